From an optimization exercise on the open Yosys and OpenROAD flow, aimed at small area, a short achievable clock period and few clock cycles; shortcuts taken in it are not production practice. At most, simulation tests tie the RTL to the original design; equivalence was not proved. Order is by start time. A run may have started before the one above it ended, and the first run may already hold edits. Some runs may be left out. An edit can pass the tests and still lose a function that they never use. Function not checked in run 6: the RTL went through the layout flow alone. Power is estimated from default activity; no workload was simulated.

[design/flow/run.sh]
#!/bin/bash
# synth_recipe.tcl (not shown) runs the flow's synth.tcl, then flattens the netlist and writes it again
# the make line also repeats each setting of config.mk as NAME=value (left out here)
make -C /OpenROAD-flow-scripts/flow DESIGN_CONFIG=/design/flow/config.mk WORK_HOME=/design/flow/orfs CLKGATE_MAP_FILE= SYNTH_SCRIPT=/design/flow/synth_recipe.tcl finish
[design/flow/config.mk]
export PLATFORM = sky130hd
export DESIGN_NAME = lenet_classifier_top
export DESIGN_NICKNAME = lenet_classifier_top
export VERILOG_FILES = /design/flow/design.v
export SDC_FILE = /design/flow/constraint.sdc
export NUM_CORES = 4
export LEC_CHECK = 0
export CAP_MARGIN = 20
export CORE_MARGIN = 2
export CORE_UTILIZATION = 55
export PLACE_DENSITY = 0.65
export SLEW_MARGIN = 20
[design/flow/design.v]
package lenet_pkg;
	localparam int N_IN       = 84;
	localparam int N_OUT      = 10;
	localparam int FEAT_BYTES = (N_IN + 7) / 8;
	localparam int W_BYTES    = N_OUT * N_IN;
	localparam int WW         = 8;
	localparam int SCORE_W    = 15;
	localparam int LABEL_W    = 4;
	localparam int N_TAP      = 7;
	localparam int SEG        = N_IN / N_TAP;
	localparam int N_BLK      = N_IN / SEG;
	localparam int TAP_B      = 11;
	localparam int A_START    = ((-(TAP_B + 2)) % SEG + SEG) % SEG;
	localparam int M_OFF      = ((TAP_B + A_START + 2) / SEG) % N_BLK;
	localparam logic [SCORE_W-1:0] ACC_OFFSET = SCORE_W'(-(N_IN * 128));
	localparam logic [1:0] KIND_WEIGHTS  = 2'd0;
	localparam logic [1:0] KIND_BIASES   = 2'd1;
	localparam logic [1:0] KIND_FEATURES = 2'd2;
	localparam logic [1:0] KIND_RESERVED = 2'd3;
endpackage
`timescale 1ns/1ns
import lenet_pkg::*;
module weight_ram
(
	input  logic                         i_sclk,
	input  logic [N_OUT-1:0]             i_we,
	input  logic [WW-1:0]                i_wdata,
	output logic [N_OUT-1:0][N_TAP-1:0][WW-1:0] o_tap
);
	logic [N_IN-1:0][N_OUT*WW-1:0] ring;
	logic [N_OUT*WW-1:0]           wrap;
	always_comb
	begin
		for (int c = 0; c < N_OUT; c++)
			wrap[c*WW +: WW] = i_we[c] ? i_wdata : ring[0][c*WW +: WW];
	end
	always_ff @(posedge i_sclk)
		ring <= {wrap, ring[N_IN-1:1]};
	always_comb
	begin
		for (int c = 0; c < N_OUT; c++)
			for (int k = 0; k < N_TAP; k++)
				o_tap[c][k] = ring[(SEG * k + TAP_B - c + N_IN) % N_IN][c*WW +: WW];
	end
endmodule
`timescale 1ns/1ns
import lenet_pkg::*;
module param_arbiter
(
	input  logic                         i_sclk,
	input  logic                         i_we,
	input  logic [3:0]                   i_waddr,
	input  logic [WW-1:0]                i_wdata,
	output logic [N_OUT-1:0][WW-1:0]     o_bias
);
	always_ff @(posedge i_sclk)
	begin
		for (int c = 0; c < N_OUT; c++)
			if (i_we && i_waddr == 4'(c))
				o_bias[c] <= i_wdata;
	end
endmodule
`timescale 1ns/1ns
import lenet_pkg::*;
module param_stream_loader
(
	input  logic                     i_sclk,
	input  logic                     i_rstn,
	input  logic                     i_in_valid,
	output logic                     o_in_ready,
	input  logic [7:0]               i_in_data,
	output logic [N_OUT-1:0]         o_w_we,
	output logic                     o_b_we,
	output logic [3:0]               o_b_addr,
	output logic                     o_start,
	output logic [2:0]               o_m,
	output logic [N_IN-1:0]          o_features
);
	localparam logic [1:0] ST_HDR = 2'd0;
	localparam logic [1:0] ST_W   = 2'd1;
	localparam logic [1:0] ST_B   = 2'd2;
	localparam logic [1:0] ST_F   = 2'd3;
	logic [1:0]       st;
	logic [3:0]       cs;
	logic [2:0]       cb;
	logic [N_OUT-1:0] wcls;
	logic [3:0]       ph_s;
	logic [2:0]       ph_b;
	logic [3:0]       ph_s_inc;
	logic [2:0]       ph_b_inc;
	logic             pending;
	logic [4:0]       bz;
	logic [4:0]       bz_n;
	logic             pend_n;
	logic             accept;
	logic             w_first;
	logic             w_last;
	logic             rdy_a;
	logic             rdy_n;
	logic [1:0]       in_kind;
	assign in_kind = i_in_data[7:6];
	assign accept  = i_in_valid && o_in_ready;
	assign w_first = (cs == 4'd0) && (cb == 3'd0) && wcls[0];
	assign w_last  = (cs == 4'(SEG - 1)) && (cb == 3'(N_BLK - 1)) && wcls[N_OUT-1];
	always_comb
	begin
		if (ph_s == 4'(SEG - 1))
		begin
			ph_s_inc = 4'd0;
			ph_b_inc = (ph_b == 3'(N_BLK - 1)) ? 3'd0 : ph_b + 3'd1;
		end
		else
		begin
			ph_s_inc = ph_s + 4'd1;
			ph_b_inc = ph_b;
		end
	end
	assign o_start = pending && (ph_s == 4'(A_START));
	assign pend_n  = pending && !o_start;
	assign bz_n    = o_start ? 5'd22 : (bz != 5'd0) ? bz - 5'd1 : 5'd0;
	always_comb
	begin
		rdy_a = 1'b1;
		if (st == ST_HDR)
			case (in_kind)
				KIND_WEIGHTS,
				KIND_BIASES:   rdy_a = !pend_n && (bz_n == 5'd0);
				KIND_FEATURES: rdy_a = !pend_n;
				default:       rdy_a = 1'b1;
			endcase
		case (st)
			ST_HDR: rdy_n = 1'b1;
			ST_W:   rdy_n = !pend_n && (bz_n == 5'd0)
			                && (w_first || (ph_s_inc == cs && ph_b_inc == cb));
			ST_B:   rdy_n = !pend_n && (bz_n == 5'd0);
			default: rdy_n = !pend_n;
		endcase
	end
	assign o_w_we   = (accept && st == ST_W) ? wcls : '0;
	assign o_b_we   = accept && st == ST_B;
	assign o_b_addr = cs;
	always_ff @(posedge i_sclk)
	begin
		if (!i_rstn)
		begin
			st         <= ST_HDR;
			pending    <= 1'b0;
			bz         <= '0;
			o_in_ready <= 1'b1;
		end
		else
		begin
			o_in_ready <= accept ? rdy_a : rdy_n;
			bz         <= bz_n;
			pending    <= pend_n || (accept && st == ST_F && cs == 4'(FEAT_BYTES - 1));
			if (accept)
				case (st)
					ST_HDR:
						case (in_kind)
							KIND_WEIGHTS:  st <= ST_W;
							KIND_BIASES:   st <= ST_B;
							KIND_FEATURES: st <= ST_F;
							default:       st <= ST_HDR;
						endcase
					ST_W:
						if (w_last)
							st <= ST_HDR;
					ST_B:
						if (cs == 4'(N_OUT - 1))
							st <= ST_HDR;
					default:
						if (cs == 4'(FEAT_BYTES - 1))
							st <= ST_HDR;
				endcase
		end
	end
	always_ff @(posedge i_sclk)
	begin
		if (accept && st == ST_W && w_first)
		begin
			ph_s <= 4'd1;
			ph_b <= 3'd0;
		end
		else
		begin
			ph_s <= ph_s_inc;
			ph_b <= ph_b_inc;
		end
		if (accept)
		begin
			if (st == ST_HDR)
			begin
				cs   <= '0;
				cb   <= '0;
				wcls <= N_OUT'(1);
			end
			else if (cs == 4'(SEG - 1))
			begin
				cs <= '0;
				if (cb == 3'(N_BLK - 1))
				begin
					cb   <= '0;
					wcls <= {wcls[N_OUT-2:0], 1'b0};
				end
				else
					cb <= cb + 3'd1;
			end
			else
				cs <= cs + 4'd1;
		end
		if (accept && st == ST_F)
			for (int i = 0; i < N_IN; i++)
				if (int'(cs) == i / 8)
					o_features[i] <= i_in_data[i % 8];
		if (o_start)
			o_m <= (ph_b >= 3'(N_BLK - M_OFF)) ? ph_b - 3'(N_BLK - M_OFF) : ph_b + 3'(M_OFF);
	end
endmodule
`timescale 1ns/1ns
import lenet_pkg::*;
module fc_layer_engine
(
	input  logic                                 i_sclk,
	input  logic                                 i_rstn,
	input  logic                                 i_start,
	input  logic [2:0]                           i_m,
	input  logic [N_IN-1:0]                      i_features,
	input  logic [N_OUT-1:0][N_TAP-1:0][WW-1:0] i_tap,
	input  logic [N_OUT-1:0][WW-1:0]             i_bias,
	output logic                                 o_score_valid,
	output logic                                 o_score_first,
	output logic                                 o_score_last,
	output logic signed [SCORE_W-1:0]            o_score
);
	localparam int NTOK = SEG + N_OUT + 2;
	logic [N_TAP-1:0][SEG-1:0]   fp;
	logic [N_TAP-1:0][N_OUT-1:0] fd;
	logic [NTOK-1:0]             tok;
	always_ff @(posedge i_sclk)
	begin
		for (int s = 0; s < N_TAP; s++)
			if (i_start)
				fp[s] <= i_features[s*SEG +: SEG];
			else
				fp[s] <= fp[s] >> 1;
	end
	always_ff @(posedge i_sclk)
	begin
		for (int k = 0; k < N_TAP; k++)
		begin
			fd[k][0] <= fp[(k + int'(i_m)) % N_TAP][0];
			for (int c = 1; c < N_OUT; c++)
				fd[k][c] <= fd[k][c-1];
		end
	end
	always_ff @(posedge i_sclk)
	begin
		if (!i_rstn)
			tok <= '0;
		else
			tok <= {tok[NTOK-2:0], i_start};
	end
	logic [N_OUT-1:0][SCORE_W-1:0] acc_s;
	logic [N_OUT-1:0][SCORE_W-1:0] acc_c;
	for (genvar c = 0; c < N_OUT; c++)
	begin : g_cls
		logic [SCORE_W-1:0] op [9];
		logic [SCORE_W-1:0] s1a, c1a, s1b, c1b, s1c, c1c;
		logic [SCORE_W-1:0] s2a, c2a, s2b, c2b;
		logic [SCORE_W-1:0] s3, c3, s4, c4;
		logic               first;
		assign first = tok[1 + c];
		assign op[0] = first ? SCORE_W'(signed'(i_bias[c])) : acc_s[c];
		assign op[1] = first ? ACC_OFFSET : acc_c[c];
		for (genvar k = 0; k < N_TAP; k++)
		begin : g_tap
			assign op[2 + k] = SCORE_W'({~(fd[k][c] & i_tap[c][k][WW-1]),
			                             {(WW-1){fd[k][c]}} & i_tap[c][k][WW-2:0]});
		end
		assign s1a = op[0] ^ op[1] ^ op[2];
		assign c1a = ((op[0] & op[1]) | (op[0] & op[2]) | (op[1] & op[2])) << 1;
		assign s1b = op[3] ^ op[4] ^ op[5];
		assign c1b = ((op[3] & op[4]) | (op[3] & op[5]) | (op[4] & op[5])) << 1;
		assign s1c = op[6] ^ op[7] ^ op[8];
		assign c1c = ((op[6] & op[7]) | (op[6] & op[8]) | (op[7] & op[8])) << 1;
		assign s2a = s1a ^ c1a ^ s1b;
		assign c2a = ((s1a & c1a) | (s1a & s1b) | (c1a & s1b)) << 1;
		assign s2b = c1b ^ s1c ^ c1c;
		assign c2b = ((c1b & s1c) | (c1b & c1c) | (s1c & c1c)) << 1;
		assign s3 = s2a ^ c2a ^ s2b;
		assign c3 = ((s2a & c2a) | (s2a & s2b) | (c2a & s2b)) << 1;
		assign s4 = s3 ^ c3 ^ c2b;
		assign c4 = ((s3 & c3) | (s3 & c2b) | (c3 & c2b)) << 1;
		always_ff @(posedge i_sclk)
		begin
			acc_s[c] <= s4;
			acc_c[c] <= c4;
		end
	end
	logic [SCORE_W-1:0] rs, rc;
	logic               rv, rfirst, rlast;
	always_ff @(posedge i_sclk)
	begin
		rs <= '0;
		rc <= '0;
		for (int c = 0; c < N_OUT; c++)
			if (tok[SEG + 1 + c])
			begin
				rs <= acc_s[c];
				rc <= acc_c[c];
			end
	end
	always_ff @(posedge i_sclk)
	begin
		if (!i_rstn)
		begin
			rv            <= 1'b0;
			o_score_valid <= 1'b0;
		end
		else
		begin
			rv            <= |tok[SEG + N_OUT : SEG + 1];
			o_score_valid <= rv;
		end
		rfirst        <= tok[SEG + 1];
		rlast         <= tok[SEG + N_OUT];
		o_score_first <= rfirst;
		o_score_last  <= rlast;
		o_score       <= rs + rc;
	end
endmodule
`timescale 1ns/1ns
import lenet_pkg::*;
module max_label_picker
(
	input  logic                      i_sclk,
	input  logic                      i_rstn,
	input  logic                      i_score_valid,
	input  logic                      i_score_first,
	input  logic                      i_score_last,
	input  logic signed [SCORE_W-1:0] i_score,
	output logic [LABEL_W-1:0]        o_label,
	output logic                      o_label_valid
);
	logic signed [SCORE_W-1:0] max_score;
	logic [LABEL_W-1:0]        max_cls;
	logic [LABEL_W-1:0]        cls;
	logic                      take;
	assign take = i_score_first || (i_score > max_score);
	always_ff @(posedge i_sclk)
	begin
		if (i_score_valid)
		begin
			cls <= i_score_first ? LABEL_W'(1) : cls + 1'b1;
			if (take)
			begin
				max_score <= i_score;
				max_cls   <= i_score_first ? '0 : cls;
			end
			if (i_score_last)
				o_label <= take ? cls : max_cls;
		end
	end
	always_ff @(posedge i_sclk)
	begin
		if (!i_rstn)
			o_label_valid <= 1'b0;
		else
			o_label_valid <= i_score_valid && i_score_last;
	end
endmodule
`timescale 1ns/1ns
import lenet_pkg::*;
module lenet_classifier_top
(
	input  logic               i_sclk,
	input  logic               i_rstn,
	input  logic               i_in_valid,
	output logic               o_in_ready,
	input  logic [7:0]         i_in_data,
	output logic [LABEL_W-1:0] o_label,
	output logic               o_label_valid
);
	logic [N_OUT-1:0]                     w_we;
	logic                                 b_we;
	logic [3:0]                           b_addr;
	logic                                 start;
	logic [2:0]                           m;
	logic [N_IN-1:0]                      features;
	logic [N_OUT-1:0][N_TAP-1:0][WW-1:0] tap;
	logic [N_OUT-1:0][WW-1:0]             bias;
	logic                                 score_valid;
	logic                                 score_first;
	logic                                 score_last;
	logic signed [SCORE_W-1:0]            score;
	param_stream_loader param_stream_loader_i (
		.i_sclk     (i_sclk),
		.i_rstn     (i_rstn),
		.i_in_valid (i_in_valid),
		.o_in_ready (o_in_ready),
		.i_in_data  (i_in_data),
		.o_w_we     (w_we),
		.o_b_we     (b_we),
		.o_b_addr   (b_addr),
		.o_start    (start),
		.o_m        (m),
		.o_features (features)
	);
	weight_ram weight_ram_i (
		.i_sclk  (i_sclk),
		.i_we    (w_we),
		.i_wdata (i_in_data),
		.o_tap   (tap)
	);
	param_arbiter param_arbiter_i (
		.i_sclk  (i_sclk),
		.i_we    (b_we),
		.i_waddr (b_addr),
		.i_wdata (i_in_data),
		.o_bias  (bias)
	);
	fc_layer_engine fc_layer_engine_i (
		.i_sclk        (i_sclk),
		.i_rstn        (i_rstn),
		.i_start       (start),
		.i_m           (m),
		.i_features    (features),
		.i_tap         (tap),
		.i_bias        (bias),
		.o_score_valid (score_valid),
		.o_score_first (score_first),
		.o_score_last  (score_last),
		.o_score       (score)
	);
	max_label_picker max_label_picker_i (
		.i_sclk        (i_sclk),
		.i_rstn        (i_rstn),
		.i_score_valid (score_valid),
		.i_score_first (score_first),
		.i_score_last  (score_last),
		.i_score       (score),
		.o_label       (o_label),
		.o_label_valid (o_label_valid)
	);
endmodule
[design/flow/constraint.sdc]
create_clock -name core_clock -period 10.0 [get_ports {i_sclk}]
set_input_delay 2.0000 -clock core_clock [delete_from_list [all_inputs] [get_ports {i_sclk}]]
set_output_delay 2.0000 -clock core_clock [all_outputs]
set_load 0.01 [all_outputs]
==> notes.md, run 1 <==
buffer and inverter count on the worst path 1; Clock Tree Buf Depth 4; vias in the first global route 81200; final HPWL from detailed placement 194 mm; Post-Syn Nets 12500; CORE AREA 334000 um2; setup TNS 0 ns; Max FO, Critical Path 18; placer congestion estimate 0.835; Setup-failing EPs final 0; layout cell share with drive strength beyond 1 10.7%; max-slew violations 0; CTS root buf clkbuf_16; PortBufs 16; first-pass GRT wire length 477 mm; EDFF count, synth 211; crit path capture type flop; Clock Sinks 7454; area fraction of the dominant cell type after synthesis 78.4%; commonest non-fill, non-tap cell in the layout dfxtp_1; Die ar. 341000 um2; Worst Tran Pin Value 1.27 ns; Die W 584 um; pin count of the biggest net entering global routing 81; Avg WL per Cell 18.2 um; synthesized area 185000 um2; outcome no timing/DRC/antenna violations; Reg2Reg Depth 17; crit-path cells clkinv_1 -> ha_1 -> ha_1 -> ha_1 -> nor2_1 -> xnor2_1 -> ha_1 -> o211a_1 -> nor2_1 -> or2_2 -> xnor2_1 -> ha_1 -> a21oi_1 -> xnor2_1 -> o311a_1 -> a311o_1 -> a211oi_2; I/O pins 17; Die H 584 um; via count 77300; cell taking the most area after synthesis dfxtp_1; CP startpoint param_stream_loader_i.o_m[1]; Post-CTS Setup Bufs 0; Area Overhead vs Synth 15.3%; total grt overflow 0; Worst IR Drop VDD 0.197 mV; worst setup path class flop to flop; Syn Area/Cell 16.0 um2; hold_buf cts 0; Worst setup SP type flop; FMAX 154 MHz; slowest stage delay, CP 0.93 ns; yosys warns 15; CP arrival 7.41 ns; post-synthesis sequential area ratio 81.8%; CTS H-Tree Depth 6; worst r2r dst fc_layer_engine_i.fd[10]; Synth Register Bits 7454; Max Cap Viol 0; Initial Utilization 55.4%; Resized cells post-CTS 0; GRT Overall Usage 18.4%; Yosys cell types 97; largest cells by area after synthesis dfxtp_1, fa_1, edfxtp_1, ha_1, and2_1; max_slew headroom 12.9%; Layout Skew 0.0703 ns; Starting DRT DRC Count 4393; initial antenna violation count 49; Hold WC Path Type flop to flop; Worst EP required 10.93 ns; most frequent cells in the layout dfxtp_1, inv_1, clkbuf_16; Worst-Skew Late Latency 1.06 ns; R2R setup slack 3.51 ns; Site Rows 212; final WL 311 mm; Leak 88.7 nW; power density over the cells 274 nW/um2; CTS tree done; ys flop type dfxtp_1; CP dominant cell by count ha_1; DR pass1 iterations 5; final setup margin 3.51 ns; min cycle time layout 6.49 ns; worst slack at placement 3.51 ns; crit share post-route 64.9%; cts bufs inserted 656; cell family with most CP delay adder cells; Post-Synthesis Cells 11600; Post-DRT Antenna Nets 0; RR Startpoint param_stream_loader_i.o_m[1]; clock-pin transition on the worst setup and hold timing paths 0.06 ns; final hold violation count 0; crit path to fc_layer_engine_i.fd[10]; Async SR Flop Fraction 0%; Worst path slowest cell ha_1; nets 13100; RSZ-0062 raised after global routing false; WP depth 17; Vias/cell 4.52; # DRC 0
worst reg2reg max path: stages, from the launching register on:
cell and delay, ns:
edfxtp_1 0.89, clkinv_1 0.63, ha_1 0.93, ha_1 0.29
ha_1 0.46, nor2_1 0.13, xnor2_1 0.23, ha_1 0.27
o211a_1 0.33, nor2_1 0.18, or2_2 0.35, xnor2_1 0.23
ha_1 0.31, a21oi_1 0.25, xnor2_1 0.20, o311a_1 0.17
a311o_1 0.33, a211oi_2 0.23
metrics by stage:
step | power, mW | instance area, um2 | hold slack, ns | util [%] | cells
2_1_floorplan | 32.6 | 185000 | 0.310 | - | 11600
3_3_place_gp | 33.1 | 190000 | 0.310 | 57.0 | 15900
3_5_place_dp | 33.2 | 190000 | 0.312 | 57.0 | 15900
4_1_cts | 58.9 | 213000 | 0.259 | 63.8 | 17100
5_1_grt | 60.5 | 213000 | 0.263 | 63.8 | 17100
6_report | 58.3 | 213000 | 0.256 | 63.8 | 17100
metal layers:
layer  GRT usage, %  vias to the layer above  part of all wire, %  wire length (um)
met4           6.04                        0                  2.8              8720
met3           3.72                      547                  5.8             18000
li1               -                    37600                    -                 -
met5              0                        -                    0                 0
met2           27.5                     1577                   43            135000
met1           26.9                    37600                   48            150000
state kept, by name (all words and copies together), names as in the netlist, 3 cells and up:
signal and count:
param_stream_loader_i.cs 4, param_arbiter_i.o_bias 80, param_stream_loader_i.ph_s 4, param_stream_loader_i.wcls 10, fc_layer_engine_i.tok 23, fc_layer_engine_i.o_score 15, fc_layer_engine_i.fp 84, param_stream_loader_i.bz 5
fc_layer_engine_i.rc 13, fc_layer_engine_i.fd 70, param_stream_loader_i.o_m 3, weight_ram_i.ring 6720, max_label_picker_i.max_score 15, max_label_picker_i.max_cls 4, max_label_picker_i.o_label 4, fc_layer_engine_i.acc_s 150
param_stream_loader_i.o_features 84, max_label_picker_i.cls 4, fc_layer_engine_i.acc_c 130, param_stream_loader_i.cb 3, fc_layer_engine_i.rs 15, param_stream_loader_i.ph_b 3
area by class of cell:
cell class / count / area [um2]
Fill cell: 23300 / 121000
Multi-Input combinational cell: 3172 / 30100
Timing Repair Buffer: 53 / 398
Antenna cell: 19 / 47.5
Clock buffer: 942 / 19300
Clock inverter: 250 / 3610
Tap cell: 4387 / 5490
Inverter: 827 / 3100
Sequential cell: 7454 / 151000
kinds of logic after synthesis:
kind of cell	after synthesis	share of synthesized area, %
fa+ha+maj	906	8.26
flops	7454	81.8
compound gates	504	1.77
mux	226	1.51
xor+xnor	106	0.536
buf+inv	967	1.97
simple gates	1430	4.16
worst min-delay path by stage:
stage                            start                      endpoint  slack (ns)  cells past startpoint
6_report       weight_ram_i.ring[1225]       weight_ram_i.ring[1145]        0.26                      0
5_1_grt         weight_ram_i.ring[986]        weight_ram_i.ring[906]        0.26                      0
4_1_cts        weight_ram_i.ring[1225]       weight_ram_i.ring[1145]        0.26                      0
3_5_place_dp   weight_ram_i.ring[1919]       weight_ram_i.ring[1839]        0.31                      0
3_3_place_gp    weight_ram_i.ring[827]        weight_ram_i.ring[747]        0.31                      0
2_1_floorplan  fc_layer_engine_i.rs[0]  fc_layer_engine_i.o_score[0]        0.31                      0
report_power, final:
| group | total (mW) | leakage [nW] | internal [mW] | switching [mW] |
|---|---|---|---|---|
| Combinational | 1.77 | 17.2 | 0.778 | 0.997 |
| Sequential | 30.8 | 60.3 | 30.4 | 0.330 |
| Clock | 25.8 | 11.2 | 15.1 | 10.7 |
| Total | 58.3 | 88.7 | 46.3 | 12.0 |
cell usage after synthesis, drive strengths merged (17+ instances only):
cell and instances:
a211oi 22, a21o 17, a21oi 100, a221oi 43, a22oi 17, and2 599
buf 24, clkbuf 116, dfxtp 7243, edfxtp 211, fa 526, ha 379
inv 826, mux2 147, mux2i 51, mux4 28, nand2 399, nand3 23
nor2 109, nor2b 145, nor3 38, o21ai 203, or2 33, xnor2 74
xor2 31
Testbench counts, summed over its fixed seeds: cycles 10,864.
==> run 2: changes to the inputs <==
--- a/design/flow/config.mk
+++ b/design/flow/config.mk
@@ -9,4 +9,5 @@
 export CORE_MARGIN = 2
 export CORE_UTILIZATION = 55
 export PLACE_DENSITY = 0.65
+export SETUP_SLACK_MARGIN = 5
 export SLEW_MARGIN = 20
==> run 2 against run 1 <==
Net effect:
- maximum frequency grew 38%
- non-clock buffer count grew 9
- utilization grew 0.092 points
- largest power group unchanged
- highest routed layer unchanged
- first-iteration DRC count grew 0.64%
- largest cell class unchanged
- still clean
- sequential cell count did not move
- combinational power barely moved
==> notes.md, run 2 <==
post-synthesis adder-cell area fraction 8.26%; DR pass1 iterations 6; crit share post-route 47.2%; RSZ-0062 raised after global routing true; largest cells by area after synthesis dfxtp_1, fa_1, edfxtp_1, ha_1, and2_1; GRT Overall Usage 18.4%; post-synthesis sequential area ratio 81.8%; crit path capture type flop; Starting DRT DRC Count 4421; CORE AREA 334000 um2; Die ar. 341000 um2; largest family of logic cells by synthesized area adder cells; Pwr Total 58.3 mW; commonest non-fill, non-tap cell in the layout dfxtp_1; buffer and inverter count on the worst path 2; Max Cap Viol 0; crit-path cells buf_12 -> ha_1 -> inv_1 -> ha_2 -> ha_1 -> ha_4 -> a31oi_4 -> xnor2_1 -> ha_1 -> nand2_1 -> nor3b_4 -> a21o_1 -> mux2_2 -> ha_1 -> a21oi_2 -> nor2b_1 -> o21ai_0 -> nand2b_1 -> or2_2 -> o22a_1 -> nor4_2; cell taking the most area after synthesis dfxtp_1; Post-DRT Antenna Nets 0; setup TNS 0 ns; Layout Skew 0.0698 ns; Compound-Gate Fraction of Synth Area 1.77%; area fraction of the dominant cell type after synthesis 78.4%; met1 WL 151 mm; Biggest register weight_ram_i.ring; xor/xnor share of the synthesized area 0.536%; Hold Worst Slack 0.257 ns; CTS tree done; Die W 584 um; CTS root buf clkbuf_16; most frequent cells in the layout dfxtp_1, inv_1, clkbuf_16; Worst IR Drop VDD 0.197 mV; Syn Area/Cell 16.0 um2; Worst setup SP type flop; Worst EP required 10.92 ns; Clock Tree Buf Depth 4; placer congestion estimate 0.835; final WL 312 mm; Design Area, Final 214000 um2; Post-Synthesis Cells 11600; layout cell share with drive strength beyond 1 11.0%; Initial Utilization 55.4%; Met2 Wirelength 135 mm; final hold violation count 0; # DRC 0; Synth Register Bits 7454; cell family with most CP delay adder cells; Vias/cell 4.53; Post-Syn Nets 12500; clock-pin transition on the worst setup and hold timing paths 0.06 ns; most common cell in the netlist dfxtp_1; Site Rows 212; Area Overhead vs Synth 15.5%; dpl cell area 190000 um2; Leak 88.8 nW; Worst-Skew Late Latency 1.06 ns; Top Registers weight_ram_i.ring x6720, fc_layer_engine_i.acc_s x150, fc_layer_engine_i.acc_c x130; Yosys cell types 97; Avg WL per Cell 18.2 um; CP arrival 5.63 ns; Die H 584 um; Clock Sinks 7454; FMAX 212 MHz; PortBufs 16; hold_buf cts 0; Filler cells 23200; total grt overflow 0; min cycle time layout 4.72 ns; initial antenna violation count 49; outcome no timing/DRC/antenna violations; power density over the cells 273 nW/um2; max layer used met4; Hold WC Path Type flop to flop; via count 77500; max reg flops 6720; Post-synth top cells dfxtp_1, inv_1, and2_1, fa_1, nand2_1; I/O pins 17; max-slew violations 0; vias in the first global route 81300; ys flop type dfxtp_1; post-synthesis simple-gate area fraction 4.16%; nets 13100; first-pass GRT wire length 478 mm; Worst Tran Pin Value 1.24 ns; met3 WL post-DR 17.2 mm; Worst path slowest cell edfxtp_1; final HPWL from detailed placement 194 mm; mux contribution to synthesized area 1.51%; slowest stage delay, CP 0.43 ns; Setup-failing EPs final 0; pin count of the biggest net entering global routing 81; synthesized area 185000 um2; CP dominant cell by count ha_1; worst setup path class flop to flop; EDFF count, synth 211; cts bufs inserted 656; Async SR Flop Fraction 0%; yosys warns 15; max_slew headroom 15.4%; Max FO, Critical Path 12; CTS H-Tree Depth 6
run 2: changes by cell type in the layout (fill, tap and decap cells not counted), moves of 2 or more:
cell | previous run | this run
ha_1 | 379 | 370
diode_2 | 19 | 26
ha_4 | 0 | 5
buf_4 | 37 | 41
ha_2 | 0 | 4
a21oi_1 | 97 | 94
a21oi_2 | 2 | 4
buf_12 | 0 | 2
inv_4 | 5 | 7
nor2_1 | 108 | 106
nor2_2 | 1 | 3
xnor2_1 | 70 | 68
xnor2_2 | 3 | 5
run 2: cell type report:
type | count | area (um2) | area share [%]
inverters | 827 | 3110 | 1.46
clock buffers | 942 | 19300 | 9.03
repair buffers | 62 | 537 | 0.251
diodes | 26 | 65.1 | 0.0305
multi-input cells | 3172 | 30200 | 14.1
flip-flops and latches | 7454 | 151000 | 70.8
clock inverters | 250 | 3610 | 1.69
well taps | 4387 | 5490 | 2.57
run 2: per-layer routing:
metal / vias to the layer above / global-route usage, %
met3: 546 / 3.72
met4: 0 / 6.05
met5: - / 0
met1: 37800 / 26.9
li1: 37600 / -
met2: 1550 / 27.6
run 2: through the flow:
step,std cells,setup slack (ns),util (%)
floorplan,11600,5.09,-
finish,17100,5.28,63.9
global route,17100,4.98,63.9
CTS,17100,5.05,63.9
detailed placement,15900,3.51,57.0
global placement,15900,3.47,57.0
run 2: what timing repair did:
item                       4_1_cts  5_1_grt
setup buffers                    4        3
cloned                           1        1
resized for setup               17       22
setup endpoints to repair        5        3
pin swaps                        1        2
run 2: final timing paths:
check | startpoint | endpoint | cells after the start | slack [ns]
worst min register to register | weight_ram_i.ring[1225] | weight_ram_i.ring[1145] | 0 | 0.26
worst max register to register | param_stream_loader_i.o_m[0] | fc_layer_engine_i.fd[50] | 21 | 5.28
worst min-delay path | weight_ram_i.ring[1225] | weight_ram_i.ring[1145] | 0 | 0.26
worst max-delay path | param_stream_loader_i.o_m[0] | fc_layer_engine_i.fd[50] | 21 | 5.28
run 2: where the power goes:
group / switching (mW) / internal [mW]
clock: 10.7 / 15.1
sequential: 0.331 / 30.4
combinational: 0.997 / 0.779
run 2: cells by family after synthesis:
kind of cell    Yosys count
compound gates          504
fa+ha+maj               906
buf+inv                 967
flops                  7454
mux                     226
simple gates           1430
xor+xnor                106
run 2: worst register-to-register path, stage by stage (launching register included):
cell,delay (ns)
edfxtp_1,0.43
buf_12,0.18
ha_1,0.22
inv_1,0.09
ha_2,0.35
ha_1,0.24
ha_4,0.21
a31oi_4,0.18
xnor2_1,0.11
ha_1,0.24
nand2_1,0.10
nor3b_4,0.26
a21o_1,0.14
mux2_2,0.35
ha_1,0.29
a21oi_2,0.21
nor2b_1,0.09
o21ai_0,0.16
nand2b_1,0.09
or2_2,0.27
o22a_1,0.23
nor4_2,0.19
==> run 3: changes to the inputs <==
--- a/design/flow/design.v
+++ b/design/flow/design.v
@@ -73,7 +73,7 @@
 	output logic                     o_b_we,
 	output logic [3:0]               o_b_addr,
 	output logic                     o_start,
-	output logic [2:0]               o_m,
+	output logic [N_BLK-1:0]         o_m,
 	output logic [N_IN-1:0]          o_features
 );
 	localparam logic [1:0] ST_HDR = 2'd0;
@@ -213,7 +213,8 @@
 				if (int'(cs) == i / 8)
 					o_features[i] <= i_in_data[i % 8];
 		if (o_start)
-			o_m <= (ph_b >= 3'(N_BLK - M_OFF)) ? ph_b - 3'(N_BLK - M_OFF) : ph_b + 3'(M_OFF);
+			for (int b = 0; b < N_BLK; b++)
+				o_m[(b + M_OFF) % N_BLK] <= (ph_b == 3'(b));
 	end
 endmodule
 `timescale 1ns/1ns
@@ -223,7 +224,7 @@
 	input  logic                                 i_sclk,
 	input  logic                                 i_rstn,
 	input  logic                                 i_start,
-	input  logic [2:0]                           i_m,
+	input  logic [N_BLK-1:0]                     i_m,
 	input  logic [N_IN-1:0]                      i_features,
 	input  logic [N_OUT-1:0][N_TAP-1:0][WW-1:0] i_tap,
 	input  logic [N_OUT-1:0][WW-1:0]             i_bias,
@@ -248,7 +249,10 @@
 	begin
 		for (int k = 0; k < N_TAP; k++)
 		begin
-			fd[k][0] <= fp[(k + int'(i_m)) % N_TAP][0];
+			fd[k][0] <= 1'b0;
+			for (int m = 0; m < N_BLK; m++)
+				if (i_m[m])
+					fd[k][0] <= fp[(k + m) % N_TAP][0];
 			for (int c = 1; c < N_OUT; c++)
 				fd[k][c] <= fd[k][c-1];
 		end
@@ -385,7 +389,7 @@
 	logic                                 b_we;
 	logic [3:0]                           b_addr;
 	logic                                 start;
-	logic [2:0]                           m;
+	logic [N_BLK-1:0]                     m;
 	logic [N_IN-1:0]                      features;
 	logic [N_OUT-1:0][N_TAP-1:0][WW-1:0] tap;
 	logic [N_OUT-1:0][WW-1:0]             bias;
--- a/design/flow/config.mk
+++ b/design/flow/config.mk
@@ -7,7 +7,7 @@
 export LEC_CHECK = 0
 export CAP_MARGIN = 20
 export CORE_MARGIN = 2
-export CORE_UTILIZATION = 55
-export PLACE_DENSITY = 0.65
+export CORE_UTILIZATION = 70
+export PLACE_DENSITY = 0.75
 export SETUP_SLACK_MARGIN = 5
 export SLEW_MARGIN = 20
==> run 3 against run 2 <==
Net effect:
- synthesized cell count is 4.8% lower
- still clean
- synthesized area down 2.7%
- final cell count shrank 9.6%
==> notes.md, run 3 <==
Vias/cell 4.90; Post-CTS Setup Bufs 0; Post-Syn Nets 11900; Post-synth top cells dfxtp_1, inv_1, nand2_1, fa_1, and2_1; Sw Pwr 12.4 mW; R2R setup slack 6.32 ns; post-layout util 80.3%; Die W 511 um; Clock Sinks 7458; Initial Utilization 70.2%; first-pass GRT wire length 512 mm; # DRC 0; final WL 337 mm; nets 12400; CTS root buf clkbuf_16; Filler cells 12200; vias in the first global route 84200; Hold WC Path Type flop to flop; max-slew violations 0; Resized cells post-CTS 0; CORE AREA 256000 um2; GRT Overall Usage 26.1%; Worst-Skew Late Latency 1.03 ns; cts bufs inserted 635; most common cell in the netlist dfxtp_1; crit path capture type flop; Die ar. 261000 um2; Max Cap Viol 0; PortBufs 16; Biggest register weight_ram_i.ring; Comb pwr share 2.7%; internal power 45.7 mW; DR pass1 iterations 6; Yosys cell types 63; final hold violation count 0; switching part of the total power 21.3%; Top Registers weight_ram_i.ring x6720, fc_layer_engine_i.acc_s x150, fc_layer_engine_i.acc_c x130; Worst setup SP type input port; CP arrival 5.05 ns; RSZ-0062 raised after global routing false; Area Overhead vs Synth 14.4%; max_slew headroom 7.99%; via count 75800; Worst IR Drop VDD 0.274 mV; FMAX 226 MHz; Seq pwr share 53.6%; EDFF count, synth 215; yosys warns 15; min cycle time layout 4.42 ns; final HPWL from detailed placement 182 mm; initial antenna violation count 35; dpl cell area 184000 um2; Site Rows 186; most frequent cells in the layout dfxtp_1, inv_1, clkbuf_16; max reg flops 6720; setup TNS 0 ns; Clock Tree Buf Depth 4; CTS H-Tree Depth 6; pin count of the biggest net entering global routing 82; clock-pin transition on the worst setup and hold timing paths 0.06 ns; largest cells by area after synthesis dfxtp_1, fa_1, edfxtp_1, ha_1, inv_1; Synth Register Bits 7458; post-synthesis sequential area ratio 84.1%; Syn Area/Cell 16.3 um2; Starting DRT DRC Count 4885; worst setup path class input port to flop; Post-DRT Antenna Nets 0; ys flop type dfxtp_1; Leak 84.9 nW; CTS tree done; placer congestion estimate 0.869; crit share post-route 44.2%; Async SR Flop Fraction 0%; Worst Tran Pin Value 1.37 ns; Max FO, Critical Path 9; Post-Synthesis Cells 11000; Clock Power Share 43.6%; hold_buf cts 0; Worst EP required 10.63 ns; cell taking the most area after synthesis dfxtp_1; Avg WL per Cell 21.8 um; synthesized area 180000 um2; outcome no timing/DRC/antenna violations; total grt overflow 0; commonest non-fill, non-tap cell in the layout dfxtp_1; Die H 511 um; Layout Skew 0.0383 ns; Design Area, Final 206000 um2; Setup-failing EPs final 0; layout cell share with drive strength beyond 1 10.2%; area fraction of the dominant cell type after synthesis 80.5%; I/O pins 17; power density over the cells 282 nW/um2
## run 3: cell count changes after synthesis, moves of 23 or more
cell,previous run,this run
nor2_1,109,70
nor2b_1,145,106
xnor2_1,70,44
and2_1,599,383
ha_1,379,312
nand2_1,397,596
o21ai_0,200,163
mux4_2,28,0
mux2i_1,51,24
inv_1,821,655
mux2_2,146,123
## run 3: kinds of logic after synthesis
logic type      synth area share (%)
compound gates                  1.41
flops                           84.1
buf+inv                         1.70
fa+ha+maj                       7.97
simple gates                    3.63
xor+xnor                       0.292
mux                            0.902
## run 3: power groups by stage
stage | logic, mW | clock network [mW] | registers [mW]
4_1_cts | 1.60 | 25.7 | 31.2
3_5_place_dp | 1.56 | 0 | 31.8
3_3_place_gp | 1.40 | 0 | 31.8
2_1_floorplan | 1.12 | 0 | 31.6
5_1_grt | 1.85 | 26.8 | 31.2
6_report | 1.58 | 25.3 | 31.2
## run 3: final timing paths
kind,start,end,cells past startpoint
max,i_in_valid,param_arbiter_i.o_bias[3],6
min,weight_ram_i.ring[6311],weight_ram_i.ring[6231],0
max reg2reg,fc_layer_engine_i.tok[9],fc_layer_engine_i.acc_s[123],7
min reg2reg,weight_ram_i.ring[6311],weight_ram_i.ring[6231],0
## run 3: final cells by class
cell class / instances / area, um2 / area share [%]
inverter: 656 / 2460 / 1.20
clock inverter: 237 / 3290 / 1.60
timing repair buffer: 46 / 355 / 0.172
antenna: 11 / 27.5 / 0.0134
tap: 3384 / 4230 / 2.06
sequential: 7458 / 151000 / 73.5
clock buffer: 919 / 18600 / 9.01
multi-input combinational: 2770 / 25600 / 12.4
## run 3: metal layers
layer	global-route usage (%)	vias up	wire, um
met1	34.9	37900	144000
met3	4.29	589	16000
met2	44.1	1840	167000
met4	7.99	8	9890
li1	-	35500	-
met5	0	-	61
## run 3: critical path: stages
cell and delay, ns:
clkdlybuf4s50_1 0.66, nand2_1 0.33, inv_1 0.30, nand3_1 0.39, nor3_2 0.74, and2_1 0.60
## run 3: through the flow
| step | std cells | hold slack [ns] | total power, mW | worst slack, ns |
|---|---|---|---|---|
| floorplan | 11000 | 0.310 | 32.7 | 6.63 |
| global placement | 14300 | 0.310 | 33.2 | 4.64 |
| detailed placement | 14300 | 0.312 | 33.3 | 4.65 |
| CTS | 15500 | 0.292 | 58.5 | 5.66 |
| global route | 15500 | 0.297 | 59.8 | 5.61 |
| finish | 15500 | 0.294 | 58.1 | 5.58 |
Testbench counts for the RTL of run 3, summed over its fixed seeds: cycles 10,864.
==> run 4: changes to the inputs <==
--- a/design/flow/config.mk
+++ b/design/flow/config.mk
@@ -8,6 +8,8 @@
 export CAP_MARGIN = 20
 export CORE_MARGIN = 2
 export CORE_UTILIZATION = 70
+export CTS_BUF_LIST = sky130_fd_sc_hd__clkbuf_8
+export CTS_CLUSTER_SIZE = 24
 export PLACE_DENSITY = 0.75
 export SETUP_SLACK_MARGIN = 5
 export SLEW_MARGIN = 20
==> run 4 against run 3 <==
Net effect:
- non-clock buffer count unchanged
- via count increased by 1.1%
- sequential share of layout area increased by 0.29 points
==> notes.md, run 4 <==
Hold WC Path Type flop to flop; synthesized area 180000 um2; Clock Sinks 7458; Max Cap Viol 0; crit share post-route 43.8%; max reg flops 6720; yosys warns 15; final HPWL from detailed placement 182 mm; CORE AREA 256000 um2; Resized cells post-CTS 0; Die H 511 um; Initial Utilization 70.2%; # DRC 0; multi-input logic area 25600 um2; Post-Synthesis Cells 11000; layout cell share with drive strength beyond 1 13.4%; slowest stage delay, CP 0.63 ns; Synth Register Bits 7458; Leak 86.3 nW; Storage cell area 151000 um2; Syn Area/Cell 16.3 um2; Worst EP required 8.00 ns; crit-path cells clkdlybuf4s50_1; Post-CTS Setup Bufs 0; final hold violation count 0; Avg WL per Cell 19.4 um; I/O pins 17; PortBufs 16; Starting DRT DRC Count 4670; Post-synth top cells dfxtp_1, inv_1, nand2_1, fa_1, and2_1; worst slack at placement 4.65 ns; CTS root buf clkbuf_8; outcome no timing/DRC/antenna violations; post-synthesis sequential area ratio 84.1%; final setup margin 5.62 ns; first-pass GRT wire length 484 mm; pin count of the biggest net entering global routing 82; setup TNS 0 ns; Post-DRT Antenna Nets 0; Setup-failing EPs final 0; ys flop type dfxtp_1; CTS H-Tree Depth 7; cell taking the most area after synthesis dfxtp_1; most frequent cells in the layout dfxtp_1, clkbuf_8, inv_1; Top Registers weight_ram_i.ring x6720, fc_layer_engine_i.acc_s x150, fc_layer_engine_i.acc_c x130; Worst path slowest cell clkdlybuf4s50_1; CP arrival 2.38 ns; buffer and inverter count on the worst path 1; initial antenna violation count 31; hold_buf cts 0; Die W 511 um; Biggest register weight_ram_i.ring; power density over the cells 273 nW/um2; Worst-Skew Late Latency 1.25 ns; max_slew headroom 5.02%; Yosys cell types 63; Max FO, Critical Path 1; Worst setup SP type flop; via count 76700; most common cell in the netlist dfxtp_1; area fraction of the dominant cell type after synthesis 80.5%; clock-pin transition on the worst setup and hold timing paths 0.06 ns; Clock Tree Buf Depth 5; EDFF count, synth 215; GRT Overall Usage 24.8%; RSZ-0062 raised after global routing false; commonest non-fill, non-tap cell in the layout dfxtp_1; Vias/cell 4.75; total grt overflow 0; Worst IR Drop VDD 0.206 mV; max-slew violations 0; vias in the first global route 85100; min cycle time layout 4.38 ns; placer congestion estimate 0.869; crit path capture type output port; worst setup path class flop to output port; cts bufs inserted 1096; Site Rows 186; Layout Skew 0.0917 ns; DR pass1 iterations 5; Filler cells 12400; Worst Tran Pin Value 1.41 ns; Post-Syn Nets 11900; CTS tree done; largest cells by area after synthesis dfxtp_1, fa_1, edfxtp_1, ha_1, inv_1; Async SR Flop Fraction 0%; final WL 313 mm; FMAX 228 MHz; Area Overhead vs Synth 13.9%; cell family with most CP delay buffers and inverters; nets 12900; Die ar. 261000 um2
## run 4: changes by cell type in the layout (fill, tap and decap cells not counted), moves of 6 or more
cell / before / now
bufinv_16: 46 / 20
clkbuf_1: 132 / 0
clkbuf_16: 643 / 0
clkbuf_8: 144 / 1338
clkinv_16: 19 / 0
clkinv_4: 14 / 0
clkinv_8: 8 / 0
inv_1: 655 / 983
inv_16: 15 / 0
inv_4: 6 / 0
## run 4: area by class of cell
| type | instances | area share (%) |
|---|---|---|
| Multi-Input combinational cell | 2770 | 12.5 |
| Clock buffer | 1338 | 8.97 |
| Clock inverter | 484 | 1.29 |
| Antenna cell | 14 | 0.0171 |
| Sequential cell | 7458 | 73.8 |
| Timing Repair Buffer | 46 | 0.173 |
| Tap cell | 3384 | 2.06 |
| Inverter | 656 | 1.20 |
## run 4: metrics by stage
stage / hold WS [ns] / total power, mW / instance area (um2) / utilization [%] / instances
after floorplan: 0.310 / 32.7 / 180000 / - / 11000
final: 0.257 / 56.0 / 205000 / 80.0 / 16200
after detailed placement: 0.312 / 33.3 / 184000 / 71.8 / 14300
after global placement: 0.310 / 33.2 / 184000 / 71.8 / 14300
after CTS: 0.250 / 56.5 / 205000 / 80.0 / 16100
after global routing: 0.268 / 58.1 / 205000 / 80.0 / 16100
## run 4: path summary, 6_finish.rpt
kind | cells past startpoint | to | slack (ns) | start
hold / removal | 0 | weight_ram_i.ring[1410] | 0.26 | weight_ram_i.ring[1490]
setup / recovery | 1 | o_label[2] | 5.62 | max_label_picker_i.o_label[2]
setup reg to reg | 7 | fc_layer_engine_i.acc_s[50] | 6.38 | fc_layer_engine_i.tok[4]
hold reg to reg | 0 | weight_ram_i.ring[1410] | 0.26 | weight_ram_i.ring[1490]
## run 4: cells by family (layout without fill, tap and decap cells)
| family | after synthesis | in the layout | synth area share, % |
|---|---|---|---|
| AO/OA/AOI/OAI | 417 | 417 | 1.41 |
| XOR/XNOR | 60 | 60 | 0.292 |
| adder cells (fa/ha/maj) | 834 | 834 | 7.97 |
| buffers and inverters | 811 | 2524 | 1.70 |
| flip-flops | 7458 | 7458 | 84.1 |
| multiplexers | 147 | 147 | 0.902 |
| other | 0 | 14 | 0 |
| AND/OR/NAND/NOR | 1312 | 1312 | 3.63 |
## run 4: report_power, final
group | internal (mW) | switching, mW
logic | 0.708 | 0.855
registers | 30.7 | 0.417
clock network | 12.6 | 10.7
total | 44.0 | 12.0
## run 4: routing by layer
layer / global-route usage, % / share of wire (%) / routed length, um
met1: 33.3 / 45 / 140000
met2: 38.6 / 47 / 147000
met3: 5.96 / 5.0 / 15700
met4: 11.5 / 3.4 / 10600
met5: 0 / 0.0083 / 26
==> run 5: changes to the inputs <==
==> design/flow/flow/run.sh (new file) <==
#!/bin/bash
set -euo pipefail
bash standard.sh SETUP_SLACK_MARGIN=6.5 finish > flow_make.log 2>&1
==> design/flow/standard.sh (new file) <==
#!/bin/bash
# synth_recipe.tcl (not shown) runs the flow's synth.tcl, then flattens the netlist and writes it again
# the make line also repeats each setting of config.mk as NAME=value (left out here)
make -C /OpenROAD-flow-scripts/flow DESIGN_CONFIG=/design/flow/config.mk WORK_HOME=/design/flow/orfs CLKGATE_MAP_FILE= SYNTH_SCRIPT=/design/flow/synth_recipe.tcl "${@:-finish}"
--- a/design/flow/config.mk
+++ b/design/flow/config.mk
@@ -8,8 +8,6 @@
 export CAP_MARGIN = 20
 export CORE_MARGIN = 2
 export CORE_UTILIZATION = 70
-export CTS_BUF_LIST = sky130_fd_sc_hd__clkbuf_8
-export CTS_CLUSTER_SIZE = 24
 export PLACE_DENSITY = 0.75
 export SETUP_SLACK_MARGIN = 5
 export SLEW_MARGIN = 20
removed: design/flow/run.sh
==> run 5 against run 4 <==
Net effect:
- combinational power about the same
- largest power group unchanged
- first-iteration DRC count up 1.2%
- count of clock-buffer cells in the layout decreased by 419
- worst hold slack improved by 0.037 ns
- critical endpoint is now o_label[1]
==> notes.md, run 5 <==
outcome no timing/DRC/antenna violations; crit-path cells buf_6; Clock Sinks 7458; max_slew headroom 7.47%; buffer and inverter count on the worst path 1; cts bufs inserted 635; total grt overflow 0; pin count of the biggest net entering global routing 82; final HPWL from detailed placement 182 mm; RSZ-0062 raised after global routing true; Post-DRT Antenna Nets 0; EDFF count, synth 215; Worst-Skew Late Latency 1.03 ns; final setup margin 6.22 ns; Layout Skew 0.0361 ns; DR pass1 iterations 6; Syn Area/Cell 16.3 um2; vias in the first global route 84200; CORE AREA 256000 um2; Yosys cell types 63; Clock Tree Buf Depth 4; # DRC 0; Vias/cell 4.90; Hold Worst Slack 0.294 ns; crit path capture type output port; commonest non-fill, non-tap cell in the layout dfxtp_1; nets 12400; clock-pin transition on the worst setup and hold timing paths 0.06 ns; Hold WC Path Type flop to flop; Avg WL per Cell 21.8 um; max-slew violations 0; worst slack at placement 4.65 ns; Initial Utilization 70.2%; CTS root buf clkbuf_16; Top Registers weight_ram_i.ring x6720, fc_layer_engine_i.acc_s x150, fc_layer_engine_i.acc_c x130; Site Rows 186; Die W 511 um; CP arrival 1.78 ns; area fraction of the dominant cell type after synthesis 80.5%; crit share post-route 37.8%; Worst EP required 8.00 ns; I/O pins 17; hold_buf cts 0; Area Overhead vs Synth 14.4%; initial antenna violation count 34; slowest stage delay, CP 0.56 ns; Async SR Flop Fraction 0%; Worst path slowest cell edfxtp_1; largest cells by area after synthesis dfxtp_1, fa_1, edfxtp_1, ha_1, inv_1; final WL 337 mm; multi-input logic area 25700 um2; Biggest register weight_ram_i.ring; CTS tree done; synthesized area 180000 um2; Synth Register Bits 7458; via count 75800; GRT Overall Usage 26.1%; layout cell share with drive strength beyond 1 10.5%; Worst IR Drop VDD 0.274 mV; PortBufs 16; FMAX 265 MHz; Max Cap Viol 0; most common cell in the netlist dfxtp_1; Die H 511 um; Storage cell area 151000 um2; cell taking the most area after synthesis dfxtp_1; first-pass GRT wire length 512 mm; Setup-failing EPs final 0; Max FO, Critical Path 1; Post-Syn Nets 11900; worst setup path class flop to output port; CTS H-Tree Depth 6; power density over the cells 282 nW/um2; Starting DRT DRC Count 4727; Post-Synthesis Cells 11000; post-synthesis sequential area ratio 84.1%; Post-synth top cells dfxtp_1, inv_1, nand2_1, fa_1, and2_1; max reg flops 6720; most frequent cells in the layout dfxtp_1, inv_1, clkbuf_16; cell family with most CP delay flip-flops; Worst setup SP type flop; Leak 85.0 nW; Worst Tran Pin Value 1.38 ns; final hold violation count 0; Die ar. 261000 um2; placer congestion estimate 0.869; min cycle time layout 3.78 ns; setup TNS 0 ns; Filler cells 12200; yosys warns 15; ys flop type dfxtp_1
[run 5: path summary, 6_finish.rpt]
kind	startpoint	end	slack (ns)	depth (start not counted)
worst min-delay path	weight_ram_i.ring[6311]	weight_ram_i.ring[6231]	0.29	0
worst max-delay path	max_label_picker_i.o_label[1]	o_label[1]	6.22	1
worst max register to register	fc_layer_engine_i.tok[14]	fc_layer_engine_i.rc[3]	6.64	6
worst min register to register	weight_ram_i.ring[6311]	weight_ram_i.ring[6231]	0.29	0
[run 5: metrics by stage]
step           util [%]  cells  power (mW)  instance area (um2)
6_report           80.4  15500        58.1               206000
5_1_grt            80.4  15500        59.8               206000
4_1_cts            80.3  15500        58.5               206000
3_5_place_dp       71.8  14300        33.3               184000
3_3_place_gp       71.8  14300        33.2               184000
2_1_floorplan         -  11000        32.7               180000
[run 5: cell type report]
cell class / count / share of cell area (%)
flip-flops and latches: 7458 / 73.5
well taps: 3384 / 2.05
inverters: 656 / 1.20
diodes: 8 / 0.00971
repair buffers: 47 / 0.183
multi-input cells: 2770 / 12.5
clock inverters: 237 / 1.60
clock buffers: 919 / 9.01
[run 5: repair_timing]
item	CTS	global route
setup buffers	1	0
gates cloned	0	0
endpoints found under the setup margin	245	157
gates resized for setup	58	7
pin swaps	1	0
[run 5: logic make-up (layout without fill, tap and decap cells)]
family | count (synthesis) | in the layout | synth area share [%]
compound gates | 417 | 417 | 1.41
xor+xnor | 60 | 60 | 0.292
fa+ha+maj | 834 | 834 | 7.97
buf+inv | 811 | 1859 | 1.70
flops | 7458 | 7458 | 84.1
mux | 147 | 147 | 0.902
other cells | 0 | 8 | 0
simple gates | 1312 | 1312 | 3.63
[run 5: power by group]
| group | leakage [nW] | total [mW] | switching (mW) | internal [mW] |
|---|---|---|---|---|
| combinational | 13.9 | 1.59 | 0.873 | 0.716 |
| sequential | 60.4 | 31.2 | 0.442 | 30.7 |
| clock | 10.7 | 25.3 | 11.0 | 14.3 |
| total | 85.0 | 58.1 | 12.4 | 45.7 |
[run 5: metal layers]
metal / share of wire, % / wire length, um / GRT usage [%]
met5: 0.014 / 48 / 0
met2: 49 / 167000 / 44.2
met3: 4.7 / 15800 / 4.28
met4: 3.0 / 10100 / 8.04
met1: 43 / 144000 / 34.9
==> run 6: changes to the inputs <==
--- a/design/flow/design.v
+++ b/design/flow/design.v
@@ -361,9 +361,8 @@
 				max_score <= i_score;
 				max_cls   <= i_score_first ? '0 : cls;
 			end
-			if (i_score_last)
-				o_label <= take ? cls : max_cls;
 		end
+		o_label <= take ? cls : max_cls;
 	end
 	always_ff @(posedge i_sclk)
 	begin
==> design/flow/flow/run.sh (replaced) <==
#!/bin/bash
# Standard ORFS layout with these changes in how it is made:
#  - ports are buffered with buf_4;
#  - clock tree synthesis without dummy loads and with larger sink clusters.
# The SDC (clock period, I/O delays) is the standard flow's, unchanged.
set -euo pipefail
bash standard.sh SETUP_SLACK_MARGIN=6.6 MATCH_CELL_FOOTPRINT=0 \
  "BUFFER_PORTS_ARGS=-buffer_cell sky130_fd_sc_hd__buf_4" \
  "CTS_ARGS=-sink_clustering_enable -repair_clock_nets -dont_use_dummy_load -sink_clustering_size 30 -sink_clustering_max_diameter 100" \
  finish > flow_make.log 2>&1
==> run 6 against run 5 <==
Net effect:
- sequential power shrank 2%
- global-route usage shrank 3.8 points
- sequential cell count is the same
- first-iteration DRC count grew 6.0%
- final cell count shrank 5.7%
- synthesized area is essentially flat
- maximum frequency grew 9.3%
- critical path type unchanged
- total power shrank 22%
- utilization shrank 5.6 points
- critical endpoint is now o_in_ready
- largest power group unchanged
==> notes.md, run 6 <==
pin count of the biggest net entering global routing 81; Avg WL per Cell 19.7 um; Starting DRT DRC Count 5009; nets 12100; Worst Tran Pin Value 0.982 ns; Hold WC Path Type flop to flop; placer congestion estimate 0.882; total grt overflow 0; R2R setup slack 6.70 ns; Post-Syn Nets 11900; CTS H-Tree Depth 5; PortBufs 16; Initial Utilization 70.2%; Layout Skew 0.0768 ns; max_slew headroom 34.5%; crit-path cells buf_6; Worst EP required 8.00 ns; Clock Tree Buf Depth 4; Synth Register Bits 7458; cts bufs inserted 299; synthesized area 180000 um2; Syn Area/Cell 16.3 um2; Worst setup SP type flop; max-slew violations 0; Max FO, Critical Path 2; vias in the first global route 74300; Clock Sinks 7458; buffer and inverter count on the worst path 1; Top Registers weight_ram_i.ring x6720, fc_layer_engine_i.acc_s x150, fc_layer_engine_i.acc_c x130; post-synthesis sequential area ratio 84.1%; setup TNS 0 ns; final hold violation count 0; Leak 77.9 nW; Setup-failing EPs final 0; RR Startpoint max_label_picker_i.max_score[14]; Area Overhead vs Synth 6.39%; Die W 511 um; Filler cells 14600; clock-pin transition on the worst setup and hold timing paths 0.11 ns; RSZ-0062 raised after global routing true; Hold Path Origin weight_ram_i.ring[3773]; layout cell share with drive strength beyond 1 4.63%; ys flop type dfxtp_1; Die H 511 um; commonest non-fill, non-tap cell in the layout dfxtp_1; power density over the cells 238 nW/um2; Biggest register weight_ram_i.ring; GRT Overall Usage 22.3%; crit path capture type output port; cell taking the most area after synthesis dfxtp_1; CP arrival 1.46 ns; Site Rows 186; Yosys cell types 58; CORE AREA 256000 um2; worst setup path class flop to output port; first-pass GRT wire length 441 mm; Post-CTS Setup Bufs 0; # DRC 0; min cycle time layout 3.46 ns; slowest stage delay, CP 0.42 ns; worst r2r dst max_label_picker_i.max_score[3]; Die ar. 261000 um2; area fraction of the dominant cell type after synthesis 80.6%; outcome no timing/DRC/antenna violations; max reg flops 6720; Worst IR Drop VDD 0.209 mV; Reg2Reg Depth 8; Worst-Skew Late Latency 0.97 ns; most common cell in the netlist dfxtp_1; final WL 288 mm; hold endpoint weight_ram_i.ring[3693]; largest cells by area after synthesis dfxtp_1, fa_1, edfxtp_1, ha_1, inv_1; Async SR Flop Fraction 0%; Post-synth top cells dfxtp_1, inv_1, nand2_1, fa_1, and2_1; initial antenna violation count 29; Post-Synthesis Cells 11000; most frequent cells in the layout dfxtp_1, inv_1, nand2_1; Worst path slowest cell dfxtp_4; post-layout util 74.7%; crit share post-route 34.6%; yosys warns 15; I/O pins 17; DR pass1 iterations 6; Max Cap Viol 0; Post-DRT Antenna Nets 0; CTS root buf clkbuf_16; CTS tree done; final HPWL from detailed placement 181 mm; EDFF count, synth 211; cell depth of the worst hold path 0; via count 70600; cell family with most CP delay flip-flops; Vias/cell 4.84; FMAX 289 MHz
run 6: changes by cell type after synthesis, moves of 6 or more:
cell / before / now
nand4_1: 8 / 2
nand2_2: 10 / 0
o21ai_1: 6 / 0
nand3_1: 8 / 14
nor2_1: 70 / 59
o21ai_0: 163 / 174
clkbuf_1: 127 / 140
and2_1: 383 / 389
a31oi_1: 7 / 1
buf_2: 10 / 0
run 6: worst max-delay path by stage:
stage / startpoint / to / slack, ns / cells past startpoint
2_1_floorplan: i_in_valid / weight_ram_i.ring[6640] / 6.68 / 5
3_3_place_gp: i_in_valid / param_arbiter_i.o_bias[24] / 5.46 / 6
3_5_place_dp: i_in_valid / param_arbiter_i.o_bias[51] / 5.59 / 6
4_1_cts: param_stream_loader_i.o_in_ready / o_in_ready / 6.45 / 1
5_1_grt: param_stream_loader_i.o_in_ready / o_in_ready / 6.49 / 1
6_report: param_stream_loader_i.o_in_ready / o_in_ready / 6.54 / 1
run 6: layout make-up:
class | instances | area [um2] | area share [%]
Clock buffer | 299 | 7480 | 3.91
Timing Repair Buffer | 33 | 270 | 0.141
Sequential cell | 7458 | 151000 | 79.1
Tap cell | 3384 | 4230 | 2.21
Inverter | 656 | 2460 | 1.29
Antenna cell | 10 | 25.0 | 0.0131
Multi-Input combinational cell | 2761 | 25600 | 13.3
run 6: repair_timing:
item / CTS / global route
endpoints found under the setup margin: 88 / 22
pin swaps: 0 / 1
hold buffers: 0 / 0
gates resized for setup: 21 / 3
gates cloned: 0 / 0
run 6: power breakdown:
| group | total [mW] | internal, mW | leakage (nW) | switching [mW] |
|---|---|---|---|---|
| registers | 30.7 | 30.4 | 60.3 | 0.284 |
| clock network | 13.6 | 5.41 | 3.68 | 8.15 |
| logic | 1.25 | 0.569 | 13.9 | 0.682 |
run 6: per-stage QoR:
step	cells	instance area [um2]	hold WS, ns	setup slack, ns	total power, mW
after floorplan	11000	180000	0.310	6.68	32.1
after global placement	14300	184000	0.310	5.46	32.5
after detailed placement	14300	184000	0.312	5.59	32.6
after CTS	14600	191000	0.269	6.45	45.8
after global routing	14600	191000	0.266	6.49	46.9
final	14600	191000	0.270	6.54	45.5
run 6: routing by layer:
layer	global-route usage [%]	routed length, um
met5	0	0
met4	5.98	7980
met3	2.66	10900
met2	34.7	129000
met1	33.5	140000
run 6: cell families (layout without fill, tap and decap cells):
group | count (synthesis) | in the layout | share of synthesized area, %
and+or+nand+nor | 1307 | 1307 | 3.64
adders and majority gates | 834 | 834 | 7.97
AOI/OAI and AO/OA | 410 | 410 | 1.37
xor gates and xnor gates | 62 | 62 | 0.302
muxes | 148 | 148 | 0.908
other | 0 | 10 | 0
DFF | 7458 | 7458 | 84.1
buffers and inverters | 809 | 988 | 1.69
==> run 7: changes to the inputs <==
--- a/design/flow/design.v
+++ b/design/flow/design.v
@@ -361,8 +361,9 @@
 				max_score <= i_score;
 				max_cls   <= i_score_first ? '0 : cls;
 			end
+			if (i_score_last)
+				o_label <= take ? cls : max_cls;
 		end
-		o_label <= take ? cls : max_cls;
 	end
 	always_ff @(posedge i_sclk)
 	begin
==> design/flow/flow/run.sh (replaced) <==
#!/bin/bash
set -euo pipefail
bash standard.sh SETUP_SLACK_MARGIN=6.5 finish > flow_make.log 2>&1
--- a/design/flow/config.mk
+++ b/design/flow/config.mk
@@ -8,6 +8,8 @@
 export CAP_MARGIN = 20
 export CORE_MARGIN = 2
 export CORE_UTILIZATION = 70
+export CTS_CLUSTER_DIAMETER = 100
+export CTS_CLUSTER_SIZE = 32
 export PLACE_DENSITY = 0.75
 export SETUP_SLACK_MARGIN = 5
 export SLEW_MARGIN = 20
==> run 7 against run 6 <==
Net effect:
- clock skew down 0.014 ns
- synthesized area hardly changed
- combinational power rose by 25%
- synthesized cell count about the same
- global-route usage is 0.25 points lower
- sequential power increased by 1%
- sequential share of layout area fell by 0.060 points
- register-to-register slack got worse by 0.02 ns
- via count about the same
- clock power about the same
- critical path depth did not move
- largest cell class unchanged
==> notes.md, run 7 <==
Site Rows 186; final HPWL from detailed placement 182 mm; total grt overflow 0; max-slew violations 0; Biggest register weight_ram_i.ring; CTS root buf clkbuf_16; pin count of the biggest net entering global routing 82; post-synthesis sequential area ratio 84.1%; max_slew headroom 17.0%; Pwr Total 46.1 mW; Worst EP required 8.00 ns; cell taking the most area after synthesis dfxtp_1; Worst IR Drop VDD 0.312 mV; synthesized area 180000 um2; Async SR Flop Fraction 0%; CTS H-Tree Depth 5; yosys warns 15; Hold WC Path Type flop to flop; CORE AREA 256000 um2; most common cell in the netlist dfxtp_1; final hold violation count 0; outcome no timing/DRC/antenna violations; FMAX 270 MHz; cts bufs inserted 283; Top Registers weight_ram_i.ring x6720, fc_layer_engine_i.acc_s x150, fc_layer_engine_i.acc_c x130; Post-Syn Nets 11900; placer congestion estimate 0.869; power density over the cells 241 nW/um2; Worst path slowest cell edfxtp_1; Yosys cell types 63; Storage cell area 151000 um2; CP arrival 1.70 ns; DR pass1 iterations 5; clock-pin transition on the worst setup and hold timing paths 0.11 ns; most frequent cells in the layout dfxtp_1, inv_1, nand2_1; Worst setup SP type flop; crit path capture type output port; Post-DRT Antenna Nets 0; crit-path cells buf_6; Avg WL per Cell 19.4 um; Clock Sinks 7458; Filler cells 14800; layout cell share with drive strength beyond 1 4.80%; # DRC 0; GRT Overall Usage 22.0%; cell family with most CP delay flip-flops; slowest stage delay, CP 0.58 ns; multi-input logic area 25600 um2; buffer and inverter count on the worst path 1; Synth Register Bits 7458; setup TNS 0 ns; initial antenna violation count 37; vias in the first global route 73800; Syn Area/Cell 16.3 um2; I/O pins 17; Clock Tree Buf Depth 4; largest cells by area after synthesis dfxtp_1, fa_1, edfxtp_1, ha_1, inv_1; worst setup path class flop to output port; Initial Utilization 70.2%; Max FO, Critical Path 1; Leak 77.9 nW; nets 12100; Die H 511 um; max reg flops 6720; CTS tree done; Worst-Skew Late Latency 0.96 ns; Die W 511 um; Vias/cell 4.82; Worst Tran Pin Value 1.23 ns; Area Overhead vs Synth 6.42%; Post-Synthesis Cells 11000; Post-synth top cells dfxtp_1, inv_1, nand2_1, fa_1, and2_1; Layout Skew 0.0629 ns; crit share post-route 37.0%; Max Cap Viol 0; PortBufs 16; area fraction of the dominant cell type after synthesis 80.5%; EDFF count, synth 215; RSZ-0062 raised after global routing true; Starting DRT DRC Count 4899; min cycle time layout 3.70 ns; commonest non-fill, non-tap cell in the layout dfxtp_1; Die ar. 261000 um2; first-pass GRT wire length 436 mm; via count 70700; ys flop type dfxtp_1; Setup-failing EPs final 0; final WL 284 mm
run 7: cell count changes after synthesis, moves of 6 or more:
cell      before  now
nor2_1        59   70
nand4_1        2    8
clkbuf_1     140  127
o21ai_0      174  163
and2_1       389  383
nand3_1       14    8
a31oi_1        1    7
buf_2          0   10
o21ai_1        0    6
nand2_2        0   10
run 7: through the flow:
stage               worst slack [ns]  util (%)  instance area [um2]  cells  hold WS (ns)
global route                    6.24      74.7               192000  14600         0.302
detailed placement              4.65      71.8               184000  14300         0.312
floorplan                       6.63         -               180000  11000         0.310
CTS                             6.24      74.7               192000  14600         0.293
finish                          6.30      74.7               192000  14700         0.293
global placement                4.64      71.8               184000  14300         0.310
run 7: layer usage:
metal / GRT usage (%) / up-vias / wire [um]
met5: 0 / - / 27
met4: 5.94 / 4 / 7840
met3: 2.80 / 445 / 11200
met2: 34.5 / 1212 / 128000
met1: 32.9 / 34700 / 137000
li1: - / 34300 / -
run 7: cell type report:
| type | instances | share of cell area, % |
|---|---|---|
| Sequential cell | 7458 | 79.0 |
| Multi-Input combinational cell | 2770 | 13.4 |
| Clock buffer | 314 | 3.79 |
| Tap cell | 3384 | 2.21 |
| Inverter | 656 | 1.29 |
| Timing Repair Buffer | 50 | 0.208 |
| Clock inverter | 14 | 0.0849 |
| Antenna cell | 8 | 0.0104 |
run 7: power by group:
part | total, mW | switching (mW) | internal [mW] | leakage (nW)
logic | 1.56 | 0.852 | 0.708 | 13.9
clock network | 13.4 | 8.16 | 5.28 | 3.64
registers | 31.1 | 0.414 | 30.7 | 60.4
run 7: path summary, 6_finish.rpt:
path | start | slack, ns | cells after the start | to
worst max-delay path | max_label_picker_i.o_label[1] | 6.30 | 1 | o_label[1]
worst min-delay path | weight_ram_i.ring[4823] | 0.29 | 0 | weight_ram_i.ring[4743]
worst max register to register | fc_layer_engine_i.tok[14] | 6.68 | 6 | fc_layer_engine_i.rc[3]
worst min register to register | weight_ram_i.ring[4823] | 0.29 | 0 | weight_ram_i.ring[4743]
run 7: cells by family after synthesis:
logic type               synth area share (%)
flip-flops                               84.1
AND/OR/NAND/NOR                          3.63
adder cells (fa/ha/maj)                  7.97
buffers and inverters                    1.70
AO/OA/AOI/OAI                            1.41
multiplexers                            0.902
XOR/XNOR                                0.292
run 7: timing repair:
item                       in CTS  in global routing
setup buffers                   3                  1
hold buffers                    0                  0
setup endpoints to repair     260                 44
resized for setup              45                  7
pin swaps                       1                  0
Testbench counts for the RTL of run 7, summed over its fixed seeds: cycles 10,864.
==> run 8: changes to the inputs <==
--- a/design/flow/design.v
+++ b/design/flow/design.v
@@ -12,7 +12,6 @@
 	localparam int TAP_B      = 11;
 	localparam int A_START    = ((-(TAP_B + 2)) % SEG + SEG) % SEG;
 	localparam int M_OFF      = ((TAP_B + A_START + 2) / SEG) % N_BLK;
-	localparam logic [SCORE_W-1:0] ACC_OFFSET = SCORE_W'(-(N_IN * 128));
 	localparam logic [1:0] KIND_WEIGHTS  = 2'd0;
 	localparam logic [1:0] KIND_BIASES   = 2'd1;
 	localparam logic [1:0] KIND_FEATURES = 2'd2;
@@ -231,7 +230,7 @@
 	output logic                                 o_score_valid,
 	output logic                                 o_score_first,
 	output logic                                 o_score_last,
-	output logic signed [SCORE_W-1:0]            o_score
+	output logic [SCORE_W-1:0]                   o_score
 );
 	localparam int NTOK = SEG + N_OUT + 2;
 	logic [N_TAP-1:0][SEG-1:0]   fp;
@@ -268,38 +267,20 @@
 	logic [N_OUT-1:0][SCORE_W-1:0] acc_c;
 	for (genvar c = 0; c < N_OUT; c++)
 	begin : g_cls
-		logic [SCORE_W-1:0] op [9];
-		logic [SCORE_W-1:0] s1a, c1a, s1b, c1b, s1c, c1c;
-		logic [SCORE_W-1:0] s2a, c2a, s2b, c2b;
-		logic [SCORE_W-1:0] s3, c3, s4, c4;
-		logic               first;
-		assign first = tok[1 + c];
-		assign op[0] = first ? SCORE_W'(signed'(i_bias[c])) : acc_s[c];
-		assign op[1] = first ? ACC_OFFSET : acc_c[c];
+		logic [N_TAP-1:0] feat;
 		for (genvar k = 0; k < N_TAP; k++)
 		begin : g_tap
-			assign op[2 + k] = SCORE_W'({~(fd[k][c] & i_tap[c][k][WW-1]),
-			                             {(WW-1){fd[k][c]}} & i_tap[c][k][WW-2:0]});
-		end
-		assign s1a = op[0] ^ op[1] ^ op[2];
-		assign c1a = ((op[0] & op[1]) | (op[0] & op[2]) | (op[1] & op[2])) << 1;
-		assign s1b = op[3] ^ op[4] ^ op[5];
-		assign c1b = ((op[3] & op[4]) | (op[3] & op[5]) | (op[4] & op[5])) << 1;
-		assign s1c = op[6] ^ op[7] ^ op[8];
-		assign c1c = ((op[6] & op[7]) | (op[6] & op[8]) | (op[7] & op[8])) << 1;
-		assign s2a = s1a ^ c1a ^ s1b;
-		assign c2a = ((s1a & c1a) | (s1a & s1b) | (c1a & s1b)) << 1;
-		assign s2b = c1b ^ s1c ^ c1c;
-		assign c2b = ((c1b & s1c) | (c1b & c1c) | (s1c & c1c)) << 1;
-		assign s3 = s2a ^ c2a ^ s2b;
-		assign c3 = ((s2a & c2a) | (s2a & s2b) | (c2a & s2b)) << 1;
-		assign s4 = s3 ^ c3 ^ c2b;
-		assign c4 = ((s3 & c3) | (s3 & c2b) | (c3 & c2b)) << 1;
-		always_ff @(posedge i_sclk)
-		begin
-			acc_s[c] <= s4;
-			acc_c[c] <= c4;
+			assign feat[k] = fd[k][c];
 		end
+		fc_class_acc acc_i (
+			.i_sclk  (i_sclk),
+			.i_first (tok[1 + c]),
+			.i_feat  (feat),
+			.i_w     (i_tap[c]),
+			.i_bias  (i_bias[c]),
+			.o_acc_s (acc_s[c]),
+			.o_acc_c (acc_c[c])
+		);
 	end
 	logic [SCORE_W-1:0] rs, rc;
 	logic               rv, rfirst, rlast;
@@ -334,6 +315,171 @@
 	end
 endmodule
 `timescale 1ns/1ns
+module fc_class_acc
+(
+	input  logic                   i_sclk,
+	input  logic                   i_first,
+	input  logic [6:0]             i_feat,
+	input  logic [6:0][7:0]        i_w,
+	input  logic [7:0]             i_bias,
+	output logic [14:0]            o_acc_s,
+	output logic [14:0]            o_acc_c
+);
+	logic [7:0] g0;
+	logic [7:0] g1;
+	logic [7:0] g2;
+	logic [7:0] g3;
+	logic [7:0] g4;
+	logic [7:0] g5;
+	logic [7:0] g6;
+	logic [14:0] bs, bc;
+	logic s1, k2, s3, k4, s5, k6, s7, k8, s9, k10, s11, k12, s13, k14, s15, k16, s17, k18, s19, k20, s21, k22, s23, k24, s25, k26, s27, k28, s29, k30, s31, k32, s33, k34, s35, k36, s37, k38, s39, k40, s41, k42, s43, k44, s45, k46, s47, k48, s49, k50, s51, k52, s53, k54, s55, k56, s57, k58, s59, k60, s61, k62, s63, k64, s65, k66, s67, k68, s69, k70, s71, k72, s73, k74, s75, k76, s77, k78, s79, k80, s81, k82, s83, k84, s85, k86, s87, k88, s89, k90, s91, k92, s93, k94, s95, k96, s97, k98, s99, k100, s101, k102, s103, k104, s105, k106, s107, k108, s109, k110, s111, k112, s113, k114, s115, k116, s117, k118, s119, k120, s121, k122, s123, k124, s125, k126, s127, k128, s129, k130;
+	assign g0 = {~(i_feat[0] & i_w[0][7]), {7{i_feat[0]}} & i_w[0][6:0]};
+	assign g1 = {~(i_feat[1] & i_w[1][7]), {7{i_feat[1]}} & i_w[1][6:0]};
+	assign g2 = {~(i_feat[2] & i_w[2][7]), {7{i_feat[2]}} & i_w[2][6:0]};
+	assign g3 = {~(i_feat[3] & i_w[3][7]), {7{i_feat[3]}} & i_w[3][6:0]};
+	assign g4 = {~(i_feat[4] & i_w[4][7]), {7{i_feat[4]}} & i_w[4][6:0]};
+	assign g5 = {~(i_feat[5] & i_w[5][7]), {7{i_feat[5]}} & i_w[5][6:0]};
+	assign g6 = {~(i_feat[6] & i_w[6][7]), {7{i_feat[6]}} & i_w[6][6:0]};
+	assign bs = i_first ? {7'd0, ~i_bias[7], i_bias[6:0]} : o_acc_s;
+	assign bc = i_first ? 15'd0 : o_acc_c;
+	assign s1 = bs[0] ^ bc[0] ^ g0[0];
+	assign k2 = (bs[0] & bc[0]) | (bs[0] & g0[0]) | (bc[0] & g0[0]);
+	assign s3 = g1[0] ^ g2[0];
+	assign k4 = g1[0] & g2[0];
+	assign s5 = bs[1] ^ bc[1] ^ g0[1];
+	assign k6 = (bs[1] & bc[1]) | (bs[1] & g0[1]) | (bc[1] & g0[1]);
+	assign s7 = g1[1] ^ g2[1] ^ g3[1];
+	assign k8 = (g1[1] & g2[1]) | (g1[1] & g3[1]) | (g2[1] & g3[1]);
+	assign s9 = g4[1] ^ g5[1];
+	assign k10 = g4[1] & g5[1];
+	assign s11 = bs[2] ^ bc[2] ^ g0[2];
+	assign k12 = (bs[2] & bc[2]) | (bs[2] & g0[2]) | (bc[2] & g0[2]);
+	assign s13 = g1[2] ^ g2[2] ^ g3[2];
+	assign k14 = (g1[2] & g2[2]) | (g1[2] & g3[2]) | (g2[2] & g3[2]);
+	assign s15 = g4[2] ^ g5[2] ^ g6[2];
+	assign k16 = (g4[2] & g5[2]) | (g4[2] & g6[2]) | (g5[2] & g6[2]);
+	assign s17 = bs[3] ^ bc[3] ^ g0[3];
+	assign k18 = (bs[3] & bc[3]) | (bs[3] & g0[3]) | (bc[3] & g0[3]);
+	assign s19 = g1[3] ^ g2[3] ^ g3[3];
+	assign k20 = (g1[3] & g2[3]) | (g1[3] & g3[3]) | (g2[3] & g3[3]);
+	assign s21 = g4[3] ^ g5[3] ^ g6[3];
+	assign k22 = (g4[3] & g5[3]) | (g4[3] & g6[3]) | (g5[3] & g6[3]);
+	assign s23 = bs[4] ^ bc[4] ^ g0[4];
+	assign k24 = (bs[4] & bc[4]) | (bs[4] & g0[4]) | (bc[4] & g0[4]);
+	assign s25 = g1[4] ^ g2[4] ^ g3[4];
+	assign k26 = (g1[4] & g2[4]) | (g1[4] & g3[4]) | (g2[4] & g3[4]);
+	assign s27 = g4[4] ^ g5[4] ^ g6[4];
+	assign k28 = (g4[4] & g5[4]) | (g4[4] & g6[4]) | (g5[4] & g6[4]);
+	assign s29 = bs[5] ^ bc[5] ^ g0[5];
+	assign k30 = (bs[5] & bc[5]) | (bs[5] & g0[5]) | (bc[5] & g0[5]);
+	assign s31 = g1[5] ^ g2[5] ^ g3[5];
+	assign k32 = (g1[5] & g2[5]) | (g1[5] & g3[5]) | (g2[5] & g3[5]);
+	assign s33 = g4[5] ^ g5[5] ^ g6[5];
+	assign k34 = (g4[5] & g5[5]) | (g4[5] & g6[5]) | (g5[5] & g6[5]);
+	assign s35 = bs[6] ^ bc[6] ^ g0[6];
+	assign k36 = (bs[6] & bc[6]) | (bs[6] & g0[6]) | (bc[6] & g0[6]);
+	assign s37 = g1[6] ^ g2[6] ^ g3[6];
+	assign k38 = (g1[6] & g2[6]) | (g1[6] & g3[6]) | (g2[6] & g3[6]);
+	assign s39 = g4[6] ^ g5[6] ^ g6[6];
+	assign k40 = (g4[6] & g5[6]) | (g4[6] & g6[6]) | (g5[6] & g6[6]);
+	assign s41 = bs[7] ^ bc[7] ^ g0[7];
+	assign k42 = (bs[7] & bc[7]) | (bs[7] & g0[7]) | (bc[7] & g0[7]);
+	assign s43 = g1[7] ^ g2[7] ^ g3[7];
+	assign k44 = (g1[7] & g2[7]) | (g1[7] & g3[7]) | (g2[7] & g3[7]);
+	assign s45 = g4[7] ^ g5[7] ^ g6[7];
+	assign k46 = (g4[7] & g5[7]) | (g4[7] & g6[7]) | (g5[7] & g6[7]);
+	assign s47 = g3[0] ^ g4[0] ^ g5[0];
+	assign k48 = (g3[0] & g4[0]) | (g3[0] & g5[0]) | (g4[0] & g5[0]);
+	assign s49 = k2 ^ k4 ^ g6[1];
+	assign k50 = (k2 & k4) | (k2 & g6[1]) | (k4 & g6[1]);
+	assign s51 = s5 ^ s7;
+	assign k52 = s5 & s7;
+	assign s53 = k6 ^ k8 ^ k10;
+	assign k54 = (k6 & k8) | (k6 & k10) | (k8 & k10);
+	assign s55 = s11 ^ s13 ^ s15;
+	assign k56 = (s11 & s13) | (s11 & s15) | (s13 & s15);
+	assign s57 = k12 ^ k14 ^ k16;
+	assign k58 = (k12 & k14) | (k12 & k16) | (k14 & k16);
+	assign s59 = s17 ^ s19 ^ s21;
+	assign k60 = (s17 & s19) | (s17 & s21) | (s19 & s21);
+	assign s61 = k18 ^ k20 ^ k22;
+	assign k62 = (k18 & k20) | (k18 & k22) | (k20 & k22);
+	assign s63 = s23 ^ s25 ^ s27;
+	assign k64 = (s23 & s25) | (s23 & s27) | (s25 & s27);
+	assign s65 = k24 ^ k26 ^ k28;
+	assign k66 = (k24 & k26) | (k24 & k28) | (k26 & k28);
+	assign s67 = s29 ^ s31 ^ s33;
+	assign k68 = (s29 & s31) | (s29 & s33) | (s31 & s33);
+	assign s69 = k30 ^ k32 ^ k34;
+	assign k70 = (k30 & k32) | (k30 & k34) | (k32 & k34);
+	assign s71 = s35 ^ s37 ^ s39;
+	assign k72 = (s35 & s37) | (s35 & s39) | (s37 & s39);
+	assign s73 = k36 ^ k38 ^ k40;
+	assign k74 = (k36 & k38) | (k36 & k40) | (k38 & k40);
+	assign s75 = s41 ^ s43 ^ s45;
+	assign k76 = (s41 & s43) | (s41 & s45) | (s43 & s45);
+	assign s77 = k42 ^ k44 ^ k46;
+	assign k78 = (k42 & k44) | (k42 & k46) | (k44 & k46);
+	assign s79 = bs[8] ^ bc[8];
+	assign k80 = bs[8] & bc[8];
+	assign s81 = g6[0] ^ s1;
+	assign k82 = g6[0] & s1;
+	assign s83 = k48 ^ s9 ^ s49;
+	assign k84 = (k48 & s9) | (k48 & s49) | (s9 & s49);
+	assign s85 = k50 ^ k52 ^ s53;
+	assign k86 = (k50 & k52) | (k50 & s53) | (k52 & s53);
+	assign s87 = k54 ^ k56 ^ s57;
+	assign k88 = (k54 & k56) | (k54 & s57) | (k56 & s57);
+	assign s89 = k58 ^ k60 ^ s61;
+	assign k90 = (k58 & k60) | (k58 & s61) | (k60 & s61);
+	assign s91 = k62 ^ k64 ^ s65;
+	assign k92 = (k62 & k64) | (k62 & s65) | (k64 & s65);
+	assign s93 = k66 ^ k68 ^ s69;
+	assign k94 = (k66 & k68) | (k66 & s69) | (k68 & s69);
+	assign s95 = k70 ^ k72 ^ s73;
+	assign k96 = (k70 & k72) | (k70 & s73) | (k72 & s73);
+	assign s97 = k74 ^ k76 ^ s77;
+	assign k98 = (k74 & k76) | (k74 & s77) | (k76 & s77);
+	assign s99 = k78 ^ k80 ^ bs[9];
+	assign k100 = (k78 & k80) | (k78 & bs[9]) | (k80 & bs[9]);
+	assign s101 = s3 ^ s47;
+	assign k102 = s3 & s47;
+	assign s103 = k82 ^ s51 ^ s83;
+	assign k104 = (k82 & s51) | (k82 & s83) | (s51 & s83);
+	assign s105 = k84 ^ s55 ^ s85;
+	assign k106 = (k84 & s55) | (k84 & s85) | (s55 & s85);
+	assign s107 = k86 ^ s59 ^ s87;
+	assign k108 = (k86 & s59) | (k86 & s87) | (s59 & s87);
+	assign s109 = k88 ^ s63 ^ s89;
+	assign k110 = (k88 & s63) | (k88 & s89) | (s63 & s89);
+	assign s111 = k90 ^ s67 ^ s91;
+	assign k112 = (k90 & s67) | (k90 & s91) | (s67 & s91);
+	assign s113 = k92 ^ s71 ^ s93;
+	assign k114 = (k92 & s71) | (k92 & s93) | (s71 & s93);
+	assign s115 = k94 ^ s75 ^ s95;
+	assign k116 = (k94 & s75) | (k94 & s95) | (s75 & s95);
+	assign s117 = k96 ^ s79 ^ s97;
+	assign k118 = (k96 & s79) | (k96 & s97) | (s79 & s97);
+	assign s119 = k98 ^ bc[9] ^ s99;
+	assign k120 = (k98 & bc[9]) | (k98 & s99) | (bc[9] & s99);
+	assign s121 = k100 ^ bs[10] ^ bc[10];
+	assign k122 = (k100 & bs[10]) | (k100 & bc[10]) | (bs[10] & bc[10]);
+	assign s123 = bs[11] ^ bc[11];
+	assign k124 = bs[11] & bc[11];
+	assign s125 = bs[12] ^ bc[12];
+	assign k126 = bs[12] & bc[12];
+	assign s127 = bs[13] ^ bc[13];
+	assign k128 = bs[13] & bc[13];
+	assign s129 = bs[14] ^ bc[14];
+	assign k130 = bs[14] & bc[14];
+	always_ff @(posedge i_sclk)
+	begin
+		o_acc_s <= {k128, k126, k124, k122, k120, k118, k116, k114, k112, k110, k108, k106, k104, k102, s81};
+		o_acc_c <= {s129, s127, s125, s123, s121, s119, s117, s115, s113, s111, s109, s107, s105, s103, s101};
+	end
+endmodule
+`timescale 1ns/1ns
 import lenet_pkg::*;
 module max_label_picker
 (
@@ -342,11 +488,11 @@
 	input  logic                      i_score_valid,
 	input  logic                      i_score_first,
 	input  logic                      i_score_last,
-	input  logic signed [SCORE_W-1:0] i_score,
+	input  logic [SCORE_W-1:0]        i_score,
 	output logic [LABEL_W-1:0]        o_label,
 	output logic                      o_label_valid
 );
-	logic signed [SCORE_W-1:0] max_score;
+	logic [SCORE_W-1:0]        max_score;
 	logic [LABEL_W-1:0]        max_cls;
 	logic [LABEL_W-1:0]        cls;
 	logic                      take;
@@ -361,9 +507,8 @@
 				max_score <= i_score;
 				max_cls   <= i_score_first ? '0 : cls;
 			end
-			if (i_score_last)
-				o_label <= take ? cls : max_cls;
 		end
+		o_label <= take ? cls : max_cls;
 	end
 	always_ff @(posedge i_sclk)
 	begin
@@ -396,7 +541,7 @@
 	logic                                 score_valid;
 	logic                                 score_first;
 	logic                                 score_last;
-	logic signed [SCORE_W-1:0]            score;
+	logic [SCORE_W-1:0]                   score;
 	param_stream_loader param_stream_loader_i (
 		.i_sclk     (i_sclk),
 		.i_rstn     (i_rstn),
==> design/flow/flow/run.sh (replaced) <==
#!/bin/bash
# Standard ORFS layout with these changes in how it is made:
#  - ports are buffered with buf_4;
#  - clock tree synthesis without dummy loads and with larger sink clusters.
# The SDC (clock period, I/O delays) is the standard flow's, unchanged.
set -euo pipefail
bash standard.sh SETUP_SLACK_MARGIN=6.6 MATCH_CELL_FOOTPRINT=0 \
  "BUFFER_PORTS_ARGS=-buffer_cell sky130_fd_sc_hd__buf_4" \
  "CTS_ARGS=-sink_clustering_enable -repair_clock_nets -dont_use_dummy_load -sink_clustering_size 30 -sink_clustering_max_diameter 100" \
  finish > flow_make.log 2>&1
--- a/design/flow/config.mk
+++ b/design/flow/config.mk
@@ -8,8 +8,6 @@
 export CAP_MARGIN = 20
 export CORE_MARGIN = 2
 export CORE_UTILIZATION = 70
-export CTS_CLUSTER_DIAMETER = 100
-export CTS_CLUSTER_SIZE = 32
 export PLACE_DENSITY = 0.75
 export SETUP_SLACK_MARGIN = 5
 export SLEW_MARGIN = 20
==> run 8 against run 7 <==
Net effect:
- final cell count shrank 1.2%
- via count down 1.1%
- sequential cell count grew 22
- worst hold slack lost 0.026 ns
- maximum frequency up 7.4%
- critical endpoint is now o_in_ready
- largest power group unchanged
- highest routed layer unchanged
==> notes.md, run 8 <==
Worst path slowest cell dfxtp_4; DR pass1 iterations 5; GRT Overall Usage 23.2%; CORE AREA 254000 um2; Worst IR Drop VDD 0.204 mV; initial antenna violation count 31; CTS H-Tree Depth 5; first-pass GRT wire length 445 mm; PortBufs 16; # DRC 0; Syn Area/Cell 16.4 um2; crit-path cells buf_6; area fraction of the dominant cell type after synthesis 81.5%; nets 11800; power density over the cells 238 nW/um2; pin count of the biggest net entering global routing 86; final WL 296 mm; Worst Tran Pin Value 1.10 ns; Area Overhead vs Synth 6.57%; RSZ-0062 raised after global routing true; hold_buf cts 0; Biggest register weight_ram_i.ring; Design Area, Final 190000 um2; crit share post-route 34.5%; Site Rows 185; CTS tree done; Post-DRT Antenna Nets 0; yosys warns 6; Post-synth top cells dfxtp_1, nand2_1, inv_1, fa_1, and2_1; most common cell in the netlist dfxtp_1; slowest stage delay, CP 0.41 ns; Die H 509 um; min cycle time layout 3.45 ns; crit path capture type output port; Post-Synthesis Cells 10900; setup TNS 0 ns; Worst-Skew Late Latency 0.97 ns; commonest non-fill, non-tap cell in the layout dfxtp_1; cell family with most CP delay flip-flops; Vias/cell 4.83; Avg WL per Cell 20.4 um; largest cells by area after synthesis dfxtp_1, fa_1, edfxtp_1, nand2_1, inv_1; cts bufs inserted 300; Max Cap Viol 0; Die W 509 um; Max FO, Critical Path 2; Post-Syn Nets 11600; post-layout util 74.9%; Clock Sinks 7480; Clock Tree Buf Depth 4; I/O pins 17; max_slew headroom 26.4%; CTS root buf clkbuf_16; placer congestion estimate 0.866; Worst EP required 8.00 ns; buffer and inverter count on the worst path 1; final HPWL from detailed placement 190 mm; max reg flops 6720; Initial Utilization 70.3%; ys flop type dfxtp_1; total grt overflow 0; Top Registers weight_ram_i.ring x6720, fc_layer_engine_i.g_cls.acc_i.o_acc_c x150, fc_layer_engine_i.g_cls.acc_i.o_acc_s x150; dpl cell area 183000 um2; Filler cells 14500; CP arrival 1.45 ns; worst setup path class flop to output port; via count 69900; synthesized area 179000 um2; vias in the first global route 73200; outcome no timing/DRC/antenna violations; most frequent cells in the layout dfxtp_1, nand2_1, inv_1; Setup-failing EPs final 0; Cells after DPL 14200; Worst setup SP type flop; post-synthesis sequential area ratio 85.1%; Layout Skew 0.0812 ns; Die ar. 259000 um2; Synth Register Bits 7480; Async SR Flop Fraction 0%; max-slew violations 0; Non-Filler Instances 14500; clock-pin transition on the worst setup and hold timing paths 0.11 ns; FMAX 290 MHz; Hold WC Path Type flop to flop; layout cell share with drive strength beyond 1 4.49%; EDFF count, synth 211; Starting DRT DRC Count 4680; cell taking the most area after synthesis dfxtp_1; Leak 78.0 nW; final hold violation count 0; Yosys cell types 57
## run 8: cell count changes after synthesis, moves of 30 or more
cell      change
and2_1      -126
clkbuf_1     -33
fa_1         +30
ha_1        -178
nand2_1      +88
nor2b_1     +130
o21ai_0      -87
o31ai_1      +40
or2_2        -30
## run 8: final cells by class
cell class | instances | area [um2] | area share (%)
diodes | 14 | 35.0 | 0.0184
repair buffers | 54 | 444 | 0.233
inverters | 669 | 2510 | 1.32
flip-flops and latches | 7480 | 152000 | 79.8
multi-input cells | 2589 | 23600 | 12.4
clock buffers | 300 | 7510 | 3.95
well taps | 3366 | 4210 | 2.21
## run 8: layer usage
layer | share of wire (%) | track usage, % | vias up
met2 | 45 | 35.5 | 1166
li1 | - | - | 33700
met5 | 0.014 | 0 | -
met4 | 2.6 | 5.84 | 6
met1 | 49 | 35.3 | 34600
met3 | 4.3 | 3.19 | 450
## run 8: what timing repair did
action | in CTS | in global routing
gates resized for setup | 10 | 8
setup buffers | 3 | 0
endpoints found under the setup margin | 28 | 34
## run 8: power by group
group / switching, mW / leakage, nW / total, mW / internal (mW)
Combinational: 0.496 / 13.7 / 0.891 / 0.395
Sequential: 0.355 / 60.6 / 30.9 / 30.5
Clock: 8.15 / 3.70 / 13.6 / 5.43
Total: 9.00 / 78.0 / 45.4 / 36.4
## run 8: cell families (layout without fill, tap and decap cells)
group           Yosys count  after routing  share of synthesized area, %
flops                  7480           7480                          85.1
simple gates           1375           1375                          3.74
buf+inv                 800           1023                          1.71
fa+ha+maj               685            685                          7.12
compound gates          356            356                          1.33
mux                     139            139                         0.861
xor+xnor                 34             34                         0.167
other cells               0             14                             0
## run 8: final timing paths
check                                         from                                     endpoint  slack (ns)  cells after the start
hold / removal             weight_ram_i.ring[2853]                      weight_ram_i.ring[2773]        0.27                      0
setup / recovery  param_stream_loader_i.o_in_ready                                   o_in_ready        6.55                      1
hold reg to reg            weight_ram_i.ring[2853]                      weight_ram_i.ring[2773]        0.27                      0
setup reg to reg          fc_layer_engine_i.tok[3]  fc_layer_engine_i.g_cls[2].acc_i.o_acc_c[7]        6.71                      8
## run 8: per-stage QoR
| step | setup slack, ns | hold slack, ns | total power [mW] |
|---|---|---|---|
| 2_1_floorplan | 6.70 | 0.310 | 32.0 |
| 3_3_place_gp | 5.51 | 0.310 | 32.3 |
| 3_5_place_dp | 5.48 | 0.312 | 32.4 |
| 4_1_cts | 6.42 | 0.264 | 45.6 |
| 5_1_grt | 6.48 | 0.265 | 46.8 |
| 6_report | 6.55 | 0.267 | 45.4 |
Testbench counts for the RTL of run 8, summed over its fixed seeds: cycles 10,864.
==> run 9: changes to the inputs <==
==> design/flow/flow/run.sh (replaced) <==
#!/bin/bash
# Standard ORFS layout with these changes in how it is made:
#  - ports are buffered with buf_4;
#  - clock tree synthesis without dummy loads and with larger sink clusters.
# The SDC (clock period, I/O delays) is the standard flow's, unchanged.
set -euo pipefail
bash standard.sh SETUP_SLACK_MARGIN=6.8 MATCH_CELL_FOOTPRINT=0 \
  "BUFFER_PORTS_ARGS=-buffer_cell sky130_fd_sc_hd__buf_4" \
  "CTS_ARGS=-sink_clustering_enable -repair_clock_nets -dont_use_dummy_load -sink_clustering_size 30 -sink_clustering_max_diameter 100" \
  finish > flow_make.log 2>&1
--- a/design/flow/config.mk
+++ b/design/flow/config.mk
@@ -7,7 +7,7 @@
 export LEC_CHECK = 0
 export CAP_MARGIN = 20
 export CORE_MARGIN = 2
-export CORE_UTILIZATION = 70
-export PLACE_DENSITY = 0.75
+export CORE_UTILIZATION = 85
+export PLACE_DENSITY = 0.9
 export SETUP_SLACK_MARGIN = 5
 export SLEW_MARGIN = 20
==> run 9 against run 8 <==
Net effect:
- the flow now stops in detailed placement
- synthesized cell count is the same
- synthesized area unchanged
==> notes.md, run 9 <==
outcome stopped before the end; failing step detailed placement; stop err [ERROR DPL-0033] detailed placement checks failed during check placement.; Syn Area/Cell 16.4 um2; Yosys cell types 57; PortBufs 16; EDFF count, synth 211; Synth Register Bits 7480; largest cells by area after synthesis dfxtp_1, fa_1, edfxtp_1, nand2_1, inv_1; Die H 462 um; Site Rows 168; Post-Synthesis Cells 10900; synthesized area 179000 um2; Async SR Flop Fraction 0%; ys flop type dfxtp_1; final HPWL from detailed placement 270 mm; I/O pins 17; placer congestion estimate 0.883; Post-Syn Nets 11600; Post-synth top cells dfxtp_1, nand2_1, inv_1, fa_1, and2_1; area fraction of the dominant cell type after synthesis 81.5%; most common cell in the netlist dfxtp_1; yosys warns 6; Initial Utilization 85.3%; cell taking the most area after synthesis dfxtp_1; post-synthesis sequential area ratio 85.1%; Die W 462 um
==> run 9: cell counts after synthesis <==
No cell type changed its count.
==> run 9: worst max-delay path by stage <==
stage / slack [ns] / to / startpoint
floorplan: 6.83 / param_arbiter_i.o_bias[0] / i_in_valid
global placement: 5.81 / weight_ram_i.ring[6657] / i_in_valid
==> run 9: cells by family after synthesis <==
logic type	after synthesis	share of synthesized area, %
DFF	7480	85.1
xor gates and xnor gates	34	0.167
buffers and inverters	800	1.71
AOI/OAI and AO/OA	356	1.33
adders and majority gates	685	7.12
and+or+nand+nor	1375	3.74
muxes	139	0.861
==> run 9: power by group through the flow <==
stage	Combinational, mW	Clock [mW]	Sequential [mW]
floorplan	0.625	0	31.4
global placement	0.795	0	31.5
==> run 9: metrics by stage <==
stage	setup slack (ns)	cells	instance area [um2]	power, mW	hold WS, ns
floorplan	6.83	10900	179000	32.0	0.310
global placement	5.81	13600	182000	32.3	0.310
==> run 10: changes to the inputs <==
--- a/design/flow/design.v
+++ b/design/flow/design.v
@@ -283,34 +283,27 @@
 		);
 	end
 	logic [SCORE_W-1:0] rs, rc;
-	logic               rv, rfirst, rlast;
-	always_ff @(posedge i_sclk)
+	logic               rv;
+	always_comb
 	begin
-		rs <= '0;
-		rc <= '0;
+		rs = '0;
+		rc = '0;
 		for (int c = 0; c < N_OUT; c++)
 			if (tok[SEG + 1 + c])
 			begin
-				rs <= acc_s[c];
-				rc <= acc_c[c];
+				rs = rs | acc_s[c];
+				rc = rc | acc_c[c];
 			end
 	end
+	assign rv = |tok[SEG + N_OUT : SEG + 1];
 	always_ff @(posedge i_sclk)
 	begin
 		if (!i_rstn)
-		begin
-			rv            <= 1'b0;
 			o_score_valid <= 1'b0;
-		end
 		else
-		begin
-			rv            <= |tok[SEG + N_OUT : SEG + 1];
 			o_score_valid <= rv;
-		end
-		rfirst        <= tok[SEG + 1];
-		rlast         <= tok[SEG + N_OUT];
-		o_score_first <= rfirst;
-		o_score_last  <= rlast;
+		o_score_first <= tok[SEG + 1];
+		o_score_last  <= tok[SEG + N_OUT];
 		o_score       <= rs + rc;
 	end
 endmodule
--- a/design/flow/flow/run.sh
+++ b/design/flow/flow/run.sh
@@ -6,5 +6,5 @@
 set -euo pipefail
 bash standard.sh SETUP_SLACK_MARGIN=6.8 MATCH_CELL_FOOTPRINT=0 \
   "BUFFER_PORTS_ARGS=-buffer_cell sky130_fd_sc_hd__buf_4" \
-  "CTS_ARGS=-sink_clustering_enable -repair_clock_nets -dont_use_dummy_load -sink_clustering_size 30 -sink_clustering_max_diameter 100" \
+  "CTS_ARGS=-sink_clustering_enable -repair_clock_nets -dont_use_dummy_load -sink_clustering_size 24 -sink_clustering_max_diameter 60" \
   finish > flow_make.log 2>&1
--- a/design/flow/config.mk
+++ b/design/flow/config.mk
@@ -7,7 +7,7 @@
 export LEC_CHECK = 0
 export CAP_MARGIN = 20
 export CORE_MARGIN = 2
-export CORE_UTILIZATION = 85
-export PLACE_DENSITY = 0.9
+export CORE_UTILIZATION = 70
+export PLACE_DENSITY = 0.75
 export SETUP_SLACK_MARGIN = 5
 export SLEW_MARGIN = 20
==> run 10 against run 9 <==
Net effect:
- now clean on timing, DRC and antenna
- synthesized area down 0.42%
- synthesized cell count fell by 2.1%
==> notes.md, run 10 <==
outcome no timing/DRC/antenna violations; CP arrival 1.41 ns; switching part of the total power 20.5%; most frequent cells in the layout dfxtp_1, inv_1, and2_1; largest cells by area after synthesis dfxtp_1, fa_1, edfxtp_1, and2_1, inv_1; Starting DRT DRC Count 4692; Synth Register Bits 7447; Clock Tree Buf Depth 4; Clock Power Share 31.9%; post-synthesis sequential area ratio 85.1%; CTS root buf clkbuf_16; internal power 37.8 mW; DR pass1 iterations 6; worst slack at placement 5.37 ns; CTS H-Tree Depth 5; Max Cap Viol 0; placer congestion estimate 1.05; synthesized area 178000 um2; buffer and inverter count on the worst path 1; setup TNS 0 ns; Hold WC Path Type flop to flop; Pwr Total 47.5 mW; Seq pwr share 65.8%; total grt overflow 0; CORE AREA 252000 um2; Clock Sinks 7447; Layout Skew 0.107 ns; final HPWL from detailed placement 201 mm; FMAX 293 MHz; Initial Utilization 70.6%; cell taking the most area after synthesis dfxtp_1; crit path capture type output port; Setup-failing EPs final 0; Non-Filler Instances 14300; GRT Overall Usage 25.5%; Post-DRT Antenna Nets 0; CTS tree done; Post-synth top cells dfxtp_1, inv_1, and2_1, fa_1, nand2_1; Comb pwr share 2.3%; Leak 79.3 nW; power density over the cells 247 nW/um2; Die H 508 um; vias in the first global route 75300; commonest non-fill, non-tap cell in the layout dfxtp_1; # DRC 0; Worst setup SP type flop; nets 11700; crit share post-route 34.1%; Design Area, Final 192000 um2; clock-pin transition on the worst setup and hold timing paths 0.09 ns; max_slew headroom 40.9%; Worst-Skew Late Latency 0.99 ns; layout cell share with drive strength beyond 1 6.02%; crit-path cells buf_6; I/O pins 17; final setup margin 6.59 ns; Top Registers weight_ram_i.ring x6720, fc_layer_engine_i.g_cls.acc_i.o_acc_c x150, fc_layer_engine_i.g_cls.acc_i.o_acc_s x150; RSZ-0062 raised after global routing true; first-pass GRT wire length 482 mm; Yosys cell types 55; Site Rows 184; Avg WL per Cell 22.6 um; cts bufs inserted 371; slowest stage delay, CP 0.33 ns; Biggest register weight_ram_i.ring; yosys warns 6; Sw Pwr 9.72 mW; Worst IR Drop VDD 0.264 mV; Die W 508 um; Post-Syn Nets 11300; max reg flops 6720; Area Overhead vs Synth 8.04%; hold_buf cts 0; max-slew violations 0; min cycle time layout 3.41 ns; ys flop type dfxtp_1; Die ar. 258000 um2; Worst EP required 8.00 ns; Post-Synthesis Cells 10600; initial antenna violation count 51; EDFF count, synth 211; Syn Area/Cell 16.7 um2; final hold violation count 0; worst setup path class flop to output port; PortBufs 16; Worst Tran Pin Value 0.887 ns; via count 70600; area fraction of the dominant cell type after synthesis 81.5%; most common cell in the netlist dfxtp_1; dpl cell area 182000 um2; pin count of the biggest net entering global routing 80; Async SR Flop Fraction 0%; final WL 324 mm; Max FO, Critical Path 1; Vias/cell 4.92; Cells after DPL 13900; Worst path slowest cell dfxtp_2; cell family with most CP delay flip-flops
run 10: changes by cell type after synthesis, moves of 31 or more:
cell	previous run	this run
nand2_1	684	319
a22oi_1	3	90
and2_1	257	580
a21oi_1	101	40
nand4_1	5	36
nor2b_1	236	204
a221o_1	34	0
dfxtp_1	7269	7236
o31ai_1	48	2
run 10: per-stage QoR:
stage               utilization (%)  hold slack, ns
floorplan                         -           0.310
global placement               72.2           0.310
global route                   76.2           0.246
CTS                            76.0           0.241
finish                         76.2           0.254
detailed placement             72.2           0.312
run 10: cell families (layout without fill, tap and decap cells):
group | count (synthesis) | after routing | synth area share [%]
simple gates | 1283 | 1283 | 3.96
xor+xnor | 33 | 33 | 0.163
compound gates | 283 | 283 | 1.14
fa+ha+maj | 686 | 686 | 7.15
flops | 7447 | 7447 | 85.1
buf+inv | 762 | 1099 | 1.61
mux | 145 | 145 | 0.912
other cells | 0 | 18 | 0
run 10: cell type report:
cell class | count | area, um2
sequential | 7447 | 151000
fill | 13700 | 59800
multi-input combinational | 2430 | 24000
clock buffer | 371 | 9280
tap | 3348 | 4190
inverter | 660 | 2480
timing repair buffer | 68 | 806
antenna | 18 | 45.0
run 10: repair_timing:
item / CTS / global route
pin swaps: 12 / 18
cloned: 0 / 5
endpoints found under the setup margin: 158 / 152
gates resized for setup: 67 / 66
setup buffers: 3 / 16
hold endpoints to repair: 0 / 0
run 10: path summary, 6_finish.rpt:
kind,start,to,slack [ns],cells after the start
setup reg to reg,fc_layer_engine_i.tok[14],fc_layer_engine_i.o_score[14],6.69,11
hold / removal,weight_ram_i.ring[528],weight_ram_i.ring[448],0.25,0
hold reg to reg,weight_ram_i.ring[528],weight_ram_i.ring[448],0.25,0
setup / recovery,max_label_picker_i.o_label[0],o_label[0],6.59,1
run 10: power groups by stage:
| stage | clock [mW] | combinational (mW) | sequential (mW) |
|---|---|---|---|
| after global placement | 0 | 0.996 | 31.9 |
| after CTS | 15.4 | 1.09 | 31.2 |
| after floorplan | 0 | 0.755 | 31.6 |
| after global routing | 16.4 | 1.26 | 31.3 |
| final | 15.2 | 1.09 | 31.2 |
| after detailed placement | 0 | 1.08 | 31.9 |
run 10: routing by layer:
metal	part of all wire [%]	wire length, um	vias to the layer above	global-route usage [%]
met4	3.3	10600	0	8.03
met1	46	148000	35300	36.8
met5	0	0	-	0
met3	4.0	13000	532	3.17
li1	-	-	33200	-
met2	47	153000	1463	41.0
Testbench counts for the RTL of run 10, summed over its fixed seeds: cycles 10,856.
==> run 11: changes to the inputs <==
--- a/design/flow/config.mk
+++ b/design/flow/config.mk
@@ -7,7 +7,7 @@
 export LEC_CHECK = 0
 export CAP_MARGIN = 20
 export CORE_MARGIN = 2
-export CORE_UTILIZATION = 70
-export PLACE_DENSITY = 0.75
+export CORE_UTILIZATION = 78
+export PLACE_DENSITY = 0.82
 export SETUP_SLACK_MARGIN = 5
 export SLEW_MARGIN = 20
==> run 11 against run 10 <==
Net effect:
- die area shrank 10%
- clock skew shrank 0.034 ns
- total power grew 1.5%
- sequential share of layout area grew 0.16 points
- via count grew 9.1%
- register-to-register slack lost 0.03 ns
- first-iteration DRC count grew 62%
- non-clock buffer count grew 20
- cell area shrank 0.19%
- maximum frequency shrank 1.8%
- largest power group unchanged
- highest routed layer is now met5
==> notes.md, run 11 <==
outcome no timing/DRC/antenna violations; crit share post-route 34.8%; CTS H-Tree Depth 5; I/O pins 17; Top Registers weight_ram_i.ring x6720, fc_layer_engine_i.g_cls.acc_i.o_acc_c x150, fc_layer_engine_i.g_cls.acc_i.o_acc_s x150; CP startpoint param_stream_loader_i.o_in_ready; Area Overhead vs Synth 7.84%; most common cell in the netlist dfxtp_1; GRT Overall Usage 35.9%; Max Cap Viol 0; Clock Sinks 7447; Syn Area/Cell 16.7 um2; largest cells by area after synthesis dfxtp_1, fa_1, edfxtp_1, and2_1, inv_1; vias in the first global route 84300; initial antenna violation count 58; Worst-Skew Late Latency 1.01 ns; layout cell share with drive strength beyond 1 6.38%; worst r2r dst fc_layer_engine_i.g_cls[2].acc_i.o_acc_c[8]; Worst EP required 8.00 ns; cell depth of the worst hold path 0; buffer and inverter count on the worst path 1; Cells after DPL 13600; Post-Syn Nets 11300; via count 77000; area fraction of the dominant cell type after synthesis 81.5%; Reg2Reg Depth 10; first-pass GRT wire length 586 mm; # DRC 0; CP arrival 1.48 ns; RR Startpoint fc_layer_engine_i.tok[3]; Pwr Total 48.2 mW; Layout Skew 0.0728 ns; slowest stage delay, CP 0.36 ns; yosys warns 6; final HPWL from detailed placement 223 mm; commonest non-fill, non-tap cell in the layout dfxtp_1; Hold WC Path Type flop to flop; DR pass1 iterations 8; power density over the cells 251 nW/um2; nets 11700; clock-pin transition on the worst setup and hold timing paths 0.09 ns; setup TNS 0 ns; cell family with most CP delay flip-flops; Worst IR Drop VDD 0.292 mV; Clock Tree Buf Depth 4; pin count of the biggest net entering global routing 80; Non-Filler Instances 14000; most frequent cells in the layout dfxtp_1, inv_1, and2_1; cts bufs inserted 363; Site Rows 175; Post-Synthesis Cells 10600; placer congestion estimate 1.08; CTS tree done; CTS root buf clkbuf_16; Avg WL per Cell 30.5 um; Die H 481 um; Post-DRT Antenna Nets 0; post-synthesis sequential area ratio 85.1%; cell taking the most area after synthesis dfxtp_1; crit-path cells buf_8; Initial Utilization 78.3%; Post-synth top cells dfxtp_1, inv_1, and2_1, fa_1, nand2_1; Async SR Flop Fraction 0%; Synth Register Bits 7447; Starting DRT DRC Count 7613; synthesized area 178000 um2; worst setup path class flop to output port; Worst Tran Pin Value 1.09 ns; Die ar. 232000 um2; Worst setup SP type flop; Vias/cell 5.49; FMAX 288 MHz; Die W 481 um; CORE AREA 227000 um2; WP depth 1; crit path capture type output port; max_slew headroom 27.3%; R2R setup slack 6.66 ns; Yosys cell types 55; Leak 79.3 nW; EDFF count, synth 211; Max FO, Critical Path 2; ys flop type dfxtp_1; max reg flops 6720; total grt overflow 0; RSZ-0062 raised after global routing true; Biggest register weight_ram_i.ring; final WL 427 mm; PortBufs 16; Setup-failing EPs final 0; max-slew violations 0; final hold violation count 0; crit path to o_in_ready; Worst path slowest cell dfxtp_2; min cycle time layout 3.48 ns
## run 11: cell counts after synthesis
Identical to the previous run, type by type.
## run 11: kinds of logic (layout without fill, tap and decap cells)
group | count (synthesis) | after routing | share of synthesized area (%)
mux | 145 | 145 | 0.912
compound gates | 283 | 283 | 1.14
flops | 7447 | 7447 | 85.1
other cells | 0 | 22 | 0
buf+inv | 762 | 1111 | 1.61
fa+ha+maj | 686 | 686 | 7.15
xor+xnor | 33 | 33 | 0.163
simple gates | 1283 | 1283 | 3.96
## run 11: stage by stage
| stage | worst slack, ns | area (um2) | util (%) | hold WS [ns] |
|---|---|---|---|---|
| finish | 6.52 | 192000 | 84.4 | 0.272 |
| global route | 6.50 | 192000 | 84.4 | 0.261 |
| CTS | 6.50 | 191000 | 84.2 | 0.269 |
| detailed placement | 5.42 | 182000 | 79.9 | 0.312 |
| global placement | 5.46 | 182000 | 79.9 | 0.310 |
| floorplan | 6.68 | 178000 | - | 0.310 |
## run 11: layer usage
layer | wire length, um | vias up | track usage [%]
li1 | - | 33200 | -
met3 | 28700 | 1350 | 6.63
met4 | 29200 | 16 | 18.1
met2 | 216000 | 3515 | 62.1
met5 | 118 | - | 0
met1 | 153000 | 38900 | 43.2
## run 11: worst register-to-register path: cells and delay by family, from the launching register on
kind	cells	cell delay [ns]
compound gates	1	0.11
buf+inv	4	0.52
flops	1	0.36
fa+ha+maj	4	2.11
simple gates	1	0.13
## run 11: worst min path at each step
stage / endpoint / slack [ns] / startpoint
after floorplan: weight_ram_i.ring[0] / 0.31 / weight_ram_i.ring[80]
after global placement: weight_ram_i.ring[4346] / 0.31 / weight_ram_i.ring[4426]
after detailed placement: weight_ram_i.ring[1083] / 0.31 / weight_ram_i.ring[1163]
after CTS: weight_ram_i.ring[1568] / 0.27 / weight_ram_i.ring[1648]
after global routing: weight_ram_i.ring[1088] / 0.26 / weight_ram_i.ring[1168]
final: weight_ram_i.ring[1088] / 0.27 / weight_ram_i.ring[1168]
## run 11: what timing repair did
action | 4_1_cts | 5_1_grt
pin swaps | 11 | 29
resized for setup | 106 | 63
hold buffers | 0 | 0
cloned | 6 | 5
setup endpoints to repair | 211 | 138
setup buffers | 10 | 20
## run 11: area by class of cell
type	count	area, um2
repair buffers	88	1040
well taps	3009	3760
flip-flops and latches	7447	151000
fillers	8823	35400
clock buffers	363	9080
diodes	22	55.1
multi-input cells	2430	24000
inverters	660	2480
## run 11: where the power goes
group	total [mW]	internal [mW]	switching, mW	leakage [nW]
logic	1.23	0.503	0.724	14.5
clock network	15.7	6.52	9.16	4.47
registers	31.3	30.7	0.598	60.3
total	48.2	37.7	10.5	79.3
==> run 12: changes to the inputs <==
--- a/design/flow/flow/run.sh
+++ b/design/flow/flow/run.sh
@@ -6,5 +6,5 @@
 set -euo pipefail
 bash standard.sh SETUP_SLACK_MARGIN=6.8 MATCH_CELL_FOOTPRINT=0 \
   "BUFFER_PORTS_ARGS=-buffer_cell sky130_fd_sc_hd__buf_4" \
-  "CTS_ARGS=-sink_clustering_enable -repair_clock_nets -dont_use_dummy_load -sink_clustering_size 24 -sink_clustering_max_diameter 60" \
+  "CTS_ARGS=-sink_clustering_enable -repair_clock_nets -dont_use_dummy_load -sink_clustering_size 27 -sink_clustering_max_diameter 80" \
   finish > flow_make.log 2>&1
--- a/design/flow/config.mk
+++ b/design/flow/config.mk
@@ -7,7 +7,7 @@
 export LEC_CHECK = 0
 export CAP_MARGIN = 20
 export CORE_MARGIN = 2
-export CORE_UTILIZATION = 78
-export PLACE_DENSITY = 0.82
+export CORE_UTILIZATION = 70
+export PLACE_DENSITY = 0.75
 export SETUP_SLACK_MARGIN = 5
 export SLEW_MARGIN = 20
==> run 12 against run 11 <==
Net effect:
- clock skew increased by 0.030 ns
- sequential power about the same
- critical path depth stayed put
- worst setup slack gained 0.030 ns
- sequential cell count is the same
- total power shrank 3.2%
- critical path type unchanged
==> notes.md, run 12 <==
outcome no timing/DRC/antenna violations; Sw Pwr 9.54 mW; ys flop type dfxtp_1; Clock Sinks 7447; final hold violation count 0; Layout Skew 0.102 ns; dpl cell area 182000 um2; Post-synth top cells dfxtp_1, inv_1, and2_1, fa_1, nand2_1; Post-Syn Nets 11300; Site Rows 184; Hold WC Path Type flop to flop; Worst-Skew Late Latency 0.99 ns; cts bufs inserted 330; max layer used met4; Max FO, Critical Path 2; max reg flops 6720; slowest stage delay, CP 0.37 ns; initial antenna violation count 37; CTS root buf clkbuf_16; Hold Worst Slack 0.278 ns; final WL 321 mm; R2R setup slack 6.71 ns; Die ar. 258000 um2; CTS H-Tree Depth 5; via count 69800; max-slew violations 0; hold_buf cts 0; Worst Tran Pin Value 0.871 ns; commonest non-fill, non-tap cell in the layout dfxtp_1; Async SR Flop Fraction 0%; Worst setup SP type flop; crit share post-route 34.5%; synthesized area 178000 um2; Worst path slowest cell dfxtp_2; internal power 37.1 mW; Leak 78.8 nW; Biggest register weight_ram_i.ring; met1 WL 149 mm; min cycle time layout 3.45 ns; largest cells by area after synthesis dfxtp_1, fa_1, edfxtp_1, and2_1, inv_1; Design Area, Final 191000 um2; Clock Tree Buf Depth 4; Seq pwr share 67.0%; Yosys cell types 55; layout cell share with drive strength beyond 1 5.59%; GRT Overall Usage 25.2%; CORE AREA 252000 um2; EDFF count, synth 211; final HPWL from detailed placement 201 mm; power density over the cells 244 nW/um2; Post-DRT Antenna Nets 0; Clock Power Share 30.7%; Die H 508 um; Syn Area/Cell 16.7 um2; Vias/cell 4.88; area fraction of the dominant cell type after synthesis 81.5%; cell family with most CP delay flip-flops; FMAX 290 MHz; post-synthesis sequential area ratio 85.1%; crit-path cells buf_8; switching part of the total power 20.5%; Starting DRT DRC Count 4862; max_slew headroom 41.9%; CTS tree done; Area Overhead vs Synth 7.42%; clock-pin transition on the worst setup and hold timing paths 0.10 ns; worst setup path class flop to output port; I/O pins 17; first-pass GRT wire length 476 mm; Comb pwr share 2.3%; CP arrival 1.45 ns; setup TNS 0 ns; DR pass1 iterations 6; crit path capture type output port; total grt overflow 0; Top Registers weight_ram_i.ring x6720, fc_layer_engine_i.g_cls.acc_i.o_acc_c x150, fc_layer_engine_i.g_cls.acc_i.o_acc_s x150; met3 WL post-DR 11.8 mm; Die W 508 um; pin count of the biggest net entering global routing 80; Post-Synthesis Cells 10600; Avg WL per Cell 22.4 um; Worst IR Drop VDD 0.226 mV; Met2 Wirelength 149 mm; Synth Register Bits 7447; Setup-failing EPs final 0; cell taking the most area after synthesis dfxtp_1; Max Cap Viol 0; most frequent cells in the layout dfxtp_1, inv_1, and2_1; PortBufs 16; nets 11600; placer congestion estimate 1.05; # DRC 0; vias in the first global route 74300; Initial Utilization 70.6%; most common cell in the netlist dfxtp_1; Worst EP required 8.00 ns; buffer and inverter count on the worst path 1; RSZ-0062 raised after global routing true; post-layout util 75.8%; yosys warns 6
## run 12: path summary, 6_finish.rpt
kind         depth (start not counted)                        startpoint                            end
min reg2reg                          0           weight_ram_i.ring[4354]        weight_ram_i.ring[4274]
min                                  0           weight_ram_i.ring[4354]        weight_ram_i.ring[4274]
max                                  1  param_stream_loader_i.o_in_ready                     o_in_ready
max reg2reg                         11         fc_layer_engine_i.tok[14]  fc_layer_engine_i.o_score[14]
## run 12: layer usage
layer | track usage, % | up-vias
met5 | 0 | -
met4 | 7.81 | 0
met3 | 3.08 | 510
met2 | 40.3 | 1337
met1 | 36.7 | 34800
li1 | - | 33100
## run 12: final cells by class
cell class / instances / area [um2]
sequential: 7447 / 151000
antenna: 8 / 20.0
tap: 3348 / 4190
clock buffer: 330 / 8260
timing repair buffer: 66 / 773
inverter: 660 / 2480
multi-input combinational: 2430 / 24000
fill: 13900 / 60900
## run 12: per-stage QoR
| step | power (mW) | setup slack [ns] | instances |
|---|---|---|---|
| 2_1_floorplan | 32.3 | 6.68 | 10600 |
| 3_3_place_gp | 32.9 | 5.24 | 13900 |
| 3_5_place_dp | 33.0 | 5.37 | 13900 |
| 4_1_cts | 46.9 | 6.49 | 14300 |
| 5_1_grt | 48.0 | 6.50 | 14300 |
| 6_report | 46.6 | 6.55 | 14300 |
## run 12: power groups by stage
stage	sequential, mW	clock (mW)	combinational, mW
global placement	31.9	0	0.996
finish	31.2	14.3	1.09
global route	31.3	15.5	1.26
detailed placement	31.9	0	1.08
floorplan	31.6	0	0.755
CTS	31.2	14.6	1.10
## run 12: logic make-up (layout without fill, tap and decap cells)
logic type	count (synthesis)	in the layout	synth area share (%)
AOI/OAI and AO/OA	283	283	1.14
xor gates and xnor gates	33	33	0.163
adders and majority gates	686	686	7.15
buffers and inverters	762	1056	1.61
DFF	7447	7447	85.1
muxes	145	145	0.912
other	0	8	0
and+or+nand+nor	1283	1283	3.96
## run 12: worst register-to-register path: stages (launching register included)
cell,delay [ns]
dfxtp_4,0.36
buf_12,0.14
buf_4,0.18
a22oi_2,0.52
nand4_1,0.20
ha_1,0.40
o21a_1,0.23
or3_1,0.35
o31a_1,0.16
a221oi_2,0.31
o21ai_1,0.12
xnor2_1,0.14
## run 12: repair_timing
item / in CTS / in global routing
pin swaps: 5 / 22
setup buffers: 1 / 17
gates cloned: 1 / 3
resized for setup: 58 / 66
setup endpoints to repair: 150 / 175
==> run 13: changes to the inputs <==
==> design/flow/flow/run.sh (replaced) <==
#!/bin/bash
# Standard ORFS layout with these changes in how it is made:
#  - ports are buffered with buf_4;
#  - clock tree synthesis without dummy loads and with larger sink clusters.
# The SDC (clock period, I/O delays) is the standard flow's, unchanged.
set -euo pipefail
bash standard.sh SETUP_SLACK_MARGIN=6.6 MATCH_CELL_FOOTPRINT=0 \
  "BUFFER_PORTS_ARGS=-buffer_cell sky130_fd_sc_hd__buf_4" \
  "CTS_ARGS=-sink_clustering_enable -repair_clock_nets -dont_use_dummy_load -sink_clustering_size 24 -sink_clustering_max_diameter 60" \
  finish > flow_make.log 2>&1
==> run 13 against run 12 <==
Net effect:
- still clean on timing, DRC and antenna
- register-to-register slack lost 0.10 ns
- total power grew 1.5%
- routed wire length down 1.4%
- synthesized cell count unchanged
- non-clock buffer count decreased by 12
- die area did not move
- critical endpoint is now param_arbiter_i.o_bias[76]
==> notes.md, run 13 <==
outcome no timing/DRC/antenna violations; final HPWL from detailed placement 196 mm; Max FO, Critical Path 8; largest cells by area after synthesis dfxtp_1, fa_1, edfxtp_1, and2_1, inv_1; Worst EP required 10.52 ns; Worst path slowest cell nor2_1; Worst-Skew Late Latency 0.99 ns; Max Cap Viol 0; Hold Path Origin weight_ram_i.ring[5447]; slowest stage delay, CP 0.99 ns; Seq pwr share 65.9%; Die H 508 um; Post-synth top cells dfxtp_1, inv_1, and2_1, fa_1, nand2_1; total grt overflow 0; CTS H-Tree Depth 5; Die W 508 um; Post-Syn Nets 11300; Async SR Flop Fraction 0%; hold_buf cts 0; Sw Pwr 9.61 mW; RSZ-0062 raised after global routing true; Avg WL per Cell 22.1 um; Top Registers weight_ram_i.ring x6720, fc_layer_engine_i.g_cls.acc_i.o_acc_c x150, fc_layer_engine_i.g_cls.acc_i.o_acc_s x150; clock-pin transition on the worst setup and hold timing paths 0.08 ns; Syn Area/Cell 16.7 um2; setup TNS 0 ns; Leak 79.1 nW; Clock Tree Buf Depth 4; placer congestion estimate 1.08; area fraction of the dominant cell type after synthesis 81.5%; most common cell in the netlist dfxtp_1; Layout Skew 0.109 ns; Worst IR Drop VDD 0.217 mV; nets 11700; Initial Utilization 70.6%; crit share post-route 35.2%; PortBufs 16; Comb pwr share 2.3%; CTS root buf clkbuf_16; FMAX 284 MHz; Post-Synthesis Cells 10600; most frequent cells in the layout dfxtp_1, inv_1, and2_1; R2R setup slack 6.61 ns; ys flop type dfxtp_1; Synth Register Bits 7447; layout cell share with drive strength beyond 1 5.34%; EDFF count, synth 211; GRT Overall Usage 25.0%; Pwr Total 47.4 mW; worst setup path class input port to flop; CP startpoint i_in_valid; CORE AREA 252000 um2; Hold WC Path Type flop to flop; DR pass1 iterations 5; Worst setup SP type input port; Worst Tran Pin Value 1.16 ns; pin count of the biggest net entering global routing 79; crit path capture type flop; switching part of the total power 20.3%; final hold violation count 0; max_slew headroom 22.5%; Starting DRT DRC Count 4781; max-slew violations 0; Setup-failing EPs final 0; yosys warns 6; buffer and inverter count on the worst path 2; Area Overhead vs Synth 7.71%; # DRC 0; I/O pins 17; crit-path cells buf_4 -> nand2_1 -> inv_1 -> nand3_1 -> nor2_1; Biggest register weight_ram_i.ring; Filler cells 13900; final WL 316 mm; internal power 37.7 mW; max reg flops 6720; via count 70200; synthesized area 178000 um2; Die ar. 258000 um2; min cycle time layout 3.52 ns; cts bufs inserted 369; CTS tree done; commonest non-fill, non-tap cell in the layout dfxtp_1; first-pass GRT wire length 474 mm; cell family with most CP delay simple AND/OR/NAND/NOR gates; vias in the first global route 75200; CP arrival 4.04 ns; Site Rows 184; RR Startpoint fc_layer_engine_i.tok[14]; Clock Power Share 31.8%; cell taking the most area after synthesis dfxtp_1; Clock Sinks 7447; Post-DRT Antenna Nets 0; Yosys cell types 55; initial antenna violation count 37; Vias/cell 4.90; post-synthesis sequential area ratio 85.1%; power density over the cells 247 nW/um2
run 13: final timing paths:
check | endpoint | cells after the start
setup / recovery | param_arbiter_i.o_bias[76] | 5
hold / removal | weight_ram_i.ring[5367] | 0
setup reg to reg | fc_layer_engine_i.o_score[14] | 10
hold reg to reg | weight_ram_i.ring[5367] | 0
run 13: repair_timing:
item	CTS	global route
setup buffers	3	1
resized for setup	26	21
pin swaps	3	3
setup endpoints to repair	51	52
cloned	0	0
run 13: power by group through the flow:
stage,clock (mW),sequential [mW],combinational (mW)
after global placement,0,31.8,0.985
after global routing,16.3,31.3,1.24
after CTS,15.3,31.2,1.09
after floorplan,0,31.6,0.754
after detailed placement,0,31.8,1.06
final,15.1,31.2,1.08
run 13: through the flow:
| stage | hold slack, ns | instance area, um2 | std cells | util (%) | setup slack [ns] |
|---|---|---|---|---|---|
| after global routing | 0.241 | 191000 | 14300 | 76.0 | 6.51 |
| after global placement | 0.310 | 182000 | 13900 | 72.2 | 5.30 |
| after CTS | 0.223 | 191000 | 14300 | 76.0 | 6.51 |
| after floorplan | 0.310 | 178000 | 10600 | - | 6.66 |
| final | 0.238 | 191000 | 14300 | 76.0 | 6.48 |
| after detailed placement | 0.312 | 182000 | 13900 | 72.2 | 5.27 |
run 13: cell type report:
class	count	area (um2)	area share, %
repair buffers	54	467	0.244
well taps	3348	4190	2.19
diodes	13	32.5	0.0170
inverters	660	2480	1.29
multi-input cells	2430	23900	12.5
flip-flops and latches	7447	151000	79.0
clock buffers	369	9230	4.82
run 13: metal layers:
| layer | GRT usage [%] | part of all wire [%] |
|---|---|---|
| met1 | 35.7 | 45 |
| met2 | 40.2 | 47 |
| met3 | 3.30 | 4.1 |
| met4 | 8.01 | 3.4 |
| met5 | 0 | 0 |
run 13: logic make-up (layout without fill, tap and decap cells):
logic type | after synthesis | after routing | share of synthesized area (%)
other | 0 | 13 | 0
buffers and inverters | 762 | 1083 | 1.61
XOR/XNOR | 33 | 33 | 0.163
AND/OR/NAND/NOR | 1283 | 1283 | 3.96
multiplexers | 145 | 145 | 0.912
AO/OA/AOI/OAI | 283 | 283 | 1.14
adder cells (fa/ha/maj) | 686 | 686 | 7.15
flip-flops | 7447 | 7447 | 85.1
==> run 14: changes to the inputs <==
==> design/flow/flow/run.sh (replaced) <==
#!/bin/bash
# Standard ORFS layout with these changes in how it is made:
#  - ports are buffered with buf_4;
#  - clock tree synthesis without dummy loads and with larger sink clusters.
# The SDC (clock period, I/O delays) is the standard flow's, unchanged.
set -euo pipefail
bash standard.sh SETUP_SLACK_MARGIN=7.0 MATCH_CELL_FOOTPRINT=0 \
  "BUFFER_PORTS_ARGS=-buffer_cell sky130_fd_sc_hd__buf_4" \
  "CTS_ARGS=-sink_clustering_enable -repair_clock_nets -dont_use_dummy_load -sink_clustering_size 24 -sink_clustering_max_diameter 60" \
  finish > flow_make.log 2>&1
==> run 14 against run 13 <==
Net effect:
- still clean
- maximum frequency up 1.7%
- synthesized cell count unchanged
- worst hold slack better by 0.013 ns
- sequential power about the same
- sequential share of layout area down 0.73 points
- final cell count up 0.56%
- highest routed layer is now met5
==> notes.md, run 14 <==
outcome no timing/DRC/antenna violations; Sw Pwr 9.75 mW; Post-DRT Antenna Nets 0; # DRC 0; Avg WL per Cell 22.7 um; xor/xnor share of the synthesized area 0.163%; Top Registers weight_ram_i.ring x6720, fc_layer_engine_i.g_cls.acc_i.o_acc_c x150, fc_layer_engine_i.g_cls.acc_i.o_acc_s x150; I/O pins 17; Post-Synthesis Cells 10600; clock-pin transition on the worst setup and hold timing paths 0.09 ns; Cells after DPL 13900; max_slew headroom 39.8%; final hold violation count 0; Non-Filler Instances 14400; CTS root buf clkbuf_16; Post-Syn Nets 11300; buffer and inverter count on the worst path 1; area fraction of the dominant cell type after synthesis 81.5%; Clock Sinks 7447; Filler cells 13600; EDFF count, synth 211; synthesized area 178000 um2; Setup-failing EPs final 0; cell taking the most area after synthesis dfxtp_1; CTS tree done; RSZ-0062 raised after global routing true; internal power 37.8 mW; crit-path cells buf_6; Synth Register Bits 7447; Comb pwr share 2.3%; first-pass GRT wire length 485 mm; Die H 508 um; Biggest register weight_ram_i.ring; Site Rows 184; Worst Tran Pin Value 0.898 ns; Worst EP required 8.00 ns; cell family with most CP delay flip-flops; Yosys cell types 55; Worst IR Drop VDD 0.244 mV; post-synthesis adder-cell area fraction 7.15%; CTS H-Tree Depth 5; Die ar. 258000 um2; yosys warns 6; PortBufs 16; Post-synth top cells dfxtp_1, inv_1, and2_1, fa_1, nand2_1; Die W 508 um; CP arrival 1.46 ns; Leak 79.7 nW; pin count of the biggest net entering global routing 80; hold_buf cts 0; vias in the first global route 75300; placer congestion estimate 1.12; most frequent cells in the layout dfxtp_1, inv_1, and2_1; max reg flops 6720; max-slew violations 0; largest cells by area after synthesis dfxtp_1, fa_1, edfxtp_1, and2_1, inv_1; total grt overflow 0; largest family of logic cells by synthesized area adder cells; crit path capture type output port; Layout Skew 0.0966 ns; initial antenna violation count 38; min cycle time layout 3.46 ns; Compound-Gate Fraction of Synth Area 1.14%; commonest non-fill, non-tap cell in the layout dfxtp_1; final WL 327 mm; Initial Utilization 70.6%; FMAX 289 MHz; Seq pwr share 65.8%; most common cell in the netlist dfxtp_1; Clock Power Share 31.9%; GRT Overall Usage 25.7%; power density over the cells 246 nW/um2; ys flop type dfxtp_1; Syn Area/Cell 16.7 um2; layout cell share with drive strength beyond 1 8.03%; via count 70600; DR pass1 iterations 6; final HPWL from detailed placement 200 mm; mux contribution to synthesized area 0.912%; Worst-Skew Late Latency 1.00 ns; Async SR Flop Fraction 0%; Pwr Total 47.5 mW; Starting DRT DRC Count 4839; Hold WC Path Type flop to flop; switching part of the total power 20.5%; post-synthesis simple-gate area fraction 3.96%; slowest stage delay, CP 0.43 ns; Max Cap Viol 0; post-synthesis sequential area ratio 85.1%; Clock Tree Buf Depth 4; CORE AREA 252000 um2; nets 11700; Vias/cell 4.90; worst setup path class flop to output port; Worst path slowest cell dfxtp_4; Worst setup SP type flop; crit share post-route 34.6%; setup TNS 0 ns; Area Overhead vs Synth 8.80%; cts bufs inserted 371; Max FO, Critical Path 2
run 14: cell counts after synthesis:
Identical to the previous run, type by type.
run 14: worst paths after layout:
check	start	to	slack, ns	cells after the start
worst min register to register	weight_ram_i.ring[6435]	weight_ram_i.ring[6355]	0.25	0
worst max-delay path	param_stream_loader_i.o_in_ready	o_in_ready	6.54	1
worst max register to register	fc_layer_engine_i.tok[14]	fc_layer_engine_i.o_score[14]	6.93	10
worst min-delay path	weight_ram_i.ring[6435]	weight_ram_i.ring[6355]	0.25	0
run 14: logic make-up after synthesis:
| family | count (synthesis) |
|---|---|
| fa+ha+maj | 686 |
| simple gates | 1283 |
| mux | 145 |
| xor+xnor | 33 |
| compound gates | 283 |
| buf+inv | 762 |
| flops | 7447 |
run 14: metrics by stage:
step / area (um2) / utilization, % / hold WS [ns] / setup WS (ns)
2_1_floorplan: 178000 / - / 0.310 / 6.99
3_3_place_gp: 182000 / 72.3 / 0.309 / 5.77
3_5_place_dp: 182000 / 72.3 / 0.312 / 5.86
4_1_cts: 193000 / 76.5 / 0.249 / 6.43
5_1_grt: 193000 / 76.8 / 0.251 / 6.51
6_report: 193000 / 76.8 / 0.250 / 6.54
run 14: what timing repair did:
| action | in CTS | in global routing |
|---|---|---|
| setup buffers | 41 | 25 |
| pin swaps | 41 | 102 |
| gates resized for setup | 189 | 139 |
| setup endpoints to repair | 193 | 124 |
| cloned | 14 | 5 |
run 14: power by group through the flow:
stage / clock network [mW] / registers [mW] / logic (mW)
3_5_place_dp: 0 / 31.9 / 1.06
5_1_grt: 16.4 / 31.4 / 1.25
6_report: 15.2 / 31.3 / 1.08
4_1_cts: 15.4 / 31.3 / 1.08
2_1_floorplan: 0 / 31.6 / 0.768
3_3_place_gp: 0 / 31.9 / 0.981
run 14: layout make-up:
type,instances,area [um2],share of cell area [%]
Sequential cell,7447,151000,78.2
Inverter,660,2490,1.29
Timing Repair Buffer,127,1550,0.803
Clock buffer,371,9280,4.80
Antenna cell,18,45.0,0.0233
Tap cell,3348,4190,2.17
Multi-Input combinational cell,2430,24500,12.7
run 14: per-layer routing:
metal | up-vias | GRT usage [%] | part of all wire (%)
li1 | 33400 | - | -
met1 | 35300 | 37.3 | 46
met2 | 1356 | 41.2 | 47
met3 | 513 | 3.21 | 4.0
met4 | 2 | 7.57 | 3.2
met5 | - | 0 | 0.0024

## what the ideal ports hide
No port has a modelled driver above. Below, the same layouts with a new extraction and two added sets of constraints. Step 1 (the two cells are an assumption about what drives the block):
set clk [get_ports {i_sclk}]
set_driving_cell -lib_cell sky130_fd_sc_hd__clkbuf_16 $clk
set_driving_cell -lib_cell sky130_fd_sc_hd__buf_2 [delete_from_list [all_inputs] $clk]
Step 2, shift: input delay + t, output delay - t, t = (earliest + latest rising clock arrival at the registers) / 2. This alone moves slack from input paths to output paths. Slacks: ideal ports / drivers / drivers and shift; pairs: ideal ports / drivers.
run | shift t [ns] | setup slack, ns | worst setup path at the end | clock arrival spread, ns | worst slew at a driven data input, ns
run 1 | 1.119 | 3.512 / 3.512 / 3.512 | register to register | 0.075 / 0.076 | 0.13
run 2 | 1.119 | 5.285 / 5.285 / 4.667 | input to register | 0.074 / 0.074 | 0.13
run 3 | 1.107 | 5.579 / 5.646 / 4.540 | input to register | 0.059 / 0.059 | 0.06
run 4 | 1.304 | 5.616 / 5.526 / 4.546 | input to register | 0.113 / 0.113 | 0.06
run 5 | 1.111 | 6.220 / 6.124 / 5.500 | input to register | 0.060 / 0.060 | 0.06
run 6 | 1.029 | 6.541 / 6.450 / 5.555 | input to register | 0.093 / 0.094 | 0.14
run 7 | 1.024 | 6.295 / 6.204 / 5.587 | input to register | 0.072 / 0.072 | 0.06
run 8 | 1.024 | 6.549 / 6.451 / 5.651 | input to register | 0.089 / 0.089 | 0.14
run 10 | 1.034 | 6.589 / 6.494 / 5.814 | input to register | 0.125 / 0.125 | 0.11
run 11 | 1.075 | 6.525 / 6.424 / 5.677 | input to register | 0.087 / 0.087 | 0.14
run 12 | 1.030 | 6.555 / 6.458 / 5.895 | input to register | 0.119 / 0.120 | 0.11
run 13 | 1.030 | 6.483 / 6.483 / 5.518 | input to register | 0.116 / 0.115 | 0.11
run 14 | 1.046 | 6.542 / 6.446 / 5.970 | input to register | 0.131 / 0.131 | 0.14
After both steps every run listed still meets setup and hold. For run 4, which loses most, drivers alone change the setup slack by -0.090 ns; drivers and shift together by -1.070 ns.
